Source: an optimization exercise on an open RTL-to-GDS flow (aim: a short achievable clock period and few clock cycles per item). Production flows keep margins and buffers that such runs may drop. The RTL was checked by simulation tests, not by an equivalence proof against the original design. Order is by start time. A run may have started before the one above it ended, and the first run may already hold edits. Not every run is shown, and edits may drop behaviour that the tests do not exercise.

**config.mk**
```make
export PLATFORM = sky130hd
export DESIGN_NAME = cpuTop
export DESIGN_NICKNAME = cpuTop
export VERILOG_FILES = /design/flow/design.v
export SDC_FILE = /design/flow/constraint.sdc
export NUM_CORES = 4
export LEC_CHECK = 0
export CAP_MARGIN = 20
export CORE_MARGIN = 2
export CORE_UTILIZATION = 35
export SLEW_MARGIN = 20
```
**constraint.sdc**
```tcl
create_clock -name core_clock -period 8.5 [get_ports {clock}]
set_input_delay 1.7000 -clock core_clock [delete_from_list [all_inputs] [get_ports {clock}]]
set_output_delay 1.7000 -clock core_clock [all_outputs]
set_load 0.01 [all_outputs]
```
**design.v**
```verilog
package cpuIsaPkg;
	typedef enum logic [31-27:0] {
		opNop  = 5'd0,
		opAdd  = 5'd1,
		opSub  = 5'd2,
		opAnd  = 5'd3,
		opOr   = 5'd4,
		opAddi = 5'd5,
		opAndi = 5'd6,
		opOri  = 5'd7,
		opLdi  = 5'd8,
		opOut  = 5'd9
	} opcodeT;
	typedef logic [4-1:0] regSelT;
	typedef logic [18:0] immT;
	typedef logic [32-1:0] wordT;
endpackage
package cpuCtrlPkg;
	typedef enum logic [2:0] {
		stFetch   = 3'd0,
		stT1      = 3'd1,
		stT2      = 3'd2,
		stT3      = 3'd3,
		stOutWait = 3'd4
	} stepT;
	typedef enum logic [1:0] {
		aluAdd = 2'd0,
		aluSub = 2'd1,
		aluAnd = 2'd2,
		aluOr  = 2'd3
	} aluOpT;
endpackage
`timescale 1ns/100ps
module selectEncode (
	input  logic [32-1:0] ir,
	input  logic                   gra,
	input  logic                   grb,
	input  logic                   grc,
	input  logic                   rin,
	input  logic                   rout,
	input  logic                   baout,
	output logic [16-1:0]  regIn,
	output logic [16-1:0]  regOut
);
	cpuIsaPkg::regSelT                 fieldSel;
	logic                   anySel;
	logic                   zeroBase;
	logic [16-1:0]  decoded;
	always_comb begin
		if (gra)
			fieldSel = ir[26:23];
		else if (grb)
			fieldSel = ir[22:19];
		else
			fieldSel = ir[18:15];
	end
	assign anySel  = gra | grb | grc;
	assign decoded = anySel ? (16'(1) << fieldSel) : '0;
	assign zeroBase = baout && (fieldSel == '0);
	assign regIn  = rin ? decoded : '0;
	assign regOut = ((rout || baout) && !zeroBase) ? decoded : '0;
endmodule
`timescale 1ns/100ps
module registerFile (
	input  logic                   clock,
	input  logic                   arstN,
	input  logic [32-1:0] bus,
	input  logic [16-1:0]  regIn,
	input  logic [16-1:0]  regOut,
	output logic [32-1:0] regData
);
	logic [32-1:0] regs [16];
	always_ff @(posedge clock or negedge arstN) begin
		if (!arstN) begin
			for (int i = 0; i < 16; i++) begin
				regs[i] <= '0;
			end
		end else begin
			for (int i = 0; i < 16; i++) begin
				if (regIn[i]) begin
					regs[i] <= bus;
				end
			end
		end
	end
	always_comb begin
		regData = '0;
		for (int i = 0; i < 16; i++) begin
			if (regOut[i]) begin
				regData = regData | regs[i];
			end
		end
	end
endmodule
`timescale 1ns/100ps
module aluUnit (
	input  logic                   clock,
	input  logic                   arstN,
	input  logic [32-1:0] bus,
	input  logic                   yIn,
	input  logic                   zIn,
	input  cpuCtrlPkg::aluOpT      aluOp,
	output logic [32-1:0] zData
);
	logic [32-1:0] yReg;
	logic [32-1:0] zReg;
	logic [32-1:0] result;
	always_comb begin
		case (aluOp)
			cpuCtrlPkg::aluAdd:  result = yReg + bus;
			cpuCtrlPkg::aluSub:  result = yReg - bus;
			cpuCtrlPkg::aluAnd:  result = yReg & bus;
			cpuCtrlPkg::aluOr:   result = yReg | bus;
			default: result = '0;
		endcase
	end
	always_ff @(posedge clock or negedge arstN) begin
		if (!arstN) begin
			yReg <= '0;
			zReg <= '0;
		end else begin
			if (yIn) begin
				yReg <= bus;
			end
			if (zIn) begin
				zReg <= result;
			end
		end
	end
	assign zData = zReg;
endmodule
`timescale 1ns/100ps
module controlUnit (
	input  logic                   clock,
	input  logic                   arstN,
	input  logic [32-1:0] instrData,
	input  logic                   instrValid,
	output logic                   instrReady,
	input  logic [32-1:0] bus,
	output logic [32-1:0] outData,
	output logic                   outValid,
	input  logic                   outReady,
	output logic [32-1:0] ir,
	output logic                   gra,
	output logic                   grb,
	output logic                   grc,
	output logic                   rin,
	output logic                   rout,
	output logic                   baout,
	output logic                   yIn,
	output logic                   zIn,
	output logic                   zOut,
	output logic                   cOut,
	output cpuCtrlPkg::aluOpT      aluOp
);
	cpuCtrlPkg::stepT   step;
	cpuIsaPkg::opcodeT op;
	logic   isAlu;
	logic   isImm;
	assign op    = cpuIsaPkg::opcodeT'(ir[31:27]);
	assign isImm = (op == cpuIsaPkg::opAddi) || (op == cpuIsaPkg::opAndi) || (op == cpuIsaPkg::opOri) || (op == cpuIsaPkg::opLdi);
	assign isAlu = isImm || (op == cpuIsaPkg::opAdd) || (op == cpuIsaPkg::opSub) || (op == cpuIsaPkg::opAnd) || (op == cpuIsaPkg::opOr);
	assign instrReady = (step == cpuCtrlPkg::stFetch);
	always_ff @(posedge clock or negedge arstN) begin
		if (!arstN) begin
			step     <= cpuCtrlPkg::stFetch;
			ir       <= '0;
			outData  <= '0;
			outValid <= 1'b0;
		end else begin
			case (step)
				cpuCtrlPkg::stFetch: begin
					if (instrValid) begin
						ir   <= instrData;
						step <= cpuCtrlPkg::stT1;
					end
				end
				cpuCtrlPkg::stT1: begin
					if (isAlu) begin
						step <= cpuCtrlPkg::stT2;
					end else if (op == cpuIsaPkg::opOut) begin
						outData  <= bus;
						outValid <= 1'b1;
						step     <= cpuCtrlPkg::stOutWait;
					end else begin
						step <= cpuCtrlPkg::stFetch;
					end
				end
				cpuCtrlPkg::stT2:    step <= cpuCtrlPkg::stT3;
				cpuCtrlPkg::stT3:    step <= cpuCtrlPkg::stFetch;
				cpuCtrlPkg::stOutWait: begin
					if (outReady) begin
						outValid <= 1'b0;
						step     <= cpuCtrlPkg::stFetch;
					end
				end
				default: step <= cpuCtrlPkg::stFetch;
			endcase
		end
	end
	always_comb begin
		{gra, grb, grc, rin, rout, baout, yIn, zIn, zOut, cOut} = '0;
		case (op)
			cpuIsaPkg::opSub, cpuIsaPkg::opAnd, cpuIsaPkg::opAndi: aluOp = (op == cpuIsaPkg::opSub) ? cpuCtrlPkg::aluSub : cpuCtrlPkg::aluAnd;
			cpuIsaPkg::opOr, cpuIsaPkg::opOri:          aluOp = cpuCtrlPkg::aluOr;
			default:              aluOp = cpuCtrlPkg::aluAdd;
		endcase
		case (step)
			cpuCtrlPkg::stT1: begin
				gra   = (op == cpuIsaPkg::opOut);
				grb   = isAlu;
				rout  = (op == cpuIsaPkg::opOut) || (isAlu && op != cpuIsaPkg::opLdi);
				baout = (op == cpuIsaPkg::opLdi);
				yIn   = isAlu;
			end
			cpuCtrlPkg::stT2: begin
				grc  = !isImm;
				rout = !isImm;
				cOut = isImm;
				zIn  = 1'b1;
			end
			cpuCtrlPkg::stT3: begin
				zOut = 1'b1;
				gra  = 1'b1;
				rin  = 1'b1;
			end
			default: ;
		endcase
	end
endmodule
`timescale 1ns/100ps
module cpuTop (
	input  logic                   clock,
	input  logic                   arstN,
	input  logic [32-1:0] instrData,
	input  logic                   instrValid,
	output logic                   instrReady,
	output logic [32-1:0] outData,
	output logic                   outValid,
	input  logic                   outReady
);
	cpuIsaPkg::wordT                  ir;
	cpuIsaPkg::wordT                  bus;
	cpuIsaPkg::wordT                  regData;
	cpuIsaPkg::wordT                  zData;
	cpuIsaPkg::wordT                  immExt;
	cpuIsaPkg::immT                   immField;
	logic                  gra, grb, grc;
	logic                  rin, rout, baout;
	logic                  yIn, zIn, zOut, cOut;
	cpuCtrlPkg::aluOpT                 aluOp;
	logic [16-1:0] regIn;
	logic [16-1:0] regOut;
	assign immField = ir[18:0];
	assign immExt   = {{(32 - 18 - 1){immField[18]}}, immField};
	assign bus = zOut ? zData : (cOut ? immExt : regData);
	controlUnit u_controlUnit (
		.clock(clock), .arstN(arstN),
		.instrData(instrData), .instrValid(instrValid), .instrReady(instrReady),
		.bus(bus),
		.outData(outData), .outValid(outValid), .outReady(outReady),
		.ir(ir),
		.gra(gra), .grb(grb), .grc(grc), .rin(rin), .rout(rout), .baout(baout),
		.yIn(yIn), .zIn(zIn), .zOut(zOut), .cOut(cOut),
		.aluOp(aluOp)
	);
	selectEncode u_selectEncode (
		.ir(ir), .gra(gra), .grb(grb), .grc(grc),
		.rin(rin), .rout(rout), .baout(baout),
		.regIn(regIn), .regOut(regOut)
	);
	registerFile u_registerFile (
		.clock(clock), .arstN(arstN), .bus(bus),
		.regIn(regIn), .regOut(regOut), .regData(regData)
	);
	aluUnit u_aluUnit (
		.clock(clock), .arstN(arstN), .bus(bus),
		.yIn(yIn), .zIn(zIn), .aluOp(aluOp), .zData(zData)
	);
endmodule
```
**run.sh**
```bash
#!/bin/bash
# synth_recipe.tcl (not shown) runs the flow's synth.tcl, then flattens the netlist and writes it again
# the make line also repeats each setting of config.mk as NAME=value (left out here)
make -C /OpenROAD-flow-scripts/flow DESIGN_CONFIG=/design/flow/config.mk WORK_HOME=/design/flow/orfs CLKGATE_MAP_FILE= SYNTH_SCRIPT=/design/flow/synth_recipe.tcl finish
```
==> reports/results.ini, run 1 <==
[sta]
setup_viol=0
hold_viol_final=0
fmax_mhz=124
setup_tns_ns=0
drv_slew=0
max-slew-margin-rel_pct=28.4
finClkSkew_ns=0.0288
rsz0062_at_grt=no
whs_ns=0.474
fin_crit_sh_pct=94.7
fin_crit_ns=8.05
worstMarginPinSlew_ns=1.07

[grt]
grt_max_degree=157
grt_pass1_wl_mm=181
grt-ovfl-total=0
grt_usage_pct=26.2
antenna_found_initial=4
grt_pass1_vias=26500

[layout]
finalNetCount=3390
fill_cells=8718
syn2layout_area_growth_pct=15.7
final_util_pct=41.0
instances_no_fill=4539
drive_gt1_share_pct=16.1

[clock_network]
cts_buffer_depth=3
htree_num_levels=3
clk_pin_slew_ns=0.06
numCtsBuffers=73
cts_root_buffer=clkbuf_16
worstSkewPairLatency_ns=0.62
cts_sinks=644
post-cts-setup-buffers=0
cts_tree=built

[placed_design]
place.gp.congestion=0.964
place_inst=4409
io_buffers=69
dp_hpwl_mm=79.0

[worst_setup_path]
cp_max_fo=14
cp_data_arrival_time_ns=8.52
worstSetupPathType=flop to flop
worstSetupEndpointType=flop
cp_data_required_time_ns=8.97
cpPeakStageDelay_ns=0.67
cpMaxStageDelayCell=nor3_1
startpoint_type=flop

[floorplan]
ioPinCount=70
rows=109
die-area_sq_um=92200
fp.dieW_microns=304
die_height_microns=304
coreArea_sq_um=88600
initial_core_util_pct=35.5

[job]
cap_violations=0

[yosys]
synth_area_sq_um=31400
synth_ff_type=dfrtp_1
synth_fp_nets=3365
ys_types=103
avgSynthCellArea_sq_um=9.54
ys_ff_latch=644
ys_seq_area_share_pct=51.3
syn_inst=3294
ys_async_sr_fraction_pct=100
synth_edf_count=0
synth_warnings=5

[min_path]
hold_path.class=flop to flop

[detailed_routing]
vias=26900
drt_iter0_markers=3232
route.detailed.drc=0
wire_per_inst_microns=26.7
wl_met1_mm=49.9
viasPerCell=5.93
route.met2.wl_mm=52.5
drt_wl_total_mm=121
firstDrtPassIters=6
wl_met3_mm=12.2
ant_nets=0
highest-signal-layer=met4

[status]
status=finished clean

-- critical path: cells and delay by family (launching register included) --
| family | cells | cell delay, ns |
|---|---|---|
| flops | 1 | 0.64 |
| fa+ha+maj | 1 | 0.32 |
| compound gates | 14 | 3.13 |
| xor+xnor | 2 | 0.33 |
| simple gates | 8 | 3.10 |
| buf+inv | 2 | 0.39 |
-- worst paths after layout --
check | cells past startpoint | start | to | slack, ns
max | 27 | u_controlUnit.ir[27] | u_aluUnit.zReg[30] | 0.45
min | 2 | u_registerFile.regs[13][30] | u_registerFile.regs[13][30] | 0.47
max reg2reg | 27 | u_controlUnit.ir[27] | u_aluUnit.zReg[30] | 0.45
min reg2reg | 2 | u_registerFile.regs[13][30] | u_registerFile.regs[13][30] | 0.47
max in group asynchronous | 3 | arstN | u_registerFile.regs[4][2] | 5.49
min in group asynchronous | 1 | arstN | u_registerFile.regs[0][19] | 1.22
-- layout make-up --
cell class | count | area [sq um] | area share [%]
antenna | 1 | 2.50 | 0.00688
clock buffer | 104 | 2090 | 5.76
clock inverter | 25 | 259 | 0.712
inverter | 23 | 86.3 | 0.237
multi-input combinational | 2351 | 14400 | 39.6
sequential | 644 | 16100 | 44.3
tap | 1165 | 1460 | 4.01
timing repair buffer | 226 | 1940 | 5.33
-- layout by cell type, fill, tap and decap left out, drive strengths merged, types with 22 or more instances in the layout --
cell           instances
a211oi                25
a21oi                 94
a221oi                34
a22o                  22
a22oi                 54
a32oi                 24
and3                  25
buf                  158
clkbuf               104
clkdlybuf4s50         68
dfrtp                644
ha                    34
inv                   26
mux2                 190
mux2i                 24
nand2                854
nand3                 53
nand4                 25
nor2                  83
nor3                  46
o21ai                395
xnor2                 29
xor2                  30
-- registers in the layout (all words and copies together), names as in the netlist --
name and flops:
u_controlUnit.step 3, u_controlUnit.ir 32, u_aluUnit.zReg 32, u_controlUnit.outData 32, u_controlUnit.outValid 1, u_registerFile.regs 512
u_aluUnit.yReg 32
-- cells in the mapped netlist (all sizes together) (17+ instances only) --
library cell | instances | area share (%)
a211oi | 25 | 0.64
a21oi | 94 | 1.5
a221oi | 34 | 0.95
a222oi | 17 | 0.54
a22o | 22 | 0.61
a22oi | 54 | 1.3
a31oi | 17 | 0.34
a32o | 20 | 0.64
a32oi | 24 | 0.69
and3 | 25 | 0.50
buf | 60 | 0.94
clkbuf | 216 | 2.6
dfrtp | 644 | 51
ha | 34 | 1.4
inv | 23 | 0.27
mux2 | 190 | 6.8
mux2i | 24 | 0.76
nand2 | 854 | 10
nand3 | 53 | 0.86
nand4 | 25 | 0.50
nor2 | 83 | 1.0
nor3 | 46 | 0.85
o21ai | 395 | 6.3
o22ai | 21 | 0.44
xnor2 | 29 | 0.81
xor2 | 30 | 0.84
-- kinds of logic after synthesis --
group | share of synthesized area [%]
mux | 7.59
xor+xnor | 1.64
simple gates | 15.9
compound gates | 18.3
buf+inv | 3.80
fa+ha+maj | 1.42
flops | 51.3
-- through the flow --
| step | area, sq um | setup slack, ns |
|---|---|---|
| 3_5_place_dp | 34000 | 0.589 |
| 6_report | 36400 | 0.453 |
| 2_1_floorplan | 31400 | 1.74 |
| 3_3_place_gp | 34000 | 0.703 |
| 4_1_cts | 36300 | 0.467 |
| 5_1_grt | 36400 | 0.00759 |
-- layer usage --
| metal | global-route usage, % | vias to the layer above |
|---|---|---|
| met1 | 35.5 | 13300 |
| met2 | 39.3 | 1487 |
| li1 | - | 11700 |
| met3 | 5.71 | 373 |
| met4 | 13.7 | 0 |
| met5 | 0 | - |
-- repair_timing --
action / in CTS / in global routing
resized for setup: 0 / 7
endpoints found under the setup margin: 0 / 4
hold buffers: 0 / 0
Testbench counts, summed over its fixed seeds: cycles 56,999, instrs 16,000.
Power of run 1 is not shown: the default activity estimate is doubtful for this run.
==> run 2, diff against run 1 <==
==> design.v (replaced) <==
package cpuIsaPkg;
	typedef enum logic [31-27:0] {
		opNop  = 5'd0,
		opAdd  = 5'd1,
		opSub  = 5'd2,
		opAnd  = 5'd3,
		opOr   = 5'd4,
		opAddi = 5'd5,
		opAndi = 5'd6,
		opOri  = 5'd7,
		opLdi  = 5'd8,
		opOut  = 5'd9
	} opcodeT;
	typedef logic [4-1:0] regSelT;
	typedef logic [18:0] immT;
	typedef logic [32-1:0] wordT;
endpackage
package cpuCtrlPkg;
	localparam int OUT_DEPTH = 4;
endpackage
`timescale 1ns/100ps
module selectEncode (
	input  logic [32-1:0] ir,
	output logic                   isRR,
	output logic                   isImm,
	output logic                   isLdi,
	output logic                   isOut,
	output logic                   isSub,
	output logic                   isAnd,
	output logic                   isOr
);
	logic [31-27:0] op;
	assign op    = ir[31:27];
	assign isRR  = (op == cpuIsaPkg::opAdd) || (op == cpuIsaPkg::opSub) || (op == cpuIsaPkg::opAnd) || (op == cpuIsaPkg::opOr);
	assign isImm = (op == cpuIsaPkg::opAddi) || (op == cpuIsaPkg::opAndi) || (op == cpuIsaPkg::opOri) || (op == cpuIsaPkg::opLdi);
	assign isLdi = (op == cpuIsaPkg::opLdi);
	assign isOut = (op == cpuIsaPkg::opOut);
	assign isSub = (op == cpuIsaPkg::opSub);
	assign isAnd = (op == cpuIsaPkg::opAnd) || (op == cpuIsaPkg::opAndi);
	assign isOr  = (op == cpuIsaPkg::opOr) || (op == cpuIsaPkg::opOri);
endmodule
`timescale 1ns/100ps
module registerFile (
	input  logic                      clock,
	input  logic                      arstN,
	input  logic                      wen,
	input  logic [4-1:0] wsel,
	input  logic [32-1:0]    wdata,
	input  logic [4-1:0] selA,
	input  logic [4-1:0] selB,
	input  logic [4-1:0] selC,
	output logic [32-1:0]    rdA,
	output logic [32-1:0]    rdB,
	output logic [32-1:0]    rdC
);
	logic [32-1:0] regs [16];
	always_ff @(posedge clock or negedge arstN) begin
		if (!arstN) begin
			for (int i = 0; i < 16; i++) begin
				regs[i] <= '0;
			end
		end else begin
			for (int i = 0; i < 16; i++) begin
				if (wen && wsel == i) begin
					regs[i] <= wdata;
				end
			end
		end
	end
	assign rdA = regs[selA];
	assign rdB = regs[selB];
	assign rdC = regs[selC];
endmodule
`timescale 1ns/100ps
module aluUnit (
	input  logic [32-1:0] aReg,
	input  logic [32-1:0] bReg,
	input  logic [32-1:0] z,
	input  logic                   fwdA,
	input  logic                   fwdB,
	input  logic                   fwdBn,
	input  logic                   cin,
	input  logic                   selSum,
	input  logic                   selAnd,
	input  logic                   selOr,
	output logic [32-1:0] bOut,
	output logic [32-1:0] result
);
	logic [32-1:0] a;
	logic [32-1:0] b;
	logic [32-1:0] sum;
	assign a    = fwdA ? z : aReg;
	assign b    = fwdB ? z : (fwdBn ? ~z : bReg);
	assign sum  = a + b + {{(32-1){1'b0}}, cin};
	assign bOut = b;
	assign result = ({32{selSum}} & sum)
	              | ({32{selAnd}} & (a & b))
	              | ({32{selOr}}  & (a | b));
endmodule
`timescale 1ns/100ps
module controlUnit (
	input  logic                   clock,
	input  logic                   arstN,
	input  logic                   accept,
	input  logic                   outInEx,
	input  logic                   push,
	input  logic [32-1:0] pushData,
	output logic                   instrReady,
	output logic [32-1:0] outData,
	output logic                   outValid,
	input  logic                   outReady
);
	localparam int N = cpuCtrlPkg::OUT_DEPTH;
	logic [32-1:0] q  [N];
	logic [N-1:0]           qv;
	logic [32-1:0] s  [N];
	logic [N-1:0]           sv;
	logic                   pop;
	logic [2:0]             used;
	assign pop = qv[0] & outReady;
	always_comb begin
		for (int k = 0; k < N; k++) begin
			if (pop) begin
				s[k]  = (k == N-1) ? q[k] : q[k+1];
				sv[k] = (k == N-1) ? 1'b0 : qv[k+1];
			end else begin
				s[k]  = q[k];
				sv[k] = qv[k];
			end
		end
	end
	always_comb begin
		used = 3'(push) + 3'(outInEx) + 3'(accept);
		for (int k = 0; k < N; k++) begin
			used = used + 3'(sv[k]);
		end
	end
	always_ff @(posedge clock or negedge arstN) begin
		if (!arstN) begin
			for (int k = 0; k < N; k++) begin
				q[k] <= '0;
			end
			qv         <= '0;
			instrReady <= 1'b0;
		end else begin
			for (int k = 0; k < N; k++) begin
				if (push && !sv[k] && (k == 0 || sv[k-1])) begin
					q[k]  <= pushData;
					qv[k] <= 1'b1;
				end else begin
					q[k]  <= s[k];
					qv[k] <= sv[k];
				end
			end
			instrReady <= (used <= 3'(N - 1));
		end
	end
	assign outData  = q[0];
	assign outValid = qv[0];
endmodule
`timescale 1ns/100ps
module cpuTop (
	input  logic                   clock,
	input  logic                   arstN,
	input  logic [32-1:0] instrData,
	input  logic                   instrValid,
	output logic                   instrReady,
	output logic [32-1:0] outData,
	output logic                   outValid,
	input  logic                   outReady
);
	logic accept;
	cpuIsaPkg::wordT ir;
	logic            vD;
	logic            isRR, isImm, isLdi, isOut, isSub, isAnd, isOr;
	logic [4-1:0] ra, rb, rc;
	cpuIsaPkg::wordT immExt;
	cpuIsaPkg::wordT rdA, rdB, rdC;
	logic            wrD, zeroA;
	logic            hitEA, hitEB, hitWA, hitWB;
	cpuIsaPkg::wordT aNext, bNext;
	cpuIsaPkg::wordT aE, bE;
	logic            fwdAE, fwdBE, fwdBnE, cinE;
	logic            selSumE, selAndE, selOrE;
	logic            wenE, outE;
	logic [4-1:0] dstE;
	cpuIsaPkg::wordT bOut, result;
	cpuIsaPkg::wordT z;
	logic            wenZ;
	logic [4-1:0] dstZ;
	assign accept = instrValid & instrReady;
	always_ff @(posedge clock or negedge arstN) begin
		if (!arstN) begin
			ir <= '0;
			vD <= 1'b0;
		end else begin
			ir <= instrData;
			vD <= accept;
		end
	end
	selectEncode u_selectEncode (
		.ir(ir), .isRR(isRR), .isImm(isImm), .isLdi(isLdi), .isOut(isOut),
		.isSub(isSub), .isAnd(isAnd), .isOr(isOr)
	);
	assign ra     = ir[26:23];
	assign rb     = ir[22:19];
	assign rc     = ir[18:15];
	assign immExt = {{(32 - 18 - 1){ir[18]}}, ir[18:0]};
	assign wrD    = vD & (isRR | isImm);
	assign zeroA  = isLdi & (rb == '0);
	registerFile u_registerFile (
		.clock(clock), .arstN(arstN),
		.wen(wenZ), .wsel(dstZ), .wdata(z),
		.selA(rb), .selB(rc), .selC(ra),
		.rdA(rdA), .rdB(rdB), .rdC(rdC)
	);
	assign hitEA = wenE & (dstE == rb) & !zeroA;
	assign hitEB = wenE & (dstE == (isOut ? ra : rc)) & !isImm;
	assign hitWA = wenZ & (dstZ == rb);
	assign hitWB = wenZ & (dstZ == (isOut ? ra : rc));
	always_comb begin
		if (zeroA)
			aNext = '0;
		else if (hitWA)
			aNext = z;
		else
			aNext = rdA;
		if (isImm)
			bNext = immExt;
		else if (hitWB)
			bNext = z;
		else if (isOut)
			bNext = rdC;
		else
			bNext = rdB;
		if (isSub)
			bNext = ~bNext;
	end
	always_ff @(posedge clock or negedge arstN) begin
		if (!arstN) begin
			aE      <= '0;
			bE      <= '0;
			fwdAE   <= 1'b0;
			fwdBE   <= 1'b0;
			fwdBnE  <= 1'b0;
			cinE    <= 1'b0;
			selSumE <= 1'b0;
			selAndE <= 1'b0;
			selOrE  <= 1'b0;
			wenE    <= 1'b0;
			outE    <= 1'b0;
			dstE    <= '0;
			z       <= '0;
			wenZ    <= 1'b0;
			dstZ    <= '0;
		end else begin
			aE      <= aNext;
			bE      <= bNext;
			fwdAE   <= hitEA;
			fwdBE   <= hitEB & !isSub;
			fwdBnE  <= hitEB & isSub;
			cinE    <= isSub;
			selSumE <= !isAnd & !isOr;
			selAndE <= isAnd;
			selOrE  <= isOr;
			wenE    <= wrD;
			outE    <= vD & isOut;
			dstE    <= ra;
			z       <= result;
			wenZ    <= wenE;
			dstZ    <= dstE;
		end
	end
	aluUnit u_aluUnit (
		.aReg(aE), .bReg(bE), .z(z),
		.fwdA(fwdAE), .fwdB(fwdBE), .fwdBn(fwdBnE), .cin(cinE),
		.selSum(selSumE), .selAnd(selAndE), .selOr(selOrE),
		.bOut(bOut), .result(result)
	);
	controlUnit u_controlUnit (
		.clock(clock), .arstN(arstN),
		.accept(accept), .outInEx(vD & isOut),
		.push(outE), .pushData(bOut),
		.instrReady(instrReady),
		.outData(outData), .outValid(outValid), .outReady(outReady)
	);
endmodule
==> reports/results.ini, run 2 <==
[status]
status=finished clean  ; unchanged

[sta]
fin_crit_sh_pct=58.2  ; was 94.7%
max-slew-margin-rel_pct=25.2  ; was 28.4%
setup_tns_ns=0  ; unchanged
finClkSkew_ns=0.0359  ; was 0.0288 ns
hold_viol_final=0  ; unchanged
drv_slew=0  ; unchanged
fin_crit_ns=4.95  ; was 8.05 ns
rsz0062_at_grt=no  ; unchanged
setup_viol=0  ; unchanged
worstMarginPinSlew_ns=1.12  ; was 1.07 ns
fmax_mhz=202  ; was 124 MHz

[layout]
fin_area_sq_um=48700  ; was 36400 sq um
finalNetCount=4084  ; was 3390
regMostFlops=u_registerFile.regs  ; unchanged
instances_no_fill=5681  ; was 4539
final_cell_mix=dfrtp_1, mux2_2, a22oi_1, a21oi_1, nand2_1  ; was nand2_1, dfrtp_1, o21ai_0, mux2_2, buf_4
largest_register_ffs=512  ; unchanged
syn2layout_area_growth_pct=13.5  ; was 15.7%
layout_commonest_cell=dfrtp_1  ; was nand2_1
drive_gt1_share_pct=21.1  ; was 16.1%
top_regs=u_registerFile.regs x512, u_controlUnit.q x128

[detailed_routing]
ant_nets=0  ; unchanged
route.detailed.drc=0  ; unchanged
wire_per_inst_microns=31.0  ; was 26.7 microns
viasPerCell=6.61  ; was 5.93
vias=37600  ; was 26900
drt_iter0_markers=7583  ; was 3232
drt_wl_total_mm=176  ; was 121 mm
firstDrtPassIters=15  ; was 6

[placed_design]
placement.cell_area_sq_um=45400  ; was 34000 sq um
place_inst=5510  ; was 4409
io_buffers=69  ; unchanged
dp_hpwl_mm=96.2  ; was 79.0 mm
place.gp.congestion=0.914  ; was 0.964

[grt]
grt_pass1_wl_mm=255  ; was 181 mm
grt_max_degree=146  ; was 157
grt_pass1_vias=35700  ; was 26500
grt-ovfl-total=0  ; unchanged
grt_usage_pct=27.2  ; was 26.2%
antenna_found_initial=4  ; unchanged

[floorplan]
die_height_microns=354  ; was 304 microns
coreArea_sq_um=122000  ; was 88600 sq um
rows=128  ; was 109
die-area_sq_um=125000  ; was 92200 sq um
initial_core_util_pct=35.3  ; was 35.5%
fp.dieW_microns=354  ; was 304 microns
ioPinCount=70  ; unchanged

[clock_network]
clk_pin_slew_ns=0.06  ; about the same
cts_resized=0  ; unchanged
htree_num_levels=3  ; unchanged
worstSkewPairLatency_ns=0.69  ; was 0.62 ns
cts_tree=built  ; unchanged
cts_root_buffer=clkbuf_16  ; unchanged
postCtsHoldBufs=0  ; unchanged
cts_sinks=792  ; was 644
post-cts-setup-buffers=0  ; unchanged
cts_buffer_depth=3  ; unchanged
numCtsBuffers=89  ; was 73

[yosys]
synth_fp_nets=4212  ; was 3365
ys_types=74  ; was 103
synth_ff_type=dfrtp_1  ; unchanged
synth_most_common_cell=dfrtp_1  ; was nand2_1
ys_ff_latch=792  ; was 644
synth_top_cell_area_share_pct=46.2  ; was 51.3%
ys_seq_area_share_pct=46.2  ; was 51.3%
synth_common_cells=dfrtp_1, mux2_2, a22oi_1  ; was nand2_1, dfrtp_1, o21ai_0
ys_async_sr_fraction_pct=100  ; unchanged
synth_edf_count=0  ; unchanged
synth_warnings=7  ; was 5
avgSynthCellArea_sq_um=10.5  ; was 9.54 sq um
yosysTopAreaCell=dfrtp_1  ; unchanged
synth_area_sq_um=42900  ; was 31400 sq um
ys_top_cells_by_area=dfrtp_1, mux2_2, a22oi_1, clkbuf_1, mux2i_1  ; was dfrtp_1, nand2_1, mux2_2, o21ai_0, clkbuf_1
syn_inst=4104  ; was 3294

[job]
cap_violations=0  ; unchanged

[worst_setup_path]
startpoint_type=flop  ; unchanged
reg2reg_from=z[0]  ; was u_controlUnit.ir[27]
crit_start=z[0]  ; was u_controlUnit.ir[27]
cp_max_fo=21  ; was 14
cpPeakStageDelay_ns=0.80  ; was 0.67 ns
cp_data_required_time_ns=9.02  ; was 8.97 ns
worstSetupEndpointType=flop  ; unchanged
crit_chain=nor2b_1, o31ai_1, fa_1, inv_1, fa_1, a21oi_1, nor3_1, o31ai_1, a211oi_1, o41ai_2, nor2_1, a311oi_1, xor2_1, o221ai_1
cp_data_arrival_time_ns=5.47  ; was 8.52 ns
worstSetupPathType=flop to flop  ; unchanged
cpMaxStageDelayCell=dfrtp_1  ; was nor3_1

[min_path]
min-delay-start=dstE[0]  ; was u_registerFile.regs[13][30]
hold_path.class=flop to flop  ; unchanged

[run 2: cell types whose count changed in the layout (fill, tap and decap cells not counted), sizes merged, moves of 60 or more]
cell	before	now
a21oi	94	209
nor2b	7	78
nor2	83	199
inv	26	103
mux2	190	512
nand4	25	85
mux2i	24	122
nand2	854	206
o21ai	395	168
a22oi	54	440
o22ai	21	90
dfrtp	644	792
a22o	22	82
[run 2: worst max-delay path, delay by kind of cell (launching register included)]
| kind | cells | cell delay (ns) |
|---|---|---|
| buffers and inverters | 1 | 0.06 |
| DFF | 1 | 0.80 |
| xor gates and xnor gates | 1 | 0.18 |
| adders and majority gates | 2 | 0.76 |
| AOI/OAI and AO/OA | 7 | 2.67 |
| and+or+nand+nor | 3 | 0.31 |
[run 2: metrics by stage]
| stage | worst slack [ns] | util (%) | hold WS, ns |
|---|---|---|---|
| 6_report | 3.55 | 40.0 | 0.436 |
| 5_1_grt | 3.25 | 40.0 | 0.449 |
| 4_1_cts | 3.57 | 40.0 | 0.440 |
| 3_5_place_dp | 3.53 | 37.3 | 0.410 |
| 3_3_place_gp | 3.56 | 37.3 | 0.428 |
| 2_1_floorplan | 4.42 | - | 0.349 |
[run 2: final cells by class]
cell class / count / area (sq um)
Antenna cell: 3 / 7.51
Clock inverter: 46 / 673
Clock buffer: 122 / 2570
Multi-Input combinational cell: 2827 / 21700
Inverter: 97 / 364
Tap cell: 1625 / 2030
Sequential cell: 792 / 19800
Fill cell: 11800 / 73000
Timing Repair Buffer: 169 / 1510
[run 2: logic make-up (layout without fill, tap and decap cells)]
logic type               Yosys count  count (layout)  share of synthesized area, %
AO/OA/AOI/OAI                   1264            1264                          20.7
AND/OR/NAND/NOR                  810             810                          9.32
flip-flops                       792             792                          46.2
multiplexers                     634             634                          16.3
buffers and inverters            485             434                          4.33
adder cells (fa/ha/maj)           72              72                          2.19
XOR/XNOR                          47              47                         0.959
other                              0               3                             0
[run 2: per-layer routing]
metal | wire length, microns | global-route usage, % | up-vias
met5 | 165 | 1.06 | -
met2 | 71100 | 38.3 | 3033
met4 | 11000 | 13.1 | 6
met1 | 67600 | 35.8 | 18400
met3 | 26200 | 11.6 | 876
li1 | - | - | 15200
[run 2: path summary, 6_finish.rpt]
kind | slack [ns] | depth (start not counted) | end
hold / removal | 0.44 | 0 | dstZ[0]
min in group asynchronous | 1.02 | 1 | u_registerFile.regs[8][24]
hold reg to reg | 0.44 | 0 | dstZ[0]
max in group asynchronous | 6.03 | 2 | ir[12]
setup reg to reg | 3.55 | 14 | z[24]
setup / recovery | 3.55 | 14 | z[24]
Testbench counts for the RTL of run 2, summed over its fixed seeds: cycles 16,024, instrs 16,000.
Power of run 2 is not shown: the default activity estimate is doubtful for this run.
==> run 3, diff against run 2 <==
--- a/config.mk
+++ b/config.mk
@@ -9,3 +9,4 @@
 export CORE_MARGIN = 2
 export CORE_UTILIZATION = 35
+export SETUP_SLACK_MARGIN = 5
 export SLEW_MARGIN = 20
==> reports/results.ini, run 3 <==
[sta]
drv_slew=0  ; unchanged
hold_viol_final=0  ; unchanged
fmax_mhz=270  ; was 202 MHz
setup_viol=0  ; unchanged
whs_ns=0.434  ; was 0.436 ns
max-slew-margin-rel_pct=29.7  ; was 25.2%
fin_crit_sh_pct=43.6  ; was 58.2%
fin_crit_ns=3.70  ; was 4.95 ns
finClkSkew_ns=0.0408  ; was 0.0359 ns
setup_tns_ns=0  ; unchanged
worstMarginPinSlew_ns=1.05  ; was 1.12 ns
rsz0062_at_grt=yes  ; was no

[yosys]
ys_ff_latch=792  ; unchanged
yosysTopAreaCell=dfrtp_1  ; unchanged
syn_inst=4104  ; unchanged
synth_area_sq_um=42900  ; unchanged
ys_top_cells_by_area=dfrtp_1, mux2_2, a22oi_1, clkbuf_1, mux2i_1  ; unchanged
synth_ff_type=dfrtp_1  ; unchanged
synth_common_cells=dfrtp_1, mux2_2, a22oi_1  ; unchanged
synth_warnings=7  ; unchanged
synth_fp_nets=4212  ; unchanged
synth_edf_count=0  ; unchanged
ys_seq_area_share_pct=46.2  ; unchanged
ys_types=74  ; unchanged
avgSynthCellArea_sq_um=10.5  ; unchanged
ys_async_sr_fraction_pct=100  ; unchanged
synth_most_common_cell=dfrtp_1  ; unchanged
synth_top_cell_area_share_pct=46.2  ; unchanged

[floorplan]
fp.dieW_microns=354  ; unchanged
coreArea_sq_um=122000  ; unchanged
ioPinCount=70  ; unchanged
initial_core_util_pct=35.3  ; unchanged
die-area_sq_um=125000  ; unchanged
die_height_microns=354  ; unchanged
rows=128  ; unchanged

[worst_setup_path]
crit_top_cell=buf_4
cpMaxStageDelayCell=dfrtp_2  ; was dfrtp_1
reg2reg_setup_slack_ns=4.80  ; was 3.55 ns
crit_chain=buf_12, nor2b_4, o31ai_4, fa_2, inv_2, fa_2, a21oi_4, nor3_2, o31ai_2, buf_4, a211oi_4, buf_6, o41ai_4, buf_4, buf_4, buf_6, o21ai_2, xnor2_1, o221ai_1  ; was nor2b_1, o31ai_1, fa_1, inv_1, fa_1, a21oi_1, nor3_1, o31ai_1, a211oi_1, o41ai_2, nor2_1, a311oi_1, xor2_1, o221ai_1
cpPeakStageDelay_ns=0.48  ; was 0.80 ns
critPathBufInv=7  ; was 1
cpLargestDelayFamily=compound AO/OA/AOI/OAI gates  ; unchanged
worstSetupEndpointType=flop  ; unchanged
startpoint_type=flop  ; unchanged
cp_data_arrival_time_ns=4.20  ; was 5.47 ns
cp_max_fo=7  ; was 21
cp_data_required_time_ns=8.99  ; was 9.02 ns
worstSetupPathType=flop to flop  ; unchanged

[grt]
grt_pass1_vias=36600  ; was 35700
grt_pass1_wl_mm=260  ; was 255 mm
antenna_found_initial=4  ; unchanged
grt-ovfl-total=0  ; unchanged
grt_max_degree=154  ; was 146
grt_usage_pct=27.9  ; was 27.2%

[status]
status=finished clean  ; unchanged

[detailed_routing]
viasPerCell=6.60  ; was 6.61
wire_per_inst_microns=31.5  ; was 31.0 microns
firstDrtPassIters=15  ; unchanged
route.detailed.drc=0  ; unchanged
vias=38100  ; was 37600
drt_iter0_markers=7142  ; was 7583
drt_wl_total_mm=181  ; was 176 mm
ant_nets=0  ; unchanged

[clock_network]
cts_tree=built  ; unchanged
cts_root_buffer=clkbuf_16  ; unchanged
numCtsBuffers=89  ; unchanged
cts_sinks=792  ; unchanged
clk_pin_slew_ns=0.06  ; about the same
worstSkewPairLatency_ns=0.69  ; about the same
cts_buffer_depth=3  ; unchanged
htree_num_levels=3  ; unchanged

[layout]
drive_gt1_share_pct=25.5  ; was 21.1%
finalNetCount=4174  ; was 4084
top_regs=u_registerFile.regs x512, u_controlUnit.q x128  ; unchanged
final_cell_mix=dfrtp_1, mux2_2, a22oi_1, nand2_1, a21oi_1  ; was dfrtp_1, mux2_2, a22oi_1, a21oi_1, nand2_1
largest_register_ffs=512  ; unchanged
syn2layout_area_growth_pct=17.3  ; was 13.5%
regMostFlops=u_registerFile.regs  ; unchanged
layout_commonest_cell=dfrtp_1  ; unchanged

[placed_design]
io_buffers=69  ; unchanged
dp_hpwl_mm=98.3  ; was 96.2 mm
place.gp.congestion=0.948  ; was 0.914

[min_path]
hold_path.class=flop to flop  ; unchanged

[job]
cap_violations=0  ; unchanged

-- run 3: repair_timing --
action | CTS | global route
setup endpoints to repair | 180 | 41
cloned | 7 | 2
pin swaps | 26 | 40
hold endpoints to repair | 0 | 0
resized for setup | 94 | 86
setup buffers | 28 | 45
hold buffers | 0 | 0
-- run 3: cells by family (layout without fill, tap and decap cells) --
logic type | Yosys count | after routing | share of synthesized area, %
buffers and inverters | 485 | 518 | 4.33
other | 0 | 2 | 0
and+or+nand+nor | 810 | 813 | 9.32
adders and majority gates | 72 | 72 | 2.19
muxes | 634 | 634 | 16.3
AOI/OAI and AO/OA | 1264 | 1264 | 20.7
DFF | 792 | 792 | 46.2
xor gates and xnor gates | 47 | 47 | 0.959
-- run 3: per-stage QoR --
step                cells  utilization (%)  setup slack [ns]  instance area [sq um]
finish               5767             41.3              4.80                  50300
floorplan            4104                -              4.77                  43000
detailed placement   5518             37.4              3.45                  45500
CTS                  5718             40.7              4.78                  49500
global route         5766             41.3              4.72                  50300
global placement     5518             37.4              3.43                  45500
-- run 3: path summary, 6_finish.rpt --
check                         from                    endpoint  depth (start not counted)
min in group asynchronous    arstN  u_registerFile.regs[2][28]                          1
max in group asynchronous    arstN  u_registerFile.regs[11][4]                          2
max reg2reg                 fwdBnE                       z[26]                         19
min reg2reg                dstE[0]                     dstZ[0]                          0
max                         fwdBnE                       z[26]                         19
min                        dstE[0]                     dstZ[0]                          0
-- run 3: area by class of cell --
class / count / area [sq um]
Antenna cell: 2 / 5.00
Clock buffer: 127 / 2680
Clock inverter: 38 / 515
Fill cell: 11600 / 71400
Inverter: 97 / 364
Multi-Input combinational cell: 2830 / 22400
Sequential cell: 792 / 19900
Tap cell: 1625 / 2030
Timing Repair Buffer: 256 / 2460
-- run 3: routing by layer --
| layer | GRT usage (%) | part of all wire [%] | vias up |
|---|---|---|---|
| met5 | 0.151 | 0.028 | - |
| li1 | - | - | 15400 |
| met1 | 35.8 | 38 | 18700 |
| met3 | 11.1 | 14 | 884 |
| met2 | 40.0 | 41 | 3030 |
| met4 | 15.1 | 6.9 | 6 |
Power of run 3 is not shown: the default activity estimate is doubtful for this run.
==> run 4, diff against run 3 <==
--- a/design.v
+++ b/design.v
@@ -79,7 +79,10 @@
 	input  logic                   fwdA,
 	input  logic                   fwdB,
-	input  logic                   fwdBn,
 	input  logic                   cin,
-	input  logic                   selSum,
+	input  logic                   selNN,
+	input  logic                   selZB,
+	input  logic                   selAZ,
+	input  logic                   selAnZ,
+	input  logic                   selZZ,
 	input  logic                   selAnd,
 	input  logic                   selOr,
@@ -89,10 +92,17 @@
 	logic [32-1:0] a;
 	logic [32-1:0] b;
-	logic [32-1:0] sum;
+	logic [32:0]   sumNN, sumZB, sumAZ, sumAnZ;
+	assign sumNN  = {aReg, cin} + {bReg, cin};
+	assign sumZB  = {z, cin} + {bReg, cin};
+	assign sumAZ  = {aReg, 1'b0} + {z, 1'b0};
+	assign sumAnZ = {aReg, 1'b1} + {~z, 1'b1};
 	assign a    = fwdA ? z : aReg;
-	assign b    = fwdB ? z : (fwdBn ? ~z : bReg);
-	assign sum  = a + b + {{(32-1){1'b0}}, cin};
+	assign b    = fwdB ? z : bReg;
 	assign bOut = b;
-	assign result = ({32{selSum}} & sum)
+	assign result = ({32{selNN}}  & sumNN[32:1])
+	              | ({32{selZB}}  & sumZB[32:1])
+	              | ({32{selAZ}}  & sumAZ[32:1])
+	              | ({32{selAnZ}} & sumAnZ[32:1])
+	              | ({32{selZZ}}  & {z[32-2:0], 1'b0})
 	              | ({32{selAnd}} & (a & b))
 	              | ({32{selOr}}  & (a | b));
@@ -136,20 +146,20 @@
 		end
 	end
+	always_ff @(posedge clock) begin
+		for (int k = 0; k < N; k++) begin
+			if (push && !sv[k] && (k == 0 || sv[k-1])) begin
+				q[k] <= pushData;
+			end else begin
+				q[k] <= s[k];
+			end
+		end
+	end
 	always_ff @(posedge clock or negedge arstN) begin
 		if (!arstN) begin
-			for (int k = 0; k < N; k++) begin
-				q[k] <= '0;
-			end
 			qv         <= '0;
 			instrReady <= 1'b0;
 		end else begin
 			for (int k = 0; k < N; k++) begin
-				if (push && !sv[k] && (k == 0 || sv[k-1])) begin
-					q[k]  <= pushData;
-					qv[k] <= 1'b1;
-				end else begin
-					q[k]  <= s[k];
-					qv[k] <= sv[k];
-				end
+				qv[k] <= push && !sv[k] && (k == 0 || sv[k-1]) ? 1'b1 : sv[k];
 			end
 			instrReady <= (used <= 3'(N - 1));
@@ -181,19 +191,22 @@
 	cpuIsaPkg::wordT aNext, bNext;
 	cpuIsaPkg::wordT aE, bE;
-	logic            fwdAE, fwdBE, fwdBnE, cinE;
-	logic            selSumE, selAndE, selOrE;
+	logic            fwdAE, fwdBE, cinE;
+	logic            selNNE, selZBE, selAZE, selAnZE, selZZE, selAndE, selOrE;
+	logic            addT;
 	logic            wenE, outE;
 	logic [4-1:0] dstE;
 	cpuIsaPkg::wordT bOut, result;
 	cpuIsaPkg::wordT z;
+	cpuIsaPkg::wordT zW;
 	logic            wenZ;
 	logic [4-1:0] dstZ;
 	assign accept = instrValid & instrReady;
+	always_ff @(posedge clock) begin
+		ir <= instrData;
+	end
 	always_ff @(posedge clock or negedge arstN) begin
 		if (!arstN) begin
-			ir <= '0;
 			vD <= 1'b0;
 		end else begin
-			ir <= instrData;
 			vD <= accept;
 		end
@@ -211,5 +224,5 @@
 	registerFile u_registerFile (
 		.clock(clock), .arstN(arstN),
-		.wen(wenZ), .wsel(dstZ), .wdata(z),
+		.wen(wenZ), .wsel(dstZ), .wdata(zW),
 		.selA(rb), .selB(rc), .selC(ra),
 		.rdA(rdA), .rdB(rdB), .rdC(rdC)
@@ -223,5 +236,5 @@
 			aNext = '0;
 		else if (hitWA)
-			aNext = z;
+			aNext = zW;
 		else
 			aNext = rdA;
@@ -229,5 +242,5 @@
 			bNext = immExt;
 		else if (hitWB)
-			bNext = z;
+			bNext = zW;
 		else if (isOut)
 			bNext = rdC;
@@ -237,13 +250,23 @@
 			bNext = ~bNext;
 	end
+	assign addT = !isAnd & !isOr;
+	always_ff @(posedge clock) begin
+		aE <= aNext;
+		bE <= bNext;
+		z  <= result;
+		if (wenE) begin
+			zW <= result;
+		end
+	end
 	always_ff @(posedge clock or negedge arstN) begin
 		if (!arstN) begin
-			aE      <= '0;
-			bE      <= '0;
 			fwdAE   <= 1'b0;
 			fwdBE   <= 1'b0;
-			fwdBnE  <= 1'b0;
 			cinE    <= 1'b0;
-			selSumE <= 1'b0;
+			selNNE  <= 1'b0;
+			selZBE  <= 1'b0;
+			selAZE  <= 1'b0;
+			selAnZE <= 1'b0;
+			selZZE  <= 1'b0;
 			selAndE <= 1'b0;
 			selOrE  <= 1'b0;
@@ -251,15 +274,15 @@
 			outE    <= 1'b0;
 			dstE    <= '0;
-			z       <= '0;
 			wenZ    <= 1'b0;
 			dstZ    <= '0;
 		end else begin
-			aE      <= aNext;
-			bE      <= bNext;
 			fwdAE   <= hitEA;
-			fwdBE   <= hitEB & !isSub;
-			fwdBnE  <= hitEB & isSub;
+			fwdBE   <= hitEB;
 			cinE    <= isSub;
-			selSumE <= !isAnd & !isOr;
+			selNNE  <= addT & !hitEA & !hitEB;
+			selZBE  <= addT & hitEA & !hitEB;
+			selAZE  <= addT & !hitEA & hitEB & !isSub;
+			selAnZE <= addT & !hitEA & hitEB & isSub;
+			selZZE  <= addT & hitEA & hitEB & !isSub;
 			selAndE <= isAnd;
 			selOrE  <= isOr;
@@ -267,5 +290,4 @@
 			outE    <= vD & isOut;
 			dstE    <= ra;
-			z       <= result;
 			wenZ    <= wenE;
 			dstZ    <= dstE;
@@ -274,6 +296,7 @@
 	aluUnit u_aluUnit (
 		.aReg(aE), .bReg(bE), .z(z),
-		.fwdA(fwdAE), .fwdB(fwdBE), .fwdBn(fwdBnE), .cin(cinE),
-		.selSum(selSumE), .selAnd(selAndE), .selOr(selOrE),
+		.fwdA(fwdAE), .fwdB(fwdBE), .cin(cinE),
+		.selNN(selNNE), .selZB(selZBE), .selAZ(selAZE), .selAnZ(selAnZE),
+		.selZZ(selZZE), .selAnd(selAndE), .selOr(selOrE),
 		.bOut(bOut), .result(result)
 	);
==> reports/results.ini, run 4 <==
[worst_setup_path]
reg2reg_from=ir[23]  ; was fwdBnE
crit_top_cell=buf_4  ; unchanged
crit_chain=buf_4, nor4_2, buf_4, nor2_2, nand4_1, o22ai_1, nor3_1, a21oi_1, o21ai_0, xnor2_1  ; was buf_12, nor2b_4, o31ai_4, fa_2, inv_2, fa_2, a21oi_4, nor3_2, o31ai_2, buf_4, a211oi_4, buf_6, o41ai_4, buf_4, buf_4, buf_6, o21ai_2, xnor2_1, o221ai_1
cpPeakStageDelay_ns=0.97  ; was 0.48 ns
cpMaxStageDelayCell=nor2_2  ; was dfrtp_2
cp_max_fo=31  ; was 7
worstSetupEndpointType=flop  ; unchanged
cpLargestDelayFamily=simple AND/OR/NAND/NOR gates  ; was compound AO/OA/AOI/OAI gates
worstSetupPathType=flop to flop  ; unchanged
startpoint_type=flop  ; unchanged
critPathBufInv=2  ; was 7
rr_endpoint=bE[1]  ; was z[26]
cp_data_arrival_time_ns=4.14  ; was 4.20 ns
cp_data_required_time_ns=9.06  ; was 8.99 ns
reg2reg_setup_slack_ns=4.92  ; was 4.80 ns
path_depth=10  ; was 19
reg2regPathDepth=10  ; was 19

[grt]
grt_pass1_wl_mm=300  ; was 260 mm
antenna_found_initial=6  ; was 4
grt-ovfl-total=0  ; unchanged
grt_usage_pct=28.8  ; was 27.9%
grt_pass1_vias=42500  ; was 36600
grt_max_degree=168  ; was 154

[status]
status=finished clean  ; unchanged

[placed_design]
io_buffers=69  ; unchanged
pre_cts_ws_ns=3.91  ; was 3.45 ns
place.gp.congestion=0.944  ; was 0.948
dp_hpwl_mm=123  ; was 98.3 mm

[layout]
largest_register_ffs=512  ; unchanged
top_regs=u_registerFile.regs x512, u_controlUnit.q x128  ; unchanged
regMostFlops=u_registerFile.regs  ; unchanged
layout_commonest_cell=mux2_2  ; was dfrtp_1
final_cell_mix=mux2_2, dfrtp_1, a22oi_1, a21oi_1, nor2_1  ; was dfrtp_1, mux2_2, a22oi_1, nand2_1, a21oi_1
syn2layout_area_growth_pct=14.9  ; was 17.3%
drive_gt1_share_pct=23.7  ; was 25.5%
finalNetCount=4766  ; was 4174

[floorplan]
fp.dieW_microns=374  ; was 354 microns
rows=135  ; was 128
die_height_microns=374  ; was 354 microns
die-area_sq_um=140000  ; was 125000 sq um
initial_core_util_pct=35.3  ; about the same
coreArea_sq_um=135000  ; was 122000 sq um
ioPinCount=70  ; unchanged

[detailed_routing]
route.detailed.drc=0  ; unchanged
wire_per_inst_microns=32.3  ; was 31.5 microns
ant_nets=0  ; unchanged
viasPerCell=6.81  ; was 6.60
drt_wl_total_mm=208  ; was 181 mm
vias=43900  ; was 38100
drt_iter0_markers=7607  ; was 7142
firstDrtPassIters=10  ; was 15

[yosys]
synth_top_cell_area_share_pct=28.2  ; was 46.2%
yosysTopAreaCell=dfrtp_1  ; unchanged
ys_types=81  ; was 74
synth_area_sq_um=47800  ; was 42900 sq um
synth_fp_nets=4830  ; was 4212
syn_inst=4660  ; was 4104
ys_seq_area_share_pct=43.6  ; was 46.2%
ys_ff_latch=827  ; was 792
synth_most_common_cell=mux2_2  ; was dfrtp_1
synth_edf_count=160  ; was 0
synth_common_cells=mux2_2, dfrtp_1, a22oi_1  ; was dfrtp_1, mux2_2, a22oi_1
synth_warnings=8  ; was 7
avgSynthCellArea_sq_um=10.3  ; was 10.5 sq um
synth_ff_type=dfrtp_1  ; unchanged
ys_top_cells_by_area=dfrtp_1, mux2_2, edfxtp_1, a22oi_1, dfxtp_1  ; was dfrtp_1, mux2_2, a22oi_1, clkbuf_1, mux2i_1
ys_async_sr_fraction_pct=65.2  ; was 100%

[job]
cap_violations=0  ; unchanged

[min_path]
min-delay-start=dstE[1]  ; was dstE[0]
hold_path.class=flop to flop  ; unchanged
hold_end=dstZ[1]  ; was dstZ[0]
hold_depth=0  ; unchanged

[clock_network]
htree_num_levels=3  ; unchanged
cts_root_buffer=clkbuf_16  ; unchanged
clk_pin_slew_ns=0.06  ; about the same
numCtsBuffers=92  ; was 89
cts_sinks=827  ; was 792
cts_buffer_depth=3  ; unchanged
cts_tree=built  ; unchanged
worstSkewPairLatency_ns=0.71  ; was 0.69 ns

[sta]
drv_slew=0  ; unchanged
setup_viol=0  ; unchanged
hold_viol_final=0  ; unchanged
fin_ws_ns=4.92  ; was 4.80 ns
fin_crit_ns=3.58  ; was 3.70 ns
finClkSkew_ns=0.0460  ; was 0.0408 ns
fin_crit_sh_pct=42.1  ; was 43.6%
rsz0062_at_grt=yes  ; unchanged
max-slew-margin-rel_pct=14.7  ; was 29.7%
worstMarginPinSlew_ns=1.28  ; was 1.05 ns
fmax_mhz=280  ; was 270 MHz
setup_tns_ns=0  ; unchanged

-- run 4: what timing repair did --
item	4_1_cts	5_1_grt
setup buffers	14	18
hold buffers	0	0
gates resized for setup	77	95
pin swaps	11	22
setup endpoints to repair	98	96
hold endpoints to repair	0	0
gates cloned	0	0
-- run 4: cells by family after synthesis --
logic type / Yosys count / synth area share, %
adder cells (fa/ha/maj): 134 / 3.62
AO/OA/AOI/OAI: 1583 / 23.2
AND/OR/NAND/NOR: 871 / 9.08
flip-flops: 827 / 43.6
buffers and inverters: 522 / 4.12
multiplexers: 620 / 14.5
XOR/XNOR: 103 / 1.89
-- run 4: worst max-delay path by stage --
stage,slack (ns),from,endpoint
after floorplan,4.74,outReady,u_controlUnit.q[1][0]
after global placement,3.85,outReady,u_controlUnit.instrReady
after detailed placement,3.91,outReady,u_controlUnit.instrReady
after CTS,4.91,z[1],zW[30]
after global routing,4.90,aE[0],zW[29]
final,4.92,ir[23],bE[1]
-- run 4: final cells by class --
type | count | area [sq um]
diodes | 2 | 5.00
clock buffers | 126 | 2600
clock inverters | 46 | 671
fillers | 13100 | 80500
inverters | 134 | 505
multi-input cells | 3311 | 26000
flip-flops and latches | 827 | 20900
well taps | 1781 | 2230
repair buffers | 230 | 2040
-- run 4: per-layer routing --
metal / track usage, % / wire [microns] / up-vias / share of wire [%]
li1: - / - / 18000 / -
met1: 37.2 / 79100 / 21400 / 38
met2: 40.9 / 84500 / 3569 / 41
met3: 11.8 / 31200 / 1061 / 15
met4: 15.0 / 13400 / 8 / 6.4
met5: 1.06 / 229 / - / 0.11
-- run 4: through the flow --
step,area [sq um],utilization (%),hold slack [ns],std cells
2_1_floorplan,47900,-,0.364,4660
3_3_place_gp,50800,37.5,0.437,6248
3_5_place_dp,50800,37.5,0.438,6249
4_1_cts,54400,40.2,0.459,6435
5_1_grt,54900,40.6,0.464,6457
6_report,54900,40.6,0.453,6457
Testbench counts for the RTL of run 4, summed over its fixed seeds: cycles 16,024, instrs 16,000.
Power of run 4 is not shown: the default activity estimate is doubtful for this run.
==> run 5, diff against run 4 <==
==> design.v (replaced) <==
package cpuIsaPkg;
	typedef enum logic [31-27:0] {
		opNop  = 5'd0,
		opAdd  = 5'd1,
		opSub  = 5'd2,
		opAnd  = 5'd3,
		opOr   = 5'd4,
		opAddi = 5'd5,
		opAndi = 5'd6,
		opOri  = 5'd7,
		opLdi  = 5'd8,
		opOut  = 5'd9
	} opcodeT;
	typedef logic [4-1:0] regSelT;
	typedef logic [18:0] immT;
	typedef logic [32-1:0] wordT;
endpackage
package cpuCtrlPkg;
	localparam int OUT_DEPTH = 5;
	localparam int HALF = 16;
endpackage
`timescale 1ns/100ps
module selectEncode (
	input  logic [32-1:0] ir,
	output logic                   isRR,
	output logic                   isImm,
	output logic                   isLdi,
	output logic                   isOut,
	output logic                   isSub,
	output logic                   isAnd,
	output logic                   isOr
);
	logic [31-27:0] op;
	assign op    = ir[31:27];
	assign isRR  = (op == cpuIsaPkg::opAdd) || (op == cpuIsaPkg::opSub) || (op == cpuIsaPkg::opAnd) || (op == cpuIsaPkg::opOr);
	assign isImm = (op == cpuIsaPkg::opAddi) || (op == cpuIsaPkg::opAndi) || (op == cpuIsaPkg::opOri) || (op == cpuIsaPkg::opLdi);
	assign isLdi = (op == cpuIsaPkg::opLdi);
	assign isOut = (op == cpuIsaPkg::opOut);
	assign isSub = (op == cpuIsaPkg::opSub);
	assign isAnd = (op == cpuIsaPkg::opAnd) || (op == cpuIsaPkg::opAndi);
	assign isOr  = (op == cpuIsaPkg::opOr) || (op == cpuIsaPkg::opOri);
endmodule
`timescale 1ns/100ps
module registerFile (
	input  logic                      clock,
	input  logic                      arstN,
	input  logic [16-1:0]     wsel,
	input  logic [32-1:0]    wdata,
	input  logic [16-1:0]     selA,
	input  logic [16-1:0]     selB,
	output logic [32-1:0]    rdA,
	output logic [32-1:0]    rdB
);
	logic [32-1:0] regs [16];
	always_ff @(posedge clock or negedge arstN) begin
		if (!arstN) begin
			for (int i = 0; i < 16; i++) begin
				regs[i] <= '0;
			end
		end else begin
			for (int i = 0; i < 16; i++) begin
				if (wsel[i]) begin
					regs[i] <= wdata;
				end
			end
		end
	end
	always_comb begin
		rdA = '0;
		rdB = '0;
		for (int i = 0; i < 16; i++) begin
			rdA = rdA | ({32{selA[i]}} & regs[i]);
			rdB = rdB | ({32{selB[i]}} & regs[i]);
		end
	end
endmodule
`timescale 1ns/100ps
module aluUnit #(
	parameter int H = 16
) (
	input  logic [H-1:0] aReg,
	input  logic [H-1:0] bReg,
	input  logic [H-1:0] z,
	input  logic         fwdA,
	input  logic         fwdB,
	input  logic         cin,
	input  logic         selNN,
	input  logic         selZB,
	input  logic         selAZ,
	input  logic         selAnZ,
	input  logic         selZZa,
	input  logic         selZZs,
	input  logic         selAnd,
	input  logic         selOr,
	output logic [H-1:0] bOut,
	output logic [H-1:0] result,
	output logic         cout
);
	logic [H-1:0] a;
	logic [H-1:0] b;
	logic [H+1:0] sumNN, sumZB, sumAZ, sumAnZ;
	assign sumNN  = {1'b0, aReg, cin} + {1'b0, bReg, cin};
	assign sumZB  = {1'b0, z, cin}    + {1'b0, bReg, cin};
	assign sumAZ  = {1'b0, aReg, cin} + {1'b0, z, cin};
	assign sumAnZ = {1'b0, aReg, cin} + {1'b0, ~z, cin};
	assign a    = fwdA ? z : aReg;
	assign b    = fwdB ? z : bReg;
	assign bOut = b;
	assign result = ({H{selNN}}  & sumNN[H:1])
	              | ({H{selZB}}  & sumZB[H:1])
	              | ({H{selAZ}}  & sumAZ[H:1])
	              | ({H{selAnZ}} & sumAnZ[H:1])
	              | ({H{selZZa}} & {z[H-2:0], cin})
	              | ({H{selZZs}} & {H{~cin}})
	              | ({H{selAnd}} & (a & b))
	              | ({H{selOr}}  & (a | b));
	assign cout = (selNN  & sumNN[H+1])
	            | (selZB  & sumZB[H+1])
	            | (selAZ  & sumAZ[H+1])
	            | (selAnZ & sumAnZ[H+1])
	            | (selZZa & z[H-1])
	            | (selZZs & cin);
endmodule
`timescale 1ns/100ps
module controlUnit (
	input  logic                   clock,
	input  logic                   arstN,
	input  logic                   acceptOut,
	input  logic                   push,
	input  logic [32-1:0] pushData,
	output logic                   instrReady,
	output logic [32-1:0] outData,
	output logic                   outValid,
	input  logic                   outReady
);
	localparam int N = cpuCtrlPkg::OUT_DEPTH;
	logic [32-1:0] q  [N];
	logic [N-1:0]           qv;
	logic [32-1:0] s  [N];
	logic [N-1:0]           sv;
	logic                   pop;
	logic                   headHold;
	logic [32-1:0] head, headCopy, headNext;
	logic [N:0]             owed;
	logic [N:0]             owedNext;
	assign pop = qv[0] & outReady;
	always_comb begin
		for (int k = 0; k < N; k++) begin
			if (pop) begin
				s[k]  = (k == N-1) ? q[k] : q[k+1];
				sv[k] = (k == N-1) ? 1'b0 : qv[k+1];
			end else begin
				s[k]  = q[k];
				sv[k] = qv[k];
			end
		end
	end
	always_comb begin
		case ({acceptOut, pop})
			2'b10:   owedNext = {owed[N-1:0], 1'b1};
			2'b01:   owedNext = {1'b0, owed[N:1]};
			default: owedNext = owed;
		endcase
	end
	always_comb begin
		if (push && !sv[0])
			headNext = pushData;
		else
			headNext = s[0];
	end
	assign headHold = qv[0] & !outReady;
	always_ff @(posedge clock) begin
		head <= headHold ? headCopy : headNext;
		if (push || pop) begin
			headCopy <= headNext;
		end
		for (int k = 1; k < N; k++) begin
			if (push && !sv[k] && sv[k-1]) begin
				q[k] <= pushData;
			end else begin
				q[k] <= s[k];
			end
		end
	end
	always_ff @(posedge clock or negedge arstN) begin
		if (!arstN) begin
			qv         <= '0;
			owed       <= '0;
			instrReady <= 1'b0;
		end else begin
			for (int k = 0; k < N; k++) begin
				qv[k] <= push && !sv[k] && (k == 0 || sv[k-1]) ? 1'b1 : sv[k];
			end
			owed       <= owedNext;
			instrReady <= !owedNext[N-1];
		end
	end
	assign q[0]     = head;
	assign outData  = head;
	assign outValid = qv[0];
endmodule
`timescale 1ns/100ps
module cpuTop (
	input  logic                   clock,
	input  logic                   arstN,
	input  logic [32-1:0] instrData,
	input  logic                   instrValid,
	output logic                   instrReady,
	output logic [32-1:0] outData,
	output logic                   outValid,
	input  logic                   outReady
);
	localparam int H = cpuCtrlPkg::HALF;
	localparam int W = 32;
	logic accept;
	logic            pRR, pImm, pLdi, pOut, pSub, pAnd, pOr;
	logic [4-1:0] pa, pb, pc, pbSel;
	logic            pZeroA, pUseB;
	cpuIsaPkg::wordT ir;
	logic            vD;
	logic            isRR, isImm, isOut, isSub, isAnd, isOr;
	logic            zeroA, useB;
	logic [16-1:0] selA, selB, dstOH;
	logic            h1A, h1B, h2A, h2B, h3A, h3B;
	cpuIsaPkg::wordT immExt;
	cpuIsaPkg::wordT rdA, rdB;
	logic            wrD, addT;
	cpuIsaPkg::wordT aNext, bNext;
	logic [H-1:0]    aL1, bL1;
	logic [W-H-1:0]  aH1, bH1;
	logic            f1A1, f1B1, h2A1, h2B1, sub1;
	logic            sNN1, sZB1, sAZ1, sAnZ1, sZZa1, sZZs1, sAnd1, sOr1;
	logic            wen1, out1;
	logic [4-1:0] dst1;
	logic [16-1:0] dstOH1;
	logic [H-1:0]    bOutL, resL;
	logic            coutL;
	logic [H-1:0]    zL;
	logic [W-H-1:0]  aH2, bH2;
	logic            c16;
	logic            f1A2, f1B2;
	logic            sNN2, sZB2, sAZ2, sAnZ2, sZZa2, sZZs2, sAnd2, sOr2;
	logic            wen2, out2;
	logic [4-1:0] dst2;
	logic [16-1:0] dstOH2;
	logic [H-1:0]    outL;
	logic [W-H-1:0]  bOutH, resH;
	logic            coutH;
	logic [W-H-1:0]  zH;
	logic [H-1:0]    zL2;
	logic [16-1:0] dstOHW;
	assign accept = instrValid & instrReady;
	selectEncode u_selectEncode (
		.ir(instrData), .isRR(pRR), .isImm(pImm), .isLdi(pLdi), .isOut(pOut),
		.isSub(pSub), .isAnd(pAnd), .isOr(pOr)
	);
	assign pa     = instrData[26:23];
	assign pb     = instrData[22:19];
	assign pc     = instrData[18:15];
	assign pbSel  = pOut ? pa : pc;
	assign pZeroA = pLdi & (pb == '0);
	assign pUseB  = !pImm;
	always_ff @(posedge clock) begin
		ir    <= instrData;
		isRR  <= pRR;
		isImm <= pImm;
		isOut <= pOut;
		isSub <= pSub;
		isAnd <= pAnd;
		isOr  <= pOr;
		zeroA <= pZeroA;
		useB  <= pUseB;
		for (int i = 0; i < 16; i++) begin
			selA[i]  <= (pb == i) & !pZeroA;
			selB[i]  <= (pbSel == i);
			dstOH[i] <= (pa == i) & (pRR | pImm);
		end
		h1A <= wrD  & (ir[26:23] == pb) & !pZeroA;
		h1B <= wrD  & (ir[26:23] == pbSel) & pUseB;
		h2A <= wen1 & (dst1 == pb) & !pZeroA;
		h2B <= wen1 & (dst1 == pbSel) & pUseB;
		h3A <= wen2 & (dst2 == pb);
		h3B <= wen2 & (dst2 == pbSel);
	end
	always_ff @(posedge clock or negedge arstN) begin
		if (!arstN) begin
			vD <= 1'b0;
		end else begin
			vD <= accept;
		end
	end
	assign immExt = {{(W - 18 - 1){ir[18]}}, ir[18:0]};
	assign wrD    = vD & (isRR | isImm);
	assign addT   = !isAnd & !isOr;
	registerFile u_registerFile (
		.clock(clock), .arstN(arstN),
		.wsel(dstOHW), .wdata({zH, zL2}),
		.selA(selA), .selB(selB),
		.rdA(rdA), .rdB(rdB)
	);
	always_comb begin
		if (zeroA)
			aNext = '0;
		else if (h2A)
			aNext = {rdA[W-1:H], zL};
		else if (h3A)
			aNext = {zH, zL2};
		else
			aNext = rdA;
		if (isImm)
			bNext = immExt;
		else if (h2B)
			bNext = {rdB[W-1:H], zL};
		else if (h3B)
			bNext = {zH, zL2};
		else
			bNext = rdB;
		if (isSub)
			bNext = ~bNext;
	end
	always_ff @(posedge clock) begin
		aL1 <= aNext[H-1:0];
		bL1 <= bNext[H-1:0];
		aH1 <= aNext[W-1:H];
		bH1 <= bNext[W-1:H];
	end
	always_ff @(posedge clock) begin
		f1A1  <= h1A;
		f1B1  <= h1B;
		h2A1  <= h2A & !h1A;
		h2B1  <= h2B & !h1B;
		sub1  <= isSub;
		sNN1  <= addT & !h1A & !h1B;
		sZB1  <= addT & h1A & !h1B;
		sAZ1  <= addT & !h1A & h1B & !isSub;
		sAnZ1 <= addT & !h1A & h1B & isSub;
		sZZa1 <= addT & h1A & h1B & !isSub;
		sZZs1 <= addT & h1A & h1B & isSub;
		sAnd1 <= isAnd;
		sOr1  <= isOr;
		dst1  <= ir[26:23];
	end
	always_ff @(posedge clock or negedge arstN) begin
		if (!arstN) begin
			wen1  <= 1'b0;
			out1  <= 1'b0;
			dstOH1 <= '0;
		end else begin
			wen1  <= wrD;
			out1  <= vD & isOut;
			dstOH1 <= vD ? dstOH : '0;
		end
	end
	aluUnit #(.H(H)) u_aluLow (
		.aReg(aL1), .bReg(bL1), .z(zL),
		.fwdA(f1A1), .fwdB(f1B1), .cin(sub1),
		.selNN(sNN1), .selZB(sZB1), .selAZ(sAZ1), .selAnZ(sAnZ1),
		.selZZa(sZZa1), .selZZs(sZZs1), .selAnd(sAnd1), .selOr(sOr1),
		.bOut(bOutL), .result(resL), .cout(coutL)
	);
	always_ff @(posedge clock) begin
		zL   <= resL;
		outL <= bOutL;
		aH2  <= h2A1 ? zH : aH1;
		bH2  <= h2B1 ? (sub1 ? ~zH : zH) : bH1;
	end
	always_ff @(posedge clock) begin
		c16   <= coutL;
		f1A2  <= f1A1;
		f1B2  <= f1B1;
		sNN2  <= sNN1;
		sZB2  <= sZB1;
		sAZ2  <= sAZ1;
		sAnZ2 <= sAnZ1;
		sZZa2 <= sZZa1;
		sZZs2 <= sZZs1;
		sAnd2 <= sAnd1;
		sOr2  <= sOr1;
		dst2  <= dst1;
	end
	always_ff @(posedge clock or negedge arstN) begin
		if (!arstN) begin
			wen2  <= 1'b0;
			out2  <= 1'b0;
			dstOH2 <= '0;
		end else begin
			wen2  <= wen1;
			out2  <= out1;
			dstOH2 <= dstOH1;
		end
	end
	aluUnit #(.H(W-H)) u_aluHigh (
		.aReg(aH2), .bReg(bH2), .z(zH),
		.fwdA(f1A2), .fwdB(f1B2), .cin(c16),
		.selNN(sNN2), .selZB(sZB2), .selAZ(sAZ2), .selAnZ(sAnZ2),
		.selZZa(sZZa2), .selZZs(sZZs2), .selAnd(sAnd2), .selOr(sOr2),
		.bOut(bOutH), .result(resH), .cout(coutH)
	);
	always_ff @(posedge clock) begin
		zH  <= resH;
		zL2 <= zL;
	end
	always_ff @(posedge clock or negedge arstN) begin
		if (!arstN) begin
			dstOHW <= '0;
		end else begin
			dstOHW <= dstOH2;
		end
	end
	controlUnit u_controlUnit (
		.clock(clock), .arstN(arstN),
		.acceptOut(accept & pOut),
		.push(out2), .pushData({bOutH, outL}),
		.instrReady(instrReady),
		.outData(outData), .outValid(outValid), .outReady(outReady)
	);
endmodule
==> flow/run.sh (new file) <==
#!/bin/bash
# The standard layout, with timing repair aimed at a 2.7 ns clock (a
# setup margin of 5.8 ns on the design's 8.5 ns period) instead of the
# period itself. The make output goes to make.log in the work folder; each
# ORFS step keeps its own log under orfs/logs.
set -euo pipefail
bash standard.sh SETUP_SLACK_MARGIN=5.8 finish > make.log 2>&1
==> standard.sh (new file) <==
#!/bin/bash
# synth_recipe.tcl (not shown) runs the flow's synth.tcl, then flattens the netlist and writes it again
# the make line also repeats each setting of config.mk as NAME=value (left out here)
make -C /OpenROAD-flow-scripts/flow DESIGN_CONFIG=/design/flow/config.mk WORK_HOME=/design/flow/orfs CLKGATE_MAP_FILE= SYNTH_SCRIPT=/design/flow/synth_recipe.tcl "${@:-finish}"
--- a/config.mk
+++ b/config.mk
@@ -9,4 +9,5 @@
 export CORE_MARGIN = 2
 export CORE_UTILIZATION = 35
-export SETUP_SLACK_MARGIN = 5
+export CTS_CLUSTER_DIAMETER = 80
+export CTS_CLUSTER_SIZE = 25
 export SLEW_MARGIN = 20
removed: run.sh
==> reports/results.ini, run 5 <==
[status]
status=finished clean  ; unchanged

[worst_setup_path]
cp_data_required_time_ns=6.80  ; was 9.06 ns
worstSetupPathType=flop to output port  ; was flop to flop
reg2regPathDepth=12  ; was 10
cp_max_fo=2  ; was 31
critPathBufInv=1  ; was 2
worstSetupEndpointType=output port  ; was flop
path_depth=1  ; was 10
worstSetupEndpoint=outValid  ; was bE[1]
reg2reg_from=zH[0]  ; was ir[23]
cp_data_arrival_time_ns=1.19  ; was 4.14 ns
startpoint_type=flop  ; unchanged
rr_endpoint=zH[15]  ; was bE[1]
crit_chain=buf_6  ; was buf_4, nor4_2, buf_4, nor2_2, nand4_1, o22ai_1, nor3_1, a21oi_1, o21ai_0, xnor2_1
reg2reg_setup_slack_ns=5.63  ; was 4.92 ns
cpPeakStageDelay_ns=0.42  ; was 0.97 ns
cpMaxStageDelayCell=dfrtp_2  ; was nor2_2
cpLargestDelayFamily=flip-flops  ; was simple AND/OR/NAND/NOR gates
crit_start=u_controlUnit.qv[0]  ; was ir[23]

[sta]
rsz0062_at_grt=yes  ; unchanged
setup_tns_ns=0  ; unchanged
fin_crit_sh_pct=34.1  ; was 42.1%
fin_crit_ns=2.89  ; was 3.58 ns
hold_viol_final=0  ; unchanged
drv_slew=0  ; unchanged
max-slew-margin-rel_pct=16.0  ; was 14.7%
fin_ws_ns=5.61  ; was 4.92 ns
worstMarginPinSlew_ns=1.26  ; was 1.28 ns
setup_viol=0  ; unchanged
finClkSkew_ns=0.0596  ; was 0.0460 ns
fmax_mhz=345  ; was 280 MHz

[yosys]
ys_async_sr_fraction_pct=55.2  ; was 65.2%
ys_seq_area_share_pct=50.7  ; was 43.6%
synth_common_cells=mux2_2, dfrtp_1, dfxtp_1  ; was mux2_2, dfrtp_1, a22oi_1
synth_edf_count=160  ; unchanged
avgSynthCellArea_sq_um=11.4  ; was 10.3 sq um
synth_area_sq_um=50100  ; was 47800 sq um
yosysTopAreaCell=dfrtp_1  ; unchanged
synth_top_cell_area_share_pct=28.8  ; was 28.2%
synth_fp_nets=4558  ; was 4830
ys_ff_latch=1045  ; was 827
synth_ff_type=dfrtp_1  ; unchanged
ys_top_cells_by_area=dfrtp_1, mux2_2, dfxtp_1, edfxtp_1, a22oi_1  ; was dfrtp_1, mux2_2, edfxtp_1, a22oi_1, dfxtp_1
ys_types=77  ; was 81
syn_inst=4388  ; was 4660
synth_warnings=8  ; unchanged
synth_most_common_cell=mux2_2  ; unchanged

[floorplan]
ioPinCount=70  ; unchanged
die_height_microns=382  ; was 374 microns
initial_core_util_pct=35.3  ; about the same
die-area_sq_um=146000  ; was 140000 sq um
coreArea_sq_um=142000  ; was 135000 sq um
rows=138  ; was 135
fp.dieW_microns=382  ; was 374 microns

[clock_network]
htree_num_levels=2  ; was 3
cts_sinks=1045  ; was 827
cts_root_buffer=clkbuf_16  ; unchanged
cts_buffer_depth=3  ; unchanged
cts_tree=built  ; unchanged
postCtsHoldBufs=0  ; unchanged
clk_pin_slew_ns=0.10  ; was 0.06 ns
numCtsBuffers=51  ; was 92
worstSkewPairLatency_ns=0.71  ; about the same

[layout]
finalNetCount=4537  ; was 4766
regMostFlops=u_registerFile.regs  ; unchanged
layout_commonest_cell=mux2_2  ; unchanged
largest_register_ffs=512  ; unchanged
drive_gt1_share_pct=29.2  ; was 23.7%
fin_area_sq_um=56700  ; was 54900 sq um
top_regs=u_registerFile.regs x512, u_controlUnit.q x128  ; unchanged
final_cell_mix=mux2_2, dfrtp_1, a22oi_1, nor2_1, dfxtp_1  ; was mux2_2, dfrtp_1, a22oi_1, a21oi_1, nor2_1
syn2layout_area_growth_pct=13.2  ; was 14.9%

[detailed_routing]
drt_wl_total_mm=165  ; was 208 mm
firstDrtPassIters=8  ; was 10
drt_iter0_markers=4650  ; was 7607
viasPerCell=6.01  ; was 6.81
ant_nets=0  ; unchanged
route.detailed.drc=0  ; unchanged
vias=37900  ; was 43900
wire_per_inst_microns=26.2  ; was 32.3 microns

[job]
cap_violations=0  ; unchanged

[min_path]
hold_path.class=flop to flop  ; unchanged

[grt]
grt_usage_pct=21.7  ; was 28.8%
grt_max_degree=147  ; was 168
grt_pass1_wl_mm=242  ; was 300 mm
antenna_found_initial=0  ; was 6
grt_pass1_vias=36700  ; was 42500
grt-ovfl-total=0  ; unchanged

[placed_design]
dp_hpwl_mm=95.0  ; was 123 mm
place.gp.congestion=0.861  ; was 0.944
pre_cts_ws_ns=3.70  ; was 3.91 ns
placement.cell_area_sq_um=53200  ; was 50800 sq um
io_buffers=69  ; unchanged

## run 5: cell types whose count changed after synthesis, sizes merged, moves of 57 or more
cell	previous run	this run
a2111oi	23	88
a21oi	297	189
o21ai	203	146
nand3	110	180
o22ai	66	6
nand4	112	22
clkbuf	342	263
mux2	573	659
a22oi	490	250
dfxtp	128	308
## run 5: per-layer routing
layer  share of wire, %  global-route usage, %  vias up
met2                 43                   32.2     2010
met3                 11                   5.72      425
met4                3.7                   7.44        0
met1                 43                   30.5    18900
li1                   -                      -    16500
met5                  0                      0        -
## run 5: cells by family (layout without fill, tap and decap cells)
family / Yosys count / count (layout) / synth area share (%)
compound gates: 1140 / 1141 / 16.7
xor+xnor: 140 / 140 / 2.45
other cells: 0 / 2 / 0
mux: 715 / 715 / 15.9
buf+inv: 442 / 453 / 3.34
flops: 1045 / 1045 / 50.7
fa+ha+maj: 134 / 134 / 3.46
simple gates: 772 / 775 / 7.45
## run 5: worst min-delay path by stage
stage / start / endpoint / slack, ns / cells past startpoint
3_5_place_dp: dstOH2[12] / dstOHW[12] / 0.33 / 0
2_1_floorplan: isSub / sub1 / 0.33 / 0
3_3_place_gp: dstOH2[0] / dstOHW[0] / 0.33 / 0
5_1_grt: dstOH2[5] / dstOHW[5] / 0.36 / 0
4_1_cts: dstOH2[10] / dstOHW[10] / 0.35 / 0
6_report: dstOH2[10] / dstOHW[10] / 0.35 / 0
## run 5: timing repair
action                     CTS  global route
setup endpoints to repair  453           272
cloned                       4             2
pin swaps                   52            68
resized for setup          370           136
setup buffers               59            36
## run 5: stage by stage
stage / hold slack (ns) / instances / util [%]
after global placement: 0.331 / 6103 / 37.4
final: 0.347 / 6295 / 40.0
after floorplan: 0.329 / 4388 / -
after detailed placement: 0.335 / 6103 / 37.4
after CTS: 0.351 / 6255 / 39.4
after global routing: 0.361 / 6293 / 40.0
## run 5: cell type report
class | instances | area (sq um)
fill | 13600 | 85200
sequential | 1045 | 25600
multi-input combinational | 2905 | 24400
tap | 1890 | 2360
timing repair buffer | 263 | 2350
clock buffer | 76 | 1390
inverter | 100 | 418
clock inverter | 13 | 201
timing repair inverter | 1 | 8.76
antenna | 2 | 5.00
Testbench counts for the RTL of run 5, summed over its fixed seeds: cycles 16,032, instrs 16,000.
Power of run 5 is not shown: the default activity estimate is doubtful for this run.
==> run 6, diff against run 5 <==
==> run.sh (new file) <==
#!/bin/bash
# synth_recipe.tcl (not shown) runs the flow's synth.tcl, then flattens the netlist and writes it again
# the make line also repeats each setting of config.mk as NAME=value (left out here)
make -C /OpenROAD-flow-scripts/flow DESIGN_CONFIG=/design/flow/config.mk WORK_HOME=/design/flow/orfs CLKGATE_MAP_FILE= SYNTH_SCRIPT=/design/flow/synth_recipe.tcl finish
--- a/config.mk
+++ b/config.mk
@@ -11,3 +11,4 @@
 export CTS_CLUSTER_DIAMETER = 80
 export CTS_CLUSTER_SIZE = 25
+export SETUP_SLACK_MARGIN = 5
 export SLEW_MARGIN = 20
removed: flow/run.sh
removed: standard.sh
==> reports/results.ini, run 6 <==
[status]
status=finished clean  ; unchanged

[min_path]
min-delay-start=dstOH2[6]  ; was dstOH2[10]
hold_depth=0  ; unchanged
hold_path.class=flop to flop  ; unchanged
hold_end=dstOHW[6]  ; was dstOHW[10]

[clock_network]
numCtsBuffers=52  ; was 51
worstSkewPairLatency_ns=0.69  ; was 0.71 ns
cts_buffer_depth=3  ; unchanged
postCtsHoldBufs=0  ; unchanged
cts_sinks=1045  ; unchanged
htree_num_levels=2  ; unchanged
clk_pin_slew_ns=0.10  ; about the same
cts_root_buffer=clkbuf_16  ; unchanged
cts_tree=built  ; unchanged

[layout]
multiInputGateArea_sq_um=23200  ; was 24400 sq um
regMostFlops=u_registerFile.regs  ; unchanged
largest_register_ffs=512  ; unchanged
seq_area_sq_um=25500  ; was 25600 sq um
fin_area_sq_um=54600  ; was 56700 sq um
final_cell_mix=mux2_2, dfrtp_1, dfxtp_1, a22oi_1, nor2_1  ; was mux2_2, dfrtp_1, a22oi_1, nor2_1, dfxtp_1
finalNetCount=4443  ; was 4537
drive_gt1_share_pct=21.8  ; was 29.2%
syn2layout_area_growth_pct=9.00  ; was 13.2%
fill_cells=13700  ; was 13600
top_regs=u_registerFile.regs x512, u_controlUnit.q x128  ; unchanged
layout_commonest_cell=mux2_2  ; unchanged

[yosys]
avgSynthCellArea_sq_um=11.4  ; unchanged
synth_common_cells=mux2_2, dfrtp_1, dfxtp_1  ; unchanged
synth_area_sq_um=50100  ; unchanged
synth_top_cell_area_share_pct=28.8  ; unchanged
ys_async_sr_fraction_pct=55.2  ; unchanged
syn_inst=4388  ; unchanged
synth_most_common_cell=mux2_2  ; unchanged
yosysTopAreaCell=dfrtp_1  ; unchanged
synth_ff_type=dfrtp_1  ; unchanged
ys_seq_area_share_pct=50.7  ; unchanged
synth_warnings=8  ; unchanged
ys_types=77  ; unchanged
synth_fp_nets=4558  ; unchanged
ys_ff_latch=1045  ; unchanged
ys_top_cells_by_area=dfrtp_1, mux2_2, dfxtp_1, edfxtp_1, a22oi_1  ; unchanged
synth_edf_count=160  ; unchanged

[worst_setup_path]
cp_max_fo=7  ; was 2
worstSetupPathType=flop to output port  ; unchanged
cpPeakStageDelay_ns=0.58  ; was 0.42 ns
crit_chain=clkdlybuf4s50_1  ; was buf_6
startpoint_type=flop  ; unchanged
critPathBufInv=1  ; unchanged
cp_data_required_time_ns=6.80  ; about the same
cpMaxStageDelayCell=clkdlybuf4s50_1  ; was dfrtp_2
worstSetupEndpointType=output port  ; unchanged
cpLargestDelayFamily=buffers and inverters  ; was flip-flops
rr_endpoint=zH[15]  ; unchanged
reg2reg_from=zH[1]  ; was zH[0]
cp_data_arrival_time_ns=1.71  ; was 1.19 ns
reg2regPathDepth=10  ; was 12
reg2reg_setup_slack_ns=5.14  ; was 5.63 ns

[grt]
top_usage_layer=met2  ; unchanged
antenna_found_initial=8  ; was 0
grt_usage_pct=21.4  ; was 21.7%
grt_pass1_vias=36500  ; was 36700
grt_pass1_wl_mm=240  ; was 242 mm
use_met1_pct=29.7  ; was 30.5%
grt.met3_usage_pct=6.60  ; was 5.72%
grt_max_degree=185  ; was 147
grt-ovfl-total=0  ; unchanged
grtUsageMet2_pct=31.2  ; was 32.2%

[sta]
setup_viol=0  ; unchanged
fin_crit_sh_pct=40.1  ; was 34.1%
fin_ws_ns=5.09  ; was 5.61 ns
worstMarginPinSlew_ns=1.25  ; was 1.26 ns
max-slew-margin-rel_pct=14.3  ; was 16.0%
setup_tns_ns=0  ; unchanged
fmax_mhz=293  ; was 345 MHz
rsz0062_at_grt=yes  ; unchanged
finClkSkew_ns=0.0327  ; was 0.0596 ns
hold_viol_final=0  ; unchanged
drv_slew=0  ; unchanged
fin_crit_ns=3.41  ; was 2.89 ns

[detailed_routing]
vias=37500  ; was 37900
firstDrtPassIters=10  ; was 8
drt_iter0_markers=5014  ; was 4650
drt_wl_total_mm=161  ; was 165 mm
wire_per_inst_microns=26.0  ; was 26.2 microns
ant_nets=0  ; unchanged
viasPerCell=6.03  ; was 6.01
route.detailed.drc=0  ; unchanged

[floorplan]
ioPinCount=70  ; unchanged
die-area_sq_um=146000  ; unchanged
rows=138  ; unchanged
coreArea_sq_um=142000  ; unchanged
initial_core_util_pct=35.3  ; unchanged
die_height_microns=382  ; unchanged
fp.dieW_microns=382  ; unchanged

[placed_design]
io_buffers=69  ; unchanged
placement.cell_area_sq_um=52800  ; was 53200 sq um
dp_hpwl_mm=93.0  ; was 95.0 mm
place.gp.congestion=0.856  ; was 0.861
pre_cts_ws_ns=3.02  ; was 3.70 ns

[job]
cap_violations=0  ; unchanged

run 6: cell counts after synthesis:
Identical to the previous run, type by type.
run 6: logic make-up after synthesis:
kind of cell / count (synthesis) / share of synthesized area (%)
adders and majority gates: 134 / 3.46
xor gates and xnor gates: 140 / 2.45
and+or+nand+nor: 772 / 7.45
buffers and inverters: 442 / 3.34
DFF: 1045 / 50.7
AOI/OAI and AO/OA: 1140 / 16.7
muxes: 715 / 15.9
run 6: timing repair:
item / in CTS / in global routing
endpoints found under the setup margin: 177 / 139
cloned: 2 / 1
resized for setup: 18 / 10
setup buffers: 3 / 1
pin swaps: 3 / 0
run 6: stage by stage:
| stage | std cells | hold WS (ns) | util [%] |
|---|---|---|---|
| after floorplan | 4388 | 0.329 | - |
| after global placement | 6101 | 0.332 | 37.2 |
| after detailed placement | 6101 | 0.335 | 37.2 |
| after CTS | 6203 | 0.353 | 38.4 |
| after global routing | 6206 | 0.361 | 38.5 |
| final | 6209 | 0.345 | 38.5 |
run 6: how the worst max path moves through the flow:
stage | endpoint | slack, ns | start | cells past startpoint
after detailed placement | u_controlUnit.q[3][29] | 3.02 | outReady | 7
after CTS | u_controlUnit.q[4][23] | 4.92 | outReady | 7
final | outValid | 5.09 | u_controlUnit.qv[0] | 1
after global placement | u_controlUnit.q[3][2] | 3.05 | outReady | 7
after global routing | u_controlUnit.q[1][18] | 4.98 | outReady | 6
after floorplan | zL[15] | 4.96 | sub1 | 13
run 6: area by class of cell:
cell class | instances | share of cell area [%]
Antenna cell | 3 | 0.0137
Clock buffer | 83 | 2.79
Clock inverter | 14 | 0.282
Timing Repair Buffer | 170 | 2.75
Multi-Input combinational cell | 2904 | 42.5
Sequential cell | 1045 | 46.6
Tap cell | 1890 | 4.33
Inverter | 100 | 0.694
run 6: per-layer routing:
metal | routed length, microns | vias to the layer above
met4 | 6150 | 8
met5 | 56 | -
li1 | - | 16300
met2 | 67700 | 2062
met3 | 18800 | 433
met1 | 68500 | 18600
Power of run 6 is not shown: the default activity estimate is doubtful for this run.
==> run 7, diff against run 6 <==
==> flow/run.sh (new file) <==
#!/bin/bash
# The standard layout, with timing repair aimed at a 2.7 ns clock (a
# setup margin of 5.8 ns on the design's 8.5 ns period) instead of the
# period itself. The make output goes to make.log in the work folder; each
# ORFS step keeps its own log under orfs/logs.
set -euo pipefail
bash standard.sh SETUP_SLACK_MARGIN=5.8 finish > make.log 2>&1
==> standard.sh (new file) <==
#!/bin/bash
# synth_recipe.tcl (not shown) runs the flow's synth.tcl, then flattens the netlist and writes it again
# the make line also repeats each setting of config.mk as NAME=value (left out here)
make -C /OpenROAD-flow-scripts/flow DESIGN_CONFIG=/design/flow/config.mk WORK_HOME=/design/flow/orfs CLKGATE_MAP_FILE= SYNTH_SCRIPT=/design/flow/synth_recipe.tcl "${@:-finish}"
--- a/config.mk
+++ b/config.mk
@@ -8,7 +8,7 @@
 export CAP_MARGIN = 20
 export CORE_MARGIN = 2
-export CORE_UTILIZATION = 35
+export CORE_UTILIZATION = 55
 export CTS_CLUSTER_DIAMETER = 80
 export CTS_CLUSTER_SIZE = 25
-export SETUP_SLACK_MARGIN = 5
+export PLACE_DENSITY = 0.75
 export SLEW_MARGIN = 20
removed: run.sh
==> reports/results.ini, run 7 <==
[grt]
antenna_found_initial=4  ; was 8
grt_max_degree=185  ; unchanged
grt_pass1_vias=37400  ; was 36500
grt-ovfl-total=0  ; unchanged
grt_pass1_wl_mm=228  ; was 240 mm
grt_usage_pct=31.7  ; was 21.4%

[clock_network]
htree_num_levels=2  ; unchanged
clk_pin_slew_ns=0.10  ; about the same
numCtsBuffers=50  ; was 52
cts_tree=built  ; unchanged
cts_buffer_depth=3  ; unchanged
cts_root_buffer=clkbuf_16  ; unchanged
worstSkewPairLatency_ns=0.68  ; was 0.69 ns
cts_sinks=1045  ; unchanged
postCtsHoldBufs=0  ; unchanged

[layout]
syn2layout_area_growth_pct=11.3  ; was 9.00%
multiInputGateArea_sq_um=24300  ; was 23200 sq um
seq_area_sq_um=25600  ; was 25500 sq um
fill_cells=6985  ; was 13700
largest_register_ffs=512  ; unchanged
final_cell_mix=mux2_2, dfrtp_1, a22oi_1, nor2_1, dfxtp_1  ; was mux2_2, dfrtp_1, dfxtp_1, a22oi_1, nor2_1
top_regs=u_registerFile.regs x512, u_controlUnit.q x128  ; unchanged
diodes=0  ; was 3
regMostFlops=u_registerFile.regs  ; unchanged
drive_gt1_share_pct=28.6  ; was 21.8%
layout_commonest_cell=mux2_2  ; unchanged
finalNetCount=4533  ; was 4443

[sta]
fin_crit_ns=2.89  ; was 3.41 ns
setup_tns_ns=0  ; unchanged
max-slew-margin-rel_pct=25.7  ; was 14.3%
fin_crit_sh_pct=33.9  ; was 40.1%
hold_viol_final=0  ; unchanged
setup_viol=0  ; unchanged
rsz0062_at_grt=yes  ; unchanged
fmax_mhz=347  ; was 293 MHz
worstMarginPinSlew_ns=1.11  ; was 1.25 ns
drv_slew=0  ; unchanged
finClkSkew_ns=0.0431  ; was 0.0327 ns

[worst_setup_path]
cp_data_required_time_ns=6.80  ; about the same
cpLargestDelayFamily=flip-flops  ; was buffers and inverters
worstSetupPathType=flop to output port  ; unchanged
cp_max_fo=2  ; was 7
cpPeakStageDelay_ns=0.40  ; was 0.58 ns
crit_chain=buf_2  ; was clkdlybuf4s50_1
cpMaxStageDelayCell=dfrtp_1  ; was clkdlybuf4s50_1
startpoint_type=flop  ; unchanged
critPathBufInv=1  ; unchanged
cp_data_arrival_time_ns=1.19  ; was 1.71 ns
worstSetupEndpointType=output port  ; unchanged

[floorplan]
rows=110  ; was 138
initial_core_util_pct=55.6  ; was 35.3%
die-area_sq_um=93600  ; was 146000 sq um
coreArea_sq_um=90100  ; was 142000 sq um
die_height_microns=306  ; was 382 microns
fp.dieW_microns=306  ; was 382 microns
ioPinCount=70  ; unchanged

[yosys]
synth_top_cell_area_share_pct=28.8  ; unchanged
yosysTopAreaCell=dfrtp_1  ; unchanged
ys_async_sr_fraction_pct=55.2  ; unchanged
syn_inst=4388  ; unchanged
ys_top_cells_by_area=dfrtp_1, mux2_2, dfxtp_1, edfxtp_1, a22oi_1  ; unchanged
synth_edf_count=160  ; unchanged
avgSynthCellArea_sq_um=11.4  ; unchanged
synth_warnings=8  ; unchanged
synth_fp_nets=4558  ; unchanged
synth_most_common_cell=mux2_2  ; unchanged
synth_ff_type=dfrtp_1  ; unchanged
ys_types=77  ; unchanged
synth_common_cells=mux2_2, dfrtp_1, dfxtp_1  ; unchanged
ys_ff_latch=1045  ; unchanged
synth_area_sq_um=50100  ; unchanged
ys_seq_area_share_pct=50.7  ; unchanged

[detailed_routing]
drt_wl_total_mm=154  ; was 161 mm
drt_iter0_markers=5714  ; was 5014
route.detailed.drc=0  ; unchanged
ant_nets=0  ; unchanged
firstDrtPassIters=10  ; unchanged
viasPerCell=6.91  ; was 6.03
vias=38600  ; was 37500
wire_per_inst_microns=27.6  ; was 26.0 microns

[placed_design]
dp_hpwl_mm=86.7  ; was 93.0 mm
io_buffers=69  ; unchanged
place.gp.congestion=0.894  ; was 0.856

[job]
cap_violations=0  ; unchanged

[status]
status=finished clean  ; unchanged

[min_path]
hold_path.class=flop to flop  ; unchanged

-- run 7: cell types whose count changed in the layout (fill, tap and decap cells not counted), moves of 20 or more --
| cell | before | now |
|---|---|---|
| clkdlybuf4s50_1 | 68 | 24 |
| mux2_4 | 0 | 33 |
| dfxtp_4 | 3 | 23 |
| dfxtp_1 | 269 | 206 |
| ha_1 | 125 | 102 |
| o21ai_1 | 1 | 47 |
| dfxtp_2 | 36 | 79 |
| o21ai_0 | 144 | 92 |
| mux2_2 | 659 | 626 |
| buf_4 | 94 | 162 |
| buf_6 | 2 | 47 |
| a21oi_1 | 189 | 169 |
-- run 7: kinds of logic (layout without fill, tap and decap cells) --
family | count (synthesis) | count (layout) | share of synthesized area [%]
AND/OR/NAND/NOR | 772 | 777 | 7.45
multiplexers | 715 | 715 | 15.9
flip-flops | 1045 | 1045 | 50.7
adder cells (fa/ha/maj) | 134 | 134 | 3.46
buffers and inverters | 442 | 454 | 3.34
XOR/XNOR | 140 | 140 | 2.45
AO/OA/AOI/OAI | 1140 | 1140 | 16.7
-- run 7: cell type report --
type,instances,area share [%]
clock buffer,84,2.58
clock inverter,10,0.208
inverter,100,0.776
multi-input combinational,2906,43.5
sequential,1045,45.9
tap,1176,2.64
timing repair buffer,259,4.34
timing repair inverter,1,0.0157
-- run 7: per-layer routing --
metal  up-vias  global-route usage (%)  share of wire [%]
met5         -                   0.620              0.031
met4         6                    13.5                5.1
met3       607                    8.94                 12
met2      2547                    48.4                 44
met1     18900                    42.3                 39
li1      16500                       -                  -
-- run 7: what timing repair did --
| action | in CTS | in global routing |
|---|---|---|
| resized for setup | 377 | 132 |
| setup buffers | 63 | 32 |
| setup endpoints to repair | 427 | 399 |
| gates cloned | 6 | 5 |
| pin swaps | 39 | 60 |
-- run 7: path summary, 6_finish.rpt --
path	start	endpoint	slack, ns	cells after the start
worst min-delay path	dstOH2[5]	dstOHW[5]	0.35	0
worst max-delay path	u_controlUnit.instrReady	instrReady	5.61	1
min in group asynchronous	arstN	u_controlUnit.qv[3]	1.03	1
worst max register to register	zL[0]	zL[15]	5.65	10
worst min register to register	dstOH2[5]	dstOHW[5]	0.35	0
max in group asynchronous	arstN	u_registerFile.regs[9][5]	6.14	2
-- run 7: stage by stage --
step / instance area [sq um] / hold WS, ns / setup slack, ns / util, % / std cells
detailed placement: 52200 / 0.335 / 3.68 / 57.9 / 5381
floorplan: 50900 / 0.329 / 5.36 / - / 4388
CTS: 55000 / 0.349 / 5.58 / 61.0 / 5544
finish: 55800 / 0.345 / 5.61 / 61.9 / 5581
global placement: 52200 / 0.331 / 3.74 / 57.9 / 5381
global route: 55800 / 0.348 / 5.56 / 61.9 / 5581
Power of run 7 is not shown: the default activity estimate is doubtful for this run.
==> run 8, diff against run 7 <==
--- a/config.mk
+++ b/config.mk
@@ -8,7 +8,7 @@
 export CAP_MARGIN = 20
 export CORE_MARGIN = 2
-export CORE_UTILIZATION = 55
+export CORE_UTILIZATION = 45
 export CTS_CLUSTER_DIAMETER = 80
 export CTS_CLUSTER_SIZE = 25
-export PLACE_DENSITY = 0.75
+export PLACE_DENSITY = 0.65
 export SLEW_MARGIN = 20
==> reports/results.ini, run 8 <==
[sta]
fmax_mhz=339  ; was 347 MHz
fin_crit_sh_pct=34.8  ; was 33.9%
drv_slew=0  ; unchanged
worstMarginPinSlew_ns=1.14  ; was 1.11 ns
finClkSkew_ns=0.0333  ; was 0.0431 ns
setup_viol=0  ; unchanged
max-slew-margin-rel_pct=22.0  ; was 25.7%
hold_viol_final=0  ; unchanged
rsz0062_at_grt=yes  ; unchanged
setup_tns_ns=0  ; unchanged
fin_crit_ns=2.95  ; was 2.89 ns

[grt]
grt_max_degree=186  ; was 185
grt_usage_pct=27.1  ; was 31.7%
grt_pass1_vias=36700  ; was 37400
grt_pass1_wl_mm=235  ; was 228 mm
grt-ovfl-total=0  ; unchanged
antenna_found_initial=5  ; was 4

[placed_design]
dp_hpwl_mm=90.1  ; was 86.7 mm
place.gp.congestion=0.856  ; was 0.894
io_buffers=69  ; unchanged

[floorplan]
initial_core_util_pct=45.4  ; was 55.6%
rows=122  ; was 110
ioPinCount=70  ; unchanged
coreArea_sq_um=111000  ; was 90100 sq um
fp.dieW_microns=338  ; was 306 microns
die-area_sq_um=114000  ; was 93600 sq um
die_height_microns=338  ; was 306 microns

[worst_setup_path]
worstSetupEndpoint=instrReady  ; unchanged
cp_data_required_time_ns=6.80  ; about the same
path_depth=1  ; unchanged
rr_endpoint=zL[15]  ; unchanged
worstSetupEndpointType=output port  ; unchanged
cpLargestDelayFamily=flip-flops  ; unchanged
startpoint_type=flop  ; unchanged
cpPeakStageDelay_ns=0.43  ; was 0.40 ns
cpMaxStageDelayCell=dfrtp_1  ; unchanged
crit_start=u_controlUnit.instrReady  ; unchanged
reg2reg_setup_slack_ns=5.66  ; was 5.65 ns
crit_chain=buf_2  ; unchanged
cp_max_fo=2  ; unchanged
cp_data_arrival_time_ns=1.25  ; was 1.19 ns
worstSetupPathType=flop to output port  ; unchanged
reg2regPathDepth=10  ; unchanged
reg2reg_from=aL1[0]  ; was zL[0]
critPathBufInv=1  ; unchanged

[layout]
drive_gt1_share_pct=28.4  ; was 28.6%
layout_commonest_cell=mux2_2  ; unchanged
regMostFlops=u_registerFile.regs  ; unchanged
multiInputGateArea_sq_um=24300  ; about the same
seq_area_sq_um=25600  ; about the same
fill_cells=9791  ; was 6985
final_cell_mix=mux2_2, dfrtp_1, a22oi_1, nor2_1, dfxtp_1  ; unchanged
syn2layout_area_growth_pct=11.7  ; was 11.3%
top_regs=u_registerFile.regs x512, u_controlUnit.q x128  ; unchanged
largest_register_ffs=512  ; unchanged
finalNetCount=4517  ; was 4533

[clock_network]
numCtsBuffers=51  ; was 50
cts_root_buffer=clkbuf_16  ; unchanged
cts_buffer_depth=3  ; unchanged
postCtsHoldBufs=0  ; unchanged
htree_num_levels=2  ; unchanged
clk_pin_slew_ns=0.10  ; about the same
worstSkewPairLatency_ns=0.69  ; was 0.68 ns
cts_tree=built  ; unchanged
cts_sinks=1045  ; unchanged

[detailed_routing]
firstDrtPassIters=12  ; was 10
wire_per_inst_microns=27.0  ; was 27.6 microns
vias=37800  ; was 38600
ant_nets=0  ; unchanged
route.detailed.drc=0  ; unchanged
drt_wl_total_mm=159  ; was 154 mm
drt_iter0_markers=4737  ; was 5714
viasPerCell=6.43  ; was 6.91

[yosys]
avgSynthCellArea_sq_um=11.4  ; unchanged
yosysTopAreaCell=dfrtp_1  ; unchanged
synth_common_cells=mux2_2, dfrtp_1, dfxtp_1  ; unchanged
synth_edf_count=160  ; unchanged
synth_fp_nets=4558  ; unchanged
syn_inst=4388  ; unchanged
synth_warnings=8  ; unchanged
synth_most_common_cell=mux2_2  ; unchanged
synth_area_sq_um=50100  ; unchanged
ys_top_cells_by_area=dfrtp_1, mux2_2, dfxtp_1, edfxtp_1, a22oi_1  ; unchanged
ys_seq_area_share_pct=50.7  ; unchanged
ys_async_sr_fraction_pct=55.2  ; unchanged
synth_top_cell_area_share_pct=28.8  ; unchanged
ys_ff_latch=1045  ; unchanged
synth_ff_type=dfrtp_1  ; unchanged
ys_types=77  ; unchanged

[min_path]
hold_path.class=flop to flop  ; unchanged
min-delay-start=dstOH2[13]  ; was dstOH2[5]

[status]
status=finished clean  ; unchanged

[job]
cap_violations=0  ; unchanged

==> run 8: cell counts after synthesis <==
Identical to the previous run, type by type.
==> run 8: per-stage QoR <==
stage	std cells	util, %	area, sq um	worst slack, ns	hold WS [ns]
after global routing	5878	50.7	56000	5.51	0.356
after detailed placement	5699	47.6	52600	3.67	0.335
after global placement	5698	47.6	52600	3.70	0.331
after CTS	5845	50.0	55200	5.51	0.349
after floorplan	4388	-	50900	5.36	0.329
final	5880	50.7	56000	5.55	0.347
==> run 8: worst min path at each step <==
stage                            end  slack (ns)  cells after the start
final                     dstOHW[13]        0.35                      0
after detailed placement   dstOHW[2]        0.33                      0
after global routing       dstOH2[5]        0.36                      0
after floorplan                 sub1        0.33                      0
after CTS                 dstOH2[10]        0.35                      0
after global placement    dstOHW[14]        0.33                      0
==> run 8: logic make-up (layout without fill, tap and decap cells) <==
group	Yosys count	after routing	share of synthesized area, %
xor gates and xnor gates	140	140	2.45
buffers and inverters	442	439	3.34
and+or+nand+nor	772	776	7.45
other	0	2	0
adders and majority gates	134	134	3.46
muxes	715	715	15.9
AOI/OAI and AO/OA	1140	1141	16.7
DFF	1045	1045	50.7
==> run 8: layout make-up <==
class | count | share of cell area, %
tap | 1488 | 3.32
antenna | 2 | 0.00893
multi-input combinational | 2906 | 43.4
timing repair buffer | 242 | 3.94
clock buffer | 84 | 2.61
inverter | 100 | 0.759
sequential | 1045 | 45.7
clock inverter | 12 | 0.252
timing repair inverter | 1 | 0.0156
==> run 8: timing repair <==
action,CTS,global route
setup buffers,47,27
gates resized for setup,361,116
gates cloned,3,5
pin swaps,43,54
endpoints found under the setup margin,435,335
==> run 8: worst register-to-register path, stage by stage, from the launching register on <==
cell and delay, ns:
dfxtp_4 0.38, buf_12 0.13, fa_2 0.38, a21o_1 0.22
a311o_1 0.38, nand4bb_2 0.14, nand4b_1 0.17, a41oi_2 0.25
xnor2_1 0.09, a22o_1 0.22, or4_1 0.38
==> run 8: routing by layer <==
metal / share of wire (%) / up-vias / track usage (%)
li1: - / 16500 / -
met4: 4.0 / 2 / 9.92
met5: 0.011 / - / 0
met2: 43 / 2069 / 41.2
met1: 41 / 18800 / 37.3
met3: 11 / 425 / 7.17
Power of run 8 is not shown: the default activity estimate is doubtful for this run.

what the ideal ports hide:
The flow's constraints put no driver on any port. The routed layouts listed below were extracted and timed again, unchanged, in two steps. Step 1, drivers: a clkbuf_16 drives clock and a buf_2 each remaining input, both assumed. Step 2, shift: input delay + t, output delay - t, t = (earliest + latest rising clock arrival at the registers) / 2. This alone moves slack from input paths to output paths. Three values: ideal ports, drivers, drivers and shift; two values: the first two.
| run | t (ns) | setup WS [ns] | latest minus earliest clock arrival (ns) | worst slew at a driven data input, ns | pins driven straight from the clock port |
|---|---|---|---|---|---|
| run 1 | 0.675 | 0.453 / 0.453 / 0.453 | 0.036 / 0.037 | 0.08 | 1 |
| run 2 | 0.756 | 3.549 / 3.549 / 3.489 | 0.035 / 0.035 | 0.11 | 1 |
| run 3 | 0.744 | 4.795 / 4.795 / 4.449 | 0.043 / 0.043 | 0.11 | 1 |
| run 4 | 0.757 | 4.924 / 4.924 / 4.469 | 0.047 / 0.048 | 0.12 | 1 |
| run 5 | 0.758 | 5.605 / 5.528 / 5.148 | 0.063 / 0.063 | 0.06 | 1 |
| run 6 | 0.754 | 5.088 / 5.009 / 4.393 | 0.038 / 0.039 | 0.06 | 1 |
| run 7 | 0.722 | 5.614 / 5.546 / 5.115 | 0.047 / 0.047 | 0.05 | 1 |
| run 8 | 0.744 | 5.546 / 5.470 / 5.181 | 0.041 / 0.041 | 0.05 | 1 |
After both steps every run listed still meets setup and hold. The setup slack of run 6, which loses most, moves by -0.079 ns with the drivers and by -0.695 ns with both steps.
